Source: an optimization exercise on an open RTL-to-GDS flow (aim: small area). Production flows keep margins and buffers that such runs may drop. Function was checked by simulation only, so behaviour that the tests miss may differ from the original. Order is by start time. A run may have started before the one above it ended, and the first run may already hold edits. Not every run is shown, and edits may drop behaviour that the tests do not exercise. No driver is modelled on the clock port, so clocking that relies on it looks cheaper here than on a real chip.

<file path="flow/config.mk">
export PLATFORM = sky130hd
export DESIGN_NAME = frame_gen_top
export DESIGN_NICKNAME = frame_gen_top
export VERILOG_FILES = /design/flow/design.v
export SDC_FILE = /design/flow/constraint.sdc
export NUM_CORES = 4
export LEC_CHECK = 0
export CAP_MARGIN = 20
export CORE_MARGIN = 2
export CORE_UTILIZATION = 40
export SLEW_MARGIN = 20
</file>
<file path="flow/constraint.sdc">
create_clock -name core_clock -period 8.0 [get_ports {clk}]
set_input_delay 1.6000 -clock core_clock [delete_from_list [all_inputs] [get_ports {clk}]]
set_output_delay 1.6000 -clock core_clock [all_outputs]
set_load 0.01 [all_outputs]
</file>
<file path="flow/design.v">
`timescale 1ns/1ps
module frame_fsm (
    input  logic clk,
    input  logic i_rst_n,
    input  logic i_start,
    input  logic i_body_last,
    output logic o_load,
    output logic o_preamble,
    output logic o_body,
    output logic o_fcs
);
    localparam logic [1:0] ST_IDLE     = 2'd0;
    localparam logic [1:0] ST_PREAMBLE = 2'd1;
    localparam logic [1:0] ST_BODY     = 2'd2;
    localparam logic [1:0] ST_FCS      = 2'd3;
    logic [1:0] state_q;
    logic [1:0] state_d;
    always_comb begin
        state_d = state_q;
        case (state_q)
            ST_IDLE: begin
                if (i_start) begin
                    state_d = ST_PREAMBLE;
                end
            end
            ST_PREAMBLE: begin
                state_d = ST_BODY;     
            end
            ST_BODY: begin
                if (i_body_last) begin
                    state_d = ST_FCS;
                end
            end
            ST_FCS: begin
                state_d = ST_IDLE;
            end
            default: begin
                state_d = ST_IDLE;
            end
        endcase
    end
    always_ff @(posedge clk or negedge i_rst_n) begin
        if (!i_rst_n) begin
            state_q <= ST_IDLE;
        end else begin
            state_q <= state_d;
        end
    end
    assign o_load     = (state_q == ST_IDLE) && i_start;
    assign o_preamble = (state_q == ST_PREAMBLE);
    assign o_body     = (state_q == ST_BODY);
    assign o_fcs      = (state_q == ST_FCS);
endmodule
`timescale 1ns/1ps
module beat_counter #(
    parameter int PAYLOAD_LENGTH = 16
) (
    input  logic        clk,
    input  logic        i_rst_n,
    input  logic        i_load,
    input  logic        i_body,
    input  logic [15:0] i_payload_length,
    output logic        o_body_last
);
    localparam int HEADER_BYTES      = 14;
    localparam int MIN_PAYLOAD_BYTES = 46;
    localparam int BEAT_BYTES        = 8;
    logic [15:0] eff_len;
    logic [15:0] padded_len;
    logic [15:0] body_bytes;
    logic [15:0] body_beats;
    logic [15:0] last_q;      
    logic [15:0] count_q;
    always_comb begin
        eff_len    = (i_payload_length > 16'(PAYLOAD_LENGTH)) ? 16'(PAYLOAD_LENGTH) : i_payload_length;
        padded_len = (eff_len < 16'(MIN_PAYLOAD_BYTES)) ? 16'(MIN_PAYLOAD_BYTES) : eff_len;
        body_bytes = padded_len + 16'(HEADER_BYTES);
        body_beats = (body_bytes + 16'(BEAT_BYTES - 1)) / 16'(BEAT_BYTES);
    end
    always_ff @(posedge clk or negedge i_rst_n) begin
        if (!i_rst_n) begin
            last_q  <= '0;
            count_q <= '0;
        end else if (i_load) begin
            last_q  <= body_beats - 16'd1;
            count_q <= '0;
        end else if (i_body) begin
            count_q <= count_q + 16'd1;
        end
    end
    assign o_body_last = i_body && (count_q == last_q);
endmodule
`timescale 1ns/1ps
module crc32_beat (
    input  logic        clk,
    input  logic        i_rst_n,
    input  logic        i_init,
    input  logic        i_update,
    input  logic [63:0] i_data,
    output logic [31:0] o_fcs_value
);
    localparam logic [31:0] CRC_POLY = 32'h04C11DB7;
    localparam logic [31:0] CRC_INIT = 32'hFFFFFFFF;
    logic [31:0] crc_q;
    logic [31:0] crc_next;
    always_comb begin
        logic feedback;
        crc_next = crc_q;
        for (int i = 0; i < 64; i++) begin
            feedback = crc_next[31] ^ i_data[63 - i];
            crc_next = {crc_next[30:0], 1'b0};
            if (feedback) begin
                crc_next = crc_next ^ CRC_POLY;
            end
        end
    end
    always_ff @(posedge clk or negedge i_rst_n) begin
        if (!i_rst_n) begin
            crc_q <= CRC_INIT;
        end else if (i_init) begin
            crc_q <= CRC_INIT;     
        end else if (i_update) begin
            crc_q <= crc_next;
        end
    end
    assign o_fcs_value = ~crc_q;     
endmodule
`timescale 1ns/1ps
module frame_assembler #(
    parameter int         PAYLOAD_LENGTH  = 16,
    parameter logic [7:0] PAYLOAD_PATTERN = 8'h55
) (
    input  logic                          clk,
    input  logic                          i_rst_n,
    input  logic                          i_load,
    input  logic                          i_preamble,
    input  logic                          i_body,
    input  logic                          i_fcs,
    input  logic [111:0]                  i_header,
    input  logic [8*PAYLOAD_LENGTH-1:0]   i_payload,
    input  logic [15:0]                   i_payload_length,
    input  logic [7:0]                    i_mode,
    input  logic [31:0]                   i_fcs_value,
    output logic [63:0]                   o_body_beat,
    output logic                          o_valid,
    output logic                          o_done,
    output logic [63:0]                   o_frame_out
);
    localparam int HEADER_BYTES      = 14;
    localparam int MIN_PAYLOAD_BYTES = 46;
    localparam int BEAT_BYTES        = 8;
    localparam logic [7:0]  MODE_FIXED_PAYLOAD = 8'd1;
    localparam logic [63:0] PREAMBLE_SFD = 64'h55555555555555D5;
    localparam int BYTE_W  = 8;
    localparam int BEAT_W  = 64;
    localparam int HDR_W   = 112;
    localparam int MAX_PAYLOAD = (PAYLOAD_LENGTH > MIN_PAYLOAD_BYTES) ?
                                 PAYLOAD_LENGTH : MIN_PAYLOAD_BYTES;
    localparam int MAX_BEATS   = (HEADER_BYTES + MAX_PAYLOAD + BEAT_BYTES - 1) / BEAT_BYTES;
    localparam int SHIFT_W     = MAX_BEATS * BEAT_W;
    logic [SHIFT_W-1:0] load_image;
    logic [SHIFT_W-1:0] shift_q;
    logic [15:0]        eff_len;
    logic               fixed_mode;
    assign eff_len    = (i_payload_length > 16'(PAYLOAD_LENGTH)) ? 16'(PAYLOAD_LENGTH) : i_payload_length;
    assign fixed_mode = (i_mode == MODE_FIXED_PAYLOAD);
    always_comb begin
        logic [7:0] pay_byte;
        load_image = '0;
        load_image[SHIFT_W-1 -: HDR_W] = i_header;
        for (int i = 0; i < PAYLOAD_LENGTH; i++) begin
            pay_byte = fixed_mode ? PAYLOAD_PATTERN : i_payload[BYTE_W * i +: BYTE_W];
            if (16'(i) >= eff_len) begin
                pay_byte = '0;     
            end
            load_image[SHIFT_W - 1 - BYTE_W * (HEADER_BYTES + i) -: BYTE_W] = pay_byte;
        end
    end
    always_ff @(posedge clk) begin
        if (i_load) begin
            shift_q <= load_image;
        end else if (i_body) begin
            shift_q <= {shift_q[SHIFT_W-BEAT_W-1:0], 64'd0};
        end
    end
    assign o_body_beat = shift_q[SHIFT_W-1 -: BEAT_W];
    always_ff @(posedge clk or negedge i_rst_n) begin
        if (!i_rst_n) begin
            o_valid     <= 1'b0;
            o_done      <= 1'b0;
            o_frame_out <= '0;
        end else begin
            o_valid <= i_preamble || i_body;
            o_done  <= i_fcs;
            if (i_preamble) begin
                o_frame_out <= PREAMBLE_SFD;
            end else if (i_body) begin
                o_frame_out <= o_body_beat;
            end else if (i_fcs) begin
                o_frame_out <= {i_fcs_value, 32'd0};     
            end else begin
                o_frame_out <= '0;
            end
        end
    end
endmodule
`timescale 1ns/1ps
module frame_gen_top #(
    parameter int         PAYLOAD_LENGTH  = 128,
    parameter logic [7:0] PAYLOAD_PATTERN = 8'h55
) (
    input  logic                        clk,
    input  logic                        i_rst_n,
    input  logic                        i_start,
    input  logic [111:0]                i_header,           
    input  logic [15:0]                 i_payload_length,
    input  logic [8*PAYLOAD_LENGTH-1:0] i_payload,          
    input  logic [7:0]                  i_mode,
    output logic                        o_valid,
    output logic [63:0]                 o_frame_out,
    output logic                        o_done
);
    logic  load;
    logic  preamble;
    logic  body;
    logic  fcs;
    logic  body_last;
    logic [63:0] body_beat;     
    logic [31:0] fcs_value;
    frame_fsm u_fsm (
        .clk         (clk),
        .i_rst_n     (i_rst_n),
        .i_start     (i_start),
        .i_body_last (body_last),
        .o_load      (load),
        .o_preamble  (preamble),
        .o_body      (body),
        .o_fcs       (fcs)
    );
    beat_counter #(
        .PAYLOAD_LENGTH (PAYLOAD_LENGTH)
    ) u_counter (
        .clk              (clk),
        .i_rst_n          (i_rst_n),
        .i_load           (load),
        .i_body           (body),
        .i_payload_length (i_payload_length),
        .o_body_last      (body_last)
    );
    crc32_beat u_crc (
        .clk         (clk),
        .i_rst_n     (i_rst_n),
        .i_init      (load),
        .i_update    (body),
        .i_data      (body_beat),
        .o_fcs_value (fcs_value)
    );
    frame_assembler #(
        .PAYLOAD_LENGTH  (PAYLOAD_LENGTH),
        .PAYLOAD_PATTERN (PAYLOAD_PATTERN)
    ) u_assembler (
        .clk              (clk),
        .i_rst_n          (i_rst_n),
        .i_load           (load),
        .i_preamble       (preamble),
        .i_body           (body),
        .i_fcs            (fcs),
        .i_header         (i_header),
        .i_payload        (i_payload),
        .i_payload_length (i_payload_length),
        .i_mode           (i_mode),
        .i_fcs_value      (fcs_value),
        .o_body_beat      (body_beat),
        .o_valid          (o_valid),
        .o_done           (o_done),
        .o_frame_out      (o_frame_out)
    );
endmodule
</file>
<file path="flow/run.sh">
#!/bin/bash
# synth_recipe.tcl (not shown) runs the flow's synth.tcl, then flattens the netlist and writes it again
# the make line also repeats each setting of config.mk as NAME=value (left out here)
make -C /OpenROAD-flow-scripts/flow DESIGN_CONFIG=/design/flow/config.mk WORK_HOME=/design/flow/orfs CLKGATE_MAP_FILE= SYNTH_SCRIPT=/design/flow/synth_recipe.tcl finish
</file>
==> impl_metrics.toml, run 1 <==
[run_status]
status = "no timing/DRC/antenna violations"

[floorplan]
die_h_um = 398
fp.coreArea_um2 = 154000
die_area_um2 = 158000
rows = 144
die_width_um = 398
io_pins = 1229
initial_utilization = 0.403

[grt]
grt_pass1_wl_mm = 396
grt_max_degree = 221
grt_usage = 0.372
overflow = 0
grt_pass1_vias = 46500
grt_antenna_before_repair = 193

[detailed_routing]
wire_per_inst_um = 35.4
drt_iter0_markers = 6899
vias_per_cell = 5.77
vias = 49600
wirelength_mm = 304
antenna_left = 0
dr.pass1.iters = 8
remaining_drc_errors = 0

[sta]
fin_worst_skew_ps = 34.5
setup_violations = 0
worstMarginPinSlew_ps = 1230
maxSlewHeadroom = 0.182
rsz0062_at_grt = "no"
fin_setup_tns_ps = 0
maxSlewViolCount = 0
final.period_utilization = 0.891
timing.final.crit_period_ps = 7130
max_freq_mhz = 140
hold_viol_final = 0

[layout]
nets = 7508
drive_gt1_frac = 0.0674
fillers = 13500
multi_input_area_um2 = 23600
regArea_um2 = 37400
area_growth_pct = 31.6

[synth]
netlist_area_um2 = 62100
synth-main-ff-cell = "edfxtp_1"
ys_warn_count = 4
netlist_instances = 5181
ys_ff_latch = 1266
netlist.area_leader.share = 0.550
synth_edf_count = 1136
seq_area_frac_synth = 0.603
synth_area_leaders = "edfxtp_1 55%, o21ai_0 7.4%, a22o_1 6.4%, nand2_1 6.0%, xnor2_1 4.0%"
ys_types = 51
syn_avg_cell_area_um2 = 12.0
syn_nets = 6351
synth.largest_area_cell = "edfxtp_1"
async_flop_share = 0.103

[clock_network]
cts_root_buffer = "clkbuf_16"
post-cts-setup-buffer-count = 0
cts_buffers = 144
cts_resized = 0
cts_tree = "built"
htreeDepth = 4
clkSlewWorstSetupHoldPaths_ps = 60
clk_latency_ps = 820
hold_buffers = 0
clk_path_buf_depth = 3
cts_sinks = 1266

[worst_setup_path]
crit_top_cell = "xnor2_1"
slowest_stage = "xnor2_1"
path_max_fanout = 7
crit_path_max_incr_delay_ps = 660
rrSetupSlack_ps = 870
crit_buf_inv = 0
crit_family = "XOR/XNOR gates"
cp-start-kind = "register"
reg2reg_to = "u_crc.crc_q[13]"
worstSetupPathType = "reg2reg"
cp.required_ps = 8730
r2r_start = "u_crc.crc_q[29]"
endpoint_kind = "register"
cp_data_arrival_time_ps = 7860
crit_path_cell_trace = "xor2_4 > xnor3_1 > xor2_2 > xor2_1 > xnor2_1 > xor2_1 > xor3_1 > xor3_1 > xnor2_1 > xnor3_1 > xnor2_1 > xnor3_1 > xnor2_1 > nor2_1 > o21ai_1"
r2r_cells = 15

[worst_hold_path]
min_to = "u_assembler.shift_q[1093]"
min_path_type = "reg2reg"
holdPathStages = 2
hp-start = "u_assembler.shift_q[1029]"

[place]
dp_hpwl_mm = 244
place.gp.congestion = 0.994
portBuffers = 1228

[job]
cap_violations = 0
cells by family (layout without fill, tap and decap cells):
group	after synthesis	in the layout	share of synthesized area
adder cells (fa/ha/maj)	7	7	0.00141
flip-flops	1266	1266	0.603
other	0	102	0
XOR/XNOR	575	575	0.121
multiplexers	4	4	0.000645
buffers and inverters	320	1592	0.0194
AND/OR/NAND/NOR	1417	1417	0.0931
AO/OA/AOI/OAI	1592	1592	0.161
cell usage after synthesis (2+ instances only):
library cell,n
o21a_1,34
xnor2_4,9
a31o_2,2
and3_1,38
xor2_2,8
o31ai_1,4
o21ai_0,916
and2_1,99
nand4_1,8
buf_1,7
nand2b_1,7
edfxtp_1,1136
a22oi_1,16
a21oi_1,93
mux2i_1,4
clkbuf_1,309
xor3_1,15
xor3_2,6
or2_2,3
nor2_1,242
xnor3_1,102
dfrtp_1,98
nor4_1,4
nand2_1,985
xor2_1,101
inv_1,4
xnor2_2,29
ha_1,7
nand3_1,12
dfstp_2,32
a221o_1,16
xnor3_2,13
a22o_1,453
xor2_4,7
xnor2_1,285
nor3_1,7
o211ai_1,2
a21o_1,44
or3_1,6
o21ai_1,7
sequential cells by signal (all words and copies together), names as in the netlist:
name                     flops
u_assembler.o_done           1
u_assembler.o_valid          1
u_fsm.state_q                2
u_assembler.o_frame_out     64
u_assembler.shift_q       1136
u_counter.count_q           16
u_crc.crc_q                 32
u_counter.last_q            14
worst max-delay path by stage:
stage | from | depth (start not counted) | slack (ps) | endpoint
after floorplan | i_start | 9 | 20 | u_counter.count_q[15]
after global placement | u_crc.crc_q[29] | 16 | 910 | u_crc.crc_q[31]
after detailed placement | u_crc.crc_q[29] | 15 | 990 | u_crc.crc_q[13]
after CTS | u_crc.crc_q[29] | 15 | 930 | u_crc.crc_q[13]
after global routing | u_crc.crc_q[29] | 15 | 570 | u_crc.crc_q[13]
final | u_crc.crc_q[29] | 15 | 870 | u_crc.crc_q[13]
metal layers:
| metal | share of wire | GRT usage |
|---|---|---|
| met4 | 0.052 | 0.187 |
| met5 | 0.0022 | 0.00242 |
| met2 | 0.47 | 0.598 |
| met1 | 0.37 | 0.461 |
| met3 | 0.10 | 0.104 |
through the flow:
stage          setup WS (ps)  cell area, um2  hold slack (ps)  utilization  instances
6_report                 868           81700              504        0.530       8599
2_1_floorplan           17.6           62100              454            -       5181
3_5_place_dp             992           76700              491        0.498       8235
3_3_place_gp             914           76700              492        0.498       8234
5_1_grt                  567           81600              510        0.529       8557
4_1_cts                  927           81400              493        0.528       8496
cells in the final DEF, fill, tap and decap left out, drive strengths merged, types with 6 or more instances in the layout:
cell type / synthesis / layout
inv: 4 / 9
clkdlybuf4s50: 0 / 1227
a21o: 44 / 44
and3: 38 / 38
xor2: 116 / 116
nand3: 12 / 12
a22o: 453 / 453
xnor3: 115 / 115
a221o: 16 / 16
bufinv: 0 / 10
nand2: 985 / 985
nor3: 7 / 7
xnor2: 323 / 323
dfrtp: 98 / 98
clkbuf: 309 / 189
or3: 6 / 6
xor3: 21 / 21
buf: 7 / 100
and2: 100 / 100
edfxtp: 1136 / 1136
a21oi: 93 / 93
clkinv: 0 / 55
o21a: 34 / 34
dfstp: 32 / 32
ha: 7 / 7
a22oi: 16 / 16
nor2: 242 / 242
o21ai: 923 / 923
nand2b: 7 / 7
diode: 0 / 102
nand4: 8 / 8
worst min-delay path, delay by kind of cell, from the launching register on:
kind / cells / cell delay [ps]
flops: 1 / 320
simple gates: 2 / 100
layout make-up:
| type | instances | share of cell area |
|---|---|---|
| Clock inverter | 72 | 0.00955 |
| Clock buffer | 189 | 0.0481 |
| Inverter | 4 | 0.000184 |
| Sequential cell | 1266 | 0.458 |
| Multi-Input combinational cell | 3595 | 0.289 |
| Tap cell | 2044 | 0.0313 |
| Antenna cell | 102 | 0.00313 |
| Timing Repair Buffer | 1327 | 0.161 |
Power of run 1 is left out: the tool's default activity adds up to more than one toggle a clock period on the data nets, which glitch-free logic cannot reach.
==> run 2, diff against run 1 <==
==> flow/design.v (replaced) <==
`timescale 1ns/1ps
module frame_fsm (
    input  logic       clk,
    input  logic       i_rst_n,
    input  logic       i_start,
    input  logic       i_body_last,
    output logic       o_load,        
    output logic       o_load_n,      
    output logic       o_preamble,
    output logic       o_body,
    output logic       o_fcs,
    output logic       o_hdr0,        
    output logic       o_hdr1,        
    output logic       o_beat7        
);
    logic       wait_q;
    logic       pre_q;
    logic       body_q;
    logic       fcs_q;
    logic       busy_q;      
    logic [2:0] beat_q;      
    logic       accept;
    assign accept = i_start && !(wait_q || pre_q || body_q);
    always_ff @(posedge clk or negedge i_rst_n) begin
        if (!i_rst_n) begin
            wait_q <= 1'b0;
            pre_q  <= 1'b0;
            body_q <= 1'b0;
            fcs_q  <= 1'b0;
            busy_q <= 1'b0;
        end else begin
            wait_q <= accept;
            pre_q  <= wait_q;
            body_q <= pre_q || (body_q && !i_body_last);
            fcs_q  <= body_q && i_body_last;
            busy_q <= accept || wait_q || pre_q || (body_q && !i_body_last);
        end
    end
    always_ff @(posedge clk) begin
        if (pre_q) begin
            beat_q <= 3'd0;
        end else if (beat_q != 3'd7) begin
            beat_q <= beat_q + 3'd1;
        end
    end
    assign o_load     = i_start && !busy_q;
    assign o_load_n   = !accept;
    assign o_preamble = pre_q;
    assign o_body     = body_q;
    assign o_fcs      = fcs_q;
    assign o_hdr0     = body_q && (beat_q == 3'd0);
    assign o_hdr1     = body_q && (beat_q == 3'd1);
    assign o_beat7    = (beat_q == 3'd7);
endmodule
`timescale 1ns/1ps
module beat_counter #(
    parameter int PAYLOAD_LENGTH = 16
) (
    input  logic        clk,
    input  logic        i_load,
    input  logic        i_preamble,
    input  logic        i_body,
    input  logic        i_hdr0,
    input  logic        i_hdr1,
    input  logic        i_beat7,
    input  logic [15:0] i_payload_length,
    input  logic [7:0]  i_mode,
    output logic [7:0]  o_pass,        
    output logic [7:0]  o_pass_n,      
    output logic [7:0]  o_set,         
    output logic        o_body_last
);
    localparam int HEADER_BYTES = 14;
    localparam logic [7:0] MODE_FIXED_PAYLOAD = 8'd1;
    logic [7:0] eff_len;
    logic [7:0] len13;
    logic [5:0] qhi_q;       
    logic [2:0] qlo_q;       
    logic       fixed_q;
    logic       odd_q;       
    assign eff_len = (i_payload_length > 16'(PAYLOAD_LENGTH)) ? 8'(PAYLOAD_LENGTH) : i_payload_length[7:0];
    assign len13   = eff_len + 8'(HEADER_BYTES - 1);
    always_ff @(posedge clk) begin
        if (i_load) begin
            qhi_q   <= {1'b0, len13[7:3]} + 6'd2;     
            qlo_q   <= len13[2:0];
            fixed_q <= (i_mode == MODE_FIXED_PAYLOAD);
        end else begin
            qhi_q   <= qhi_q - 6'd1;
        end
    end
    always_ff @(posedge clk) begin
        odd_q <= !i_preamble && !odd_q;
    end
    logic qneg;
    logic qbig;
    assign qneg = qhi_q[5];
    assign qbig = !qhi_q[5] && (qhi_q[4:0] != 5'd0);
    always_comb begin
        logic valid;
        logic payload;
        for (int w = 0; w < 8; w++) begin
            valid   = !qneg && (qbig || (3'(w) <= qlo_q));
            payload = !(i_hdr0 || (i_hdr1 && w < HEADER_BYTES - 8));
            o_pass[w]   = i_body && odd_q && valid && !(fixed_q && payload);
            o_pass_n[w] = i_body && !odd_q && valid && !(fixed_q && payload);
            o_set[w]  = i_preamble || (i_body && valid && fixed_q && payload);
        end
    end
    assign o_body_last = i_body && i_beat7 && !qbig;
endmodule
`timescale 1ns/1ps
module crc32_beat (
    input  logic        clk,
    input  logic        i_init,
    input  logic [63:0] i_data,
    output logic [31:0] o_fcs_value
);
    logic [31:0] fcs_q;
    logic [31:0] u;
    logic [31:0] crc_next;
    logic [155:0] t;
    assign u = ~fcs_q ^ i_data[63:32];
    assign t[0] = u[18] ^ u[28];
    assign t[1] = u[12] ^ i_data[24];
    assign t[2] = u[20] ^ i_data[31];
    assign t[3] = u[19] ^ i_data[28];
    assign t[4] = u[15] ^ u[25];
    assign t[5] = u[22] ^ u[27];
    assign t[6] = u[24] ^ i_data[27];
    assign t[7] = u[0] ^ u[26];
    assign t[8] = u[23] ^ i_data[26];
    assign t[9] = u[1] ^ i_data[8];
    assign t[10] = u[4] ^ i_data[9];
    assign t[11] = i_data[16] ^ t[0];
    assign t[12] = u[21] ^ i_data[7];
    assign t[13] = i_data[0] ^ t[1];
    assign t[14] = u[13] ^ i_data[25];
    assign t[15] = i_data[18] ^ t[2];
    assign t[16] = i_data[19] ^ i_data[29];
    assign t[17] = u[16] ^ u[29];
    assign t[18] = u[17] ^ t[5];
    assign t[19] = i_data[2] ^ i_data[14];
    assign t[20] = u[10] ^ i_data[5];
    assign t[21] = i_data[4] ^ i_data[12];
    assign t[22] = i_data[1] ^ i_data[17];
    assign t[23] = u[9] ^ i_data[21];
    assign t[24] = u[8] ^ i_data[20];
    assign t[25] = u[31] ^ i_data[6];
    assign t[26] = u[5] ^ i_data[10];
    assign t[27] = i_data[3] ^ i_data[15];
    assign t[28] = u[6] ^ i_data[11];
    assign t[29] = u[11] ^ i_data[23];
    assign t[30] = u[30] ^ i_data[22];
    assign t[31] = t[7] ^ t[12];
    assign t[32] = u[3] ^ i_data[13];
    assign t[33] = t[6] ^ t[22];
    assign t[34] = u[2] ^ u[14];
    assign t[35] = t[8] ^ t[10];
    assign t[36] = t[9] ^ t[27];
    assign t[37] = u[14] ^ i_data[30];
    assign t[38] = t[3] ^ t[23];
    assign t[39] = u[16] ^ t[4];
    assign t[40] = u[7] ^ t[19];
    assign t[41] = u[6] ^ t[15];
    assign t[42] = i_data[29] ^ t[29];
    assign t[43] = t[13] ^ t[25];
    assign t[44] = i_data[4] ^ t[17];
    assign t[45] = u[11] ^ t[24];
    assign t[46] = i_data[30] ^ t[11];
    assign t[47] = u[15] ^ t[28];
    assign t[48] = i_data[20] ^ t[18];
    assign t[49] = u[19] ^ t[32];
    assign t[50] = u[23] ^ i_data[1];
    assign t[51] = u[7] ^ t[16];
    assign t[52] = u[24] ^ t[16];
    assign t[53] = u[26] ^ t[14];
    assign t[54] = i_data[24] ^ t[20];
    assign t[55] = i_data[5] ^ t[1];
    assign t[56] = u[2] ^ i_data[9];
    assign t[57] = i_data[6] ^ i_data[19];
    assign t[58] = t[21] ^ t[39];
    assign t[59] = u[0] ^ i_data[22];
    assign t[60] = i_data[0] ^ t[34];
    assign t[61] = u[18] ^ u[29];
    assign t[62] = t[17] ^ t[46];
    assign t[63] = u[20] ^ i_data[8];
    assign t[64] = t[3] ^ t[33];
    assign t[65] = i_data[2] ^ t[38];
    assign t[66] = i_data[29] ^ t[30];
    assign t[67] = u[30] ^ t[11];
    assign t[68] = u[27] ^ t[31];
    assign t[69] = u[9] ^ u[28];
    assign t[70] = t[8] ^ t[44];
    assign t[71] = i_data[6] ^ i_data[30];
    assign t[72] = u[18] ^ i_data[31];
    assign t[73] = i_data[26] ^ t[37];
    assign t[74] = i_data[7] ^ t[4];
    assign t[75] = u[5] ^ u[26];
    assign t[76] = i_data[16] ^ t[35];
    assign t[77] = i_data[3] ^ i_data[13];
    assign t[78] = t[13] ^ t[76];
    assign t[79] = i_data[25] ^ t[18];
    assign t[80] = u[3] ^ u[31];
    assign t[81] = t[26] ^ t[40];
    assign t[82] = t[20] ^ t[50];
    assign t[83] = u[20] ^ t[21];
    assign t[84] = t[24] ^ t[51];
    assign t[85] = i_data[17] ^ t[52];
    assign t[86] = t[32] ^ t[67];
    assign t[87] = u[22] ^ t[14];
    assign t[88] = u[21] ^ t[54];
    assign t[89] = t[26] ^ t[43];
    assign t[90] = u[10] ^ t[48];
    assign t[91] = t[55] ^ t[79];
    assign t[92] = u[8] ^ t[36];
    assign t[93] = u[9] ^ t[53];
    assign t[94] = t[17] ^ t[28];
    assign t[95] = i_data[3] ^ t[2];
    assign t[96] = u[7] ^ i_data[23];
    assign t[97] = i_data[14] ^ i_data[27];
    assign t[98] = i_data[27] ^ t[2];
    assign t[99] = u[28] ^ t[10];
    assign t[100] = u[10] ^ t[3];
    assign t[101] = t[15] ^ t[30];
    assign t[102] = t[8] ^ t[56];
    assign t[103] = i_data[4] ^ t[82];
    assign t[104] = u[27] ^ t[86];
    assign t[105] = u[1] ^ t[34];
    assign t[106] = i_data[24] ^ t[68];
    assign t[107] = t[42] ^ t[63];
    assign t[108] = u[19] ^ t[47];
    assign t[109] = u[25] ^ t[65];
    assign t[110] = t[58] ^ t[72];
    assign t[111] = u[12] ^ t[85];
    assign t[112] = i_data[28] ^ t[7];
    assign t[113] = u[30] ^ t[29];
    assign t[114] = u[23] ^ i_data[18];
    assign t[115] = i_data[22] ^ t[107];
    assign t[116] = i_data[12] ^ t[75];
    assign t[117] = i_data[25] ^ t[96];
    assign t[118] = u[24] ^ t[87];
    assign t[119] = u[17] ^ i_data[21];
    assign t[120] = i_data[2] ^ i_data[18];
    assign t[121] = i_data[10] ^ t[57];
    assign t[122] = u[8] ^ t[26];
    assign t[123] = t[6] ^ t[73];
    assign t[124] = i_data[15] ^ t[33];
    assign t[125] = t[93] ^ t[110];
    assign t[126] = t[15] ^ t[88];
    assign t[127] = u[25] ^ t[22];
    assign t[128] = t[18] ^ t[61];
    assign t[129] = t[6] ^ t[56];
    assign t[130] = i_data[7] ^ t[108];
    assign t[131] = t[4] ^ t[37];
    assign t[132] = t[80] ^ t[100];
    assign t[133] = t[0] ^ t[66];
    assign t[134] = t[14] ^ t[31];
    assign t[135] = u[21] ^ t[42];
    assign t[136] = t[36] ^ t[48];
    assign t[137] = t[45] ^ t[64];
    assign t[138] = i_data[8] ^ t[49];
    assign t[139] = i_data[15] ^ i_data[28];
    assign t[140] = i_data[23] ^ t[53];
    assign t[141] = u[29] ^ t[49];
    assign t[142] = u[13] ^ t[132];
    assign t[143] = u[5] ^ t[138];
    assign t[144] = t[19] ^ t[31];
    assign t[145] = u[7] ^ t[7];
    assign t[146] = u[19] ^ t[25];
    assign t[147] = t[9] ^ t[91];
    assign t[148] = t[47] ^ t[105];
    assign t[149] = t[38] ^ t[77];
    assign t[150] = t[55] ^ t[83];
    assign t[151] = u[15] ^ i_data[31];
    assign t[152] = t[41] ^ t[71];
    assign t[153] = t[4] ^ t[69];
    assign t[154] = i_data[21] ^ t[114];
    assign t[155] = i_data[11] ^ t[70];
    assign crc_next[0] = u[21] ^ i_data[12] ^ i_data[29] ^ t[62] ^ t[87] ^ t[89] ^ t[102] ^ t[112] ^ t[151];
    assign crc_next[1] = u[17] ^ i_data[9] ^ t[12] ^ t[43] ^ t[64] ^ t[104] ^ t[116] ^ t[148];
    assign crc_next[2] = t[40] ^ t[68] ^ t[78] ^ t[127] ^ t[143] ^ t[152];
    assign crc_next[3] = i_data[19] ^ t[5] ^ t[33] ^ t[41] ^ t[81] ^ t[92] ^ t[99] ^ t[134];
    assign crc_next[4] = u[27] ^ t[28] ^ t[36] ^ t[37] ^ t[43] ^ t[84] ^ t[120] ^ t[125];
    assign crc_next[5] = u[14] ^ t[12] ^ t[84] ^ t[89] ^ t[103] ^ t[128] ^ t[149];
    assign crc_next[6] = t[19] ^ t[23] ^ t[45] ^ t[63] ^ t[71] ^ t[103] ^ t[118] ^ t[130] ^ t[133];
    assign crc_next[7] = t[11] ^ t[26] ^ t[27] ^ t[54] ^ t[60] ^ t[65] ^ t[74] ^ t[115] ^ t[118] ^ t[145];
    assign crc_next[8] = t[0] ^ t[5] ^ t[9] ^ t[21] ^ t[28] ^ t[29] ^ t[59] ^ t[60] ^ t[95] ^ t[122] ^ t[127] ^ t[142];
    assign crc_next[9] = t[10] ^ t[50] ^ t[69] ^ t[120] ^ t[135] ^ t[141] ^ t[145] ^ t[148] ^ t[150];
    assign crc_next[10] = u[1] ^ u[8] ^ u[31] ^ i_data[0] ^ t[20] ^ t[35] ^ t[40] ^ t[52] ^ t[95] ^ t[104] ^ t[112];
    assign crc_next[11] = u[1] ^ i_data[14] ^ t[5] ^ t[27] ^ t[78] ^ t[125] ^ t[137];
    assign crc_next[12] = i_data[0] ^ i_data[2] ^ i_data[9] ^ i_data[13] ^ t[21] ^ t[23] ^ t[124] ^ t[126] ^ t[128] ^ t[131] ^ t[146];
    assign crc_next[13] = u[11] ^ u[22] ^ i_data[25] ^ t[3] ^ t[11] ^ t[39] ^ t[77] ^ t[82] ^ t[101] ^ t[121] ^ t[144];
    assign crc_next[14] = u[20] ^ t[29] ^ t[111] ^ t[136] ^ t[144] ^ t[146] ^ t[155];
    assign crc_next[15] = u[13] ^ u[25] ^ u[30] ^ t[12] ^ t[46] ^ t[129] ^ t[136] ^ t[150] ^ t[154];
    assign crc_next[16] = i_data[5] ^ i_data[21] ^ t[13] ^ t[58] ^ t[59] ^ t[73] ^ t[85] ^ t[143];
    assign crc_next[17] = u[1] ^ u[17] ^ i_data[1] ^ i_data[5] ^ i_data[13] ^ i_data[20] ^ i_data[22] ^ t[10] ^ t[39] ^ t[97] ^ t[140] ^ t[152];
    assign crc_next[18] = u[16] ^ i_data[23] ^ i_data[26] ^ t[34] ^ t[57] ^ t[72] ^ t[81] ^ t[106] ^ t[119] ^ t[139];
    assign crc_next[19] = u[3] ^ i_data[24] ^ i_data[27] ^ i_data[29] ^ t[11] ^ t[24] ^ t[36] ^ t[59] ^ t[79] ^ t[130];
    assign crc_next[20] = u[2] ^ i_data[17] ^ t[9] ^ t[35] ^ t[38] ^ t[62] ^ t[83] ^ t[117];
    assign crc_next[21] = u[17] ^ i_data[17] ^ i_data[26] ^ t[66] ^ t[122] ^ t[126] ^ t[129] ^ t[141];
    assign crc_next[22] = u[2] ^ u[3] ^ u[13] ^ t[15] ^ t[16] ^ t[78] ^ t[94] ^ t[97] ^ t[113] ^ t[116] ^ t[153];
    assign crc_next[23] = u[6] ^ i_data[6] ^ t[35] ^ t[51] ^ t[60] ^ t[86] ^ t[90] ^ t[124] ^ t[151];
    assign crc_next[24] = u[0] ^ u[4] ^ t[62] ^ t[74] ^ t[80] ^ t[81] ^ t[137] ^ t[154];
    assign crc_next[25] = u[4] ^ u[17] ^ t[75] ^ t[92] ^ t[94] ^ t[101] ^ t[109] ^ t[111];
    assign crc_next[26] = i_data[3] ^ i_data[28] ^ t[13] ^ t[30] ^ t[41] ^ t[70] ^ t[90] ^ t[117] ^ t[121] ^ t[153];
    assign crc_next[27] = u[31] ^ i_data[1] ^ t[0] ^ t[6] ^ t[54] ^ t[84] ^ t[113] ^ t[119] ^ t[134] ^ t[155];
    assign crc_next[28] = i_data[12] ^ t[25] ^ t[30] ^ t[45] ^ t[61] ^ t[109] ^ t[123] ^ t[147];
    assign crc_next[29] = u[10] ^ u[12] ^ t[25] ^ t[74] ^ t[98] ^ t[102] ^ t[133] ^ t[140] ^ t[149];
    assign crc_next[30] = i_data[10] ^ i_data[14] ^ t[44] ^ t[106] ^ t[115] ^ t[123] ^ t[142];
    assign crc_next[31] = u[30] ^ i_data[11] ^ t[98] ^ t[99] ^ t[131] ^ t[135] ^ t[139] ^ t[147];
    always_ff @(posedge clk) begin
        if (i_init) begin
            fcs_q <= '0;     
        end else begin
            fcs_q <= ~crc_next;
        end
    end
    assign o_fcs_value = fcs_q;
endmodule
`timescale 1ns/1ps
module frame_assembler #(
    parameter int PAYLOAD_LENGTH = 16
) (
    input  logic                          clk,
    input  logic                          i_load,
    input  logic                          i_load_n,
    input  logic                          i_preamble,
    input  logic                          i_fcs,
    input  logic [7:0]                    i_pass,        
    input  logic [7:0]                    i_pass_n,      
    input  logic [7:0]                    i_set,
    input  logic [111:0]                  i_header,
    input  logic [8*PAYLOAD_LENGTH-1:0]   i_payload,
    input  logic [31:0]                   i_fcs_value,
    output logic [63:0]                   o_frame_out
);
    localparam int HEADER_BYTES      = 14;
    localparam int MIN_PAYLOAD_BYTES = 46;
    localparam int BEAT_BYTES        = 8;
    localparam int BODY_BYTES  = HEADER_BYTES + ((PAYLOAD_LENGTH > MIN_PAYLOAD_BYTES) ?
                                 PAYLOAD_LENGTH : MIN_PAYLOAD_BYTES);
    localparam int MAX_BEATS   = (BODY_BYTES + BEAT_BYTES - 1) / BEAT_BYTES;
    localparam int STAGES      = MAX_BEATS + 2;
    localparam logic [7:0]  PATTERN = 8'h55;
    localparam int IMG_W = 8 * BEAT_BYTES * MAX_BEATS;
    logic [IMG_W-1:0] image;
    always_comb begin
        image = '0;
        for (int b = 0; b < HEADER_BYTES; b++) begin
            image[IMG_W - 1 - 8*b -: 8] = i_header[111 - 8*b -: 8];
        end
        for (int b = 0; b < PAYLOAD_LENGTH; b++) begin
            image[IMG_W - 1 - 8*(HEADER_BYTES + b) -: 8] = i_payload[8*b +: 8];
        end
    end
    logic [STAGES-1:0][63:0] stage_q;
    always_ff @(posedge clk) begin
        stage_q[0] <= stage_q[1];
        stage_q[1] <= stage_q[2];
        stage_q[STAGES-1] <= ~({64{i_load}} & image[63:0]);
    end
    for (genvar s = 2; s < STAGES - 1; s++) begin : g_stage
        localparam int BASE = 64 * (MAX_BEATS - 1 - (s - 2));
        always_ff @(posedge clk) begin
            stage_q[s] <= ~(({64{i_load}} | stage_q[s+1]) & ({64{i_load_n}} | image[BASE +: 64]));
        end
    end
    logic [63:0] shown;
    always_comb begin
        for (int w = 0; w < 8; w++) begin
            for (int i = 0; i < 8; i++) begin
                shown[63 - 8*w - 7 + i] = (i_pass[w] & stage_q[0][63 - 8*w - 7 + i]) |
                                          (i_pass_n[w] & ~stage_q[0][63 - 8*w - 7 + i]) |
                                          (i_set[w] & PATTERN[i]);
            end
        end
    end
    assign o_frame_out = shown | {{32{i_fcs}} & i_fcs_value, 24'd0, i_preamble, 7'd0};     
endmodule
`timescale 1ns/1ps
module frame_gen_top #(
    parameter int         PAYLOAD_LENGTH  = 128,
    parameter logic [7:0] PAYLOAD_PATTERN = 8'h55
) (
    input  logic                        clk,
    input  logic                        i_rst_n,
    input  logic                        i_start,
    input  logic [111:0]                i_header,           
    input  logic [15:0]                 i_payload_length,
    input  logic [8*PAYLOAD_LENGTH-1:0] i_payload,          
    input  logic [7:0]                  i_mode,
    output logic                        o_valid,
    output logic [63:0]                 o_frame_out,
    output logic                        o_done
);
    logic        load;
    logic        load_n;
    logic        preamble;
    logic        body;
    logic        fcs;
    logic        hdr0;
    logic        hdr1;
    logic        beat7;
    logic        body_last;
    logic [7:0]  pass;
    logic [7:0]  pass_n;
    logic [7:0]  set;
    logic [31:0] fcs_value;
    frame_fsm u_fsm (
        .clk         (clk),
        .i_rst_n     (i_rst_n),
        .i_start     (i_start),
        .i_body_last (body_last),
        .o_load      (load),
        .o_load_n    (load_n),
        .o_preamble  (preamble),
        .o_body      (body),
        .o_fcs       (fcs),
        .o_hdr0      (hdr0),
        .o_hdr1      (hdr1),
        .o_beat7     (beat7)
    );
    beat_counter #(
        .PAYLOAD_LENGTH (PAYLOAD_LENGTH)
    ) u_counter (
        .clk              (clk),
        .i_load           (load),
        .i_preamble       (preamble),
        .i_body           (body),
        .i_hdr0           (hdr0),
        .i_hdr1           (hdr1),
        .i_beat7          (beat7),
        .i_payload_length (i_payload_length),
        .i_mode           (i_mode),
        .o_pass           (pass),
        .o_pass_n         (pass_n),
        .o_set            (set),
        .o_body_last      (body_last)
    );
    crc32_beat u_crc (
        .clk         (clk),
        .i_init      (preamble),
        .i_data      (o_frame_out),
        .o_fcs_value (fcs_value)
    );
    frame_assembler #(
        .PAYLOAD_LENGTH (PAYLOAD_LENGTH)
    ) u_assembler (
        .clk         (clk),
        .i_load      (load),
        .i_load_n    (load_n),
        .i_preamble  (preamble),
        .i_fcs       (fcs),
        .i_pass      (pass),
        .i_pass_n    (pass_n),
        .i_set       (set),
        .i_header    (i_header),
        .i_payload   (i_payload),
        .i_fcs_value (fcs_value),
        .o_frame_out (o_frame_out)
    );
    assign o_valid = preamble || body;
    assign o_done  = fcs;
endmodule
==> flow/flow/run.sh (new file) <==
#!/bin/bash
# The standard layout, with the port buffers made from the smallest buffer
# cell and clock tree synthesis without dummy loads.
set -euo pipefail
export BUFFER_PORTS_ARGS="-buffer_cell sky130_fd_sc_hd__buf_1"
export CTS_ARGS="-sink_clustering_enable -repair_clock_nets -dont_use_dummy_load"
bash standard.sh > standard.log 2>&1
==> flow/standard.sh (new file) <==
#!/bin/bash
# synth_recipe.tcl (not shown) runs the flow's synth.tcl, then flattens the netlist and writes it again
# the make line also repeats each setting of config.mk as NAME=value (left out here)
make -C /OpenROAD-flow-scripts/flow DESIGN_CONFIG=/design/flow/config.mk WORK_HOME=/design/flow/orfs CLKGATE_MAP_FILE= SYNTH_SCRIPT=/design/flow/synth_recipe.tcl "${@:-finish}"
--- a/flow/config.mk
+++ b/flow/config.mk
@@ -8,4 +8,4 @@
 export CAP_MARGIN = 20
 export CORE_MARGIN = 2
-export CORE_UTILIZATION = 40
+export CORE_UTILIZATION = 22
 export SLEW_MARGIN = 20
removed: flow/run.sh
==> run 2 against run 1 <==
Effect of this change:
- worst setup slack improved by 1900 ps
- sequential cell count rose by 49
- global-route usage fell by 15 points
- hold slack got worse by 250 ps
- largest cell class unchanged
- still clean
- clock-buffer cell count fell by 47
- core utilization fell by 25 points
==> impl_metrics.toml, run 2 <==
[sta]
fin_worst_skew_ps = 94.6
timing.final.crit_period_ps = 5270
rsz0062_at_grt = "no"
fin_setup_tns_ps = 0
maxSlewHeadroom = 0.188
final.period_utilization = 0.658
max_freq_mhz = 190
setup_violations = 0
worstMarginPinSlew_ps = 1220
maxSlewViolCount = 0
hold_viol_final = 0
setup_slack_ps = 2730

[detailed_routing]
antenna_left = 0
drt_iter0_markers = 3479
remaining_drc_errors = 0
wirelength_mm = 222
vias = 34100
dr.pass1.iters = 6
wire_per_inst_um = 30.3
vias_per_cell = 4.65

[run_status]
status = "no timing/DRC/antenna violations"

[grt]
grt_pass1_wl_mm = 284
grt_antenna_before_repair = 155
grt_usage = 0.218
overflow = 0
grt_max_degree = 217
grt_pass1_vias = 32700

[clock_network]
cts_root_buffer = "clkbuf_16"
cts_tree = "built"
clkSlewWorstSetupHoldPaths_ps = 50
cts_buffers = 142
htreeDepth = 4
clk_path_buf_depth = 3
clk_latency_ps = 800
cts_sinks = 1315
post-cts-setup-buffer-count = 0
hold_buffers = 0
cts_resized = 0

[worst_setup_path]
slowest_stage = "edfxtp_1"
path_max_fanout = 21
cp_data_arrival_time_ps = 3670
crit_path_cell_trace = "inv_1 > nor2_1 > nor2_1 > o21ai_2 > buf_1"
crit_path_max_incr_delay_ps = 910
endpoint_kind = "output pin"
crit_top_cell = "nor2_1"
crit_family = "flip-flops"
cp-start-kind = "register"
cp.required_ps = 6400
worstSetupPathType = "reg2out"
crit_buf_inv = 2

[layout]
nets = 5928
drive_gt1_frac = 0.0595
layout_commonest_cell = "dfxtp_1"
fillers = 20200
area_growth_pct = 25.7
largest_register_ffs = 1264
top_register = "u_assembler.stage_q"
final_cell_mix = "1305 x dfxtp_1, 1228 x buf_1, 1075 x o22ai_1"
reg_top3 = "u_assembler.stage_q (1264), u_crc.fcs_q (32), u_counter.qhi_q (6)"
stdcell_count = 7332

[synth]
synth_compound_area_frac = 0.183
synth_adder_area_share = 0.00239
synth_edf_count = 4
seq_area_frac_synth = 0.629
synth_common_cells = "1306 x dfxtp_1, 1075 x o22ai_1, 299 x xnor2_1"
syn_nets = 4795
synth-xor-area-share = 0.114
synth-main-ff-cell = "dfxtp_1"
synth_most_common_cell = "dfxtp_1"
netlist_area_um2 = 42000
netlist_instances = 3624
synthSimpleGateAreaFrac = 0.0320
synth_mux_area_frac = 0.00948
synth_comb_area_leader = "compound AO/OA/AOI/OAI gates"
async_flop_share = 0.00380
ys_warn_count = 4
netlist.area_leader.share = 0.623
syn_avg_cell_area_um2 = 11.6
ys_types = 74
synth_area_leaders = "dfxtp_1 62%, o22ai_1 16%, xnor2_1 6.2%, clkbuf_1 2.3%, xor2_1 2.1%"
synth.largest_area_cell = "dfxtp_1"
ys_ff_latch = 1315

[floorplan]
die_width_um = 441
die_area_um2 = 194000
rows = 160
io_pins = 1229
fp.coreArea_um2 = 190000
die_h_um = 441
initial_utilization = 0.221

[place]
portBuffers = 1228
dp_hpwl_mm = 180
post-place-ws_ps = 3360
place.gp.congestion = 1.01
dpl.cell_count = 7124

[worst_hold_path]
min_path_type = "reg2reg"

[job]
cap_violations = 0
## run 2: cells by family after synthesis
logic type      Yosys count
fa+ha+maj                 8
simple gates            294
mux                      27
flops                  1315
xor+xnor                463
compound gates         1199
buf+inv                 318
## run 2: layout make-up
type                    instances  area (um2)  area share
inverters                      36         135     0.00256
well taps                    2511        3140      0.0596
clock buffers                 142        3550      0.0674
repair buffers               1271        5030      0.0954
flip-flops and latches       1315       26400       0.501
diodes                         66         165     0.00313
multi-input cells            1991       14300       0.271
## run 2: stage by stage
step                      cell area, um2  hold WS (ps)  utilization
after global placement             49000           311        0.258
final                              52700           252        0.278
after global routing               52700           260        0.277
after CTS                          52600           259        0.277
after detailed placement           49000           312        0.258
after floorplan                    42000           310            -
## run 2: worst paths after layout
path | startpoint | end | slack, ps | cells after the start
min in group asynchronous | i_rst_n | u_fsm.wait_q | 860 | 1
worst min register to register | u_assembler.stage_q[184] | u_assembler.stage_q[120] | 250 | 0
worst max register to register | u_fsm.beat_q[1] | u_crc.fcs_q[2] | 3210 | 13
max in group asynchronous | i_rst_n | u_fsm.pre_q | 6730 | 1
worst max-delay path | u_counter.fixed_q | o_frame_out[20] | 2730 | 5
worst min-delay path | u_assembler.stage_q[184] | u_assembler.stage_q[120] | 250 | 0
## run 2: routing by layer
metal / up-vias / wire (um) / GRT usage
met5: - / 284 / 0.00744
met4: 48 / 8610 / 0.0841
met3: 411 / 22000 / 0.0750
met2: 1757 / 103000 / 0.348
met1: 16300 / 88600 / 0.268
li1: 15600 / - / -
## run 2: worst register-to-register path, delay by kind of cell, from the launching register on
| kind | cells | cell delay [ps] |
|---|---|---|
| flops | 1 | 320 |
| compound gates | 3 | 1240 |
| simple gates | 1 | 70 |
| buf+inv | 2 | 290 |
| xor+xnor | 5 | 2010 |
| fa+ha+maj | 1 | 220 |
| mux | 1 | 450 |
Power of run 2 is left out for the same reason.
==> run 3, diff against run 2 <==
==> flow/flow/run.sh (replaced) <==
#!/bin/bash
# The standard layout with three changes to how it is built:
#  - port buffers made from the smallest buffer cell (buf_1);
#  - clock tree synthesis with clkbuf_4/clkbuf_8, clusters of up to 25 sinks
#    within 120 um, and no dummy loads;
#  - after clock tree synthesis, flow/post_cts.tcl upsizes any clock buffer
#    whose sinks see a clock slew above 115 ps (placement estimate).
set -euo pipefail
export BUFFER_PORTS_ARGS="-buffer_cell sky130_fd_sc_hd__buf_1"
export CTS_ARGS="-sink_clustering_enable -repair_clock_nets -dont_use_dummy_load -buf_list {sky130_fd_sc_hd__clkbuf_4 sky130_fd_sc_hd__clkbuf_8} -sink_clustering_size 25 -sink_clustering_max_diameter 120"
export POST_CTS_TCL="$PWD/flow/post_cts.tcl"
export CLK_SLEW_TARGET=0.115
bash standard.sh > standard.log 2>&1
==> flow/flow/post_cts.tcl (new file) <==
# After clock tree synthesis: upsize clock buffers whose sinks see a slow
# clock edge, so every flip-flop clock pin stays well inside the slew limit.
proc clk_sink_slew { inst } {
  set worst 0
  foreach out [get_pins -of_objects $inst -filter "direction == output"] {
    foreach p [get_pins -of_objects [get_nets -of_objects $out] -filter "direction == input"] {
      set s [get_property $p slew_max]
      if { $s > $worst } { set worst $s }
    }
  }
  return $worst
}
set up_list {sky130_fd_sc_hd__clkbuf_1 sky130_fd_sc_hd__clkbuf_2 sky130_fd_sc_hd__clkbuf_4 sky130_fd_sc_hd__clkbuf_8 sky130_fd_sc_hd__clkbuf_16}
set limit [expr { [info exists ::env(CLK_SLEW_TARGET)] ? $::env(CLK_SLEW_TARGET) : 0.100 }]
for { set pass 0 } { $pass < 4 } { incr pass } {
  estimate_parasitics -placement
  set changed 0
  foreach inst [get_cells *] {
    set m [get_property $inst ref_name]
    set i [lsearch $up_list $m]
    if { $i < 0 || $i == [llength $up_list] - 1 } { continue }
    if { [clk_sink_slew $inst] > $limit } {
      replace_cell $inst [lindex $up_list [expr { $i + 1 }]]
      incr changed
    }
  }
  puts "post_cts pass $pass: upsized $changed clock buffers"
  if { $changed == 0 } { break }
}
detailed_placement
check_placement -verbose
estimate_parasitics -placement
==> run 3 against run 2 <==
Effect of this change:
- area after synthesis stayed put
- die area stayed put
- largest cell class unchanged
- hold slack better by 55 ps
- via count is 1.5% lower
- critical path depth stayed put
==> impl_metrics.toml, run 3 <==
[worst_setup_path]
path_max_fanout = 21
r2r_cells = 13
cp.required_ps = 6400
cp-start-kind = "register"
startpoint = "u_counter.fixed_q"
worstSetupPathType = "reg2out"
endpoint_kind = "output pin"
cp_data_arrival_time_ps = 3700
r2r_start = "u_fsm.beat_q[0]"
reg2reg_to = "u_crc.fcs_q[2]"
rrSetupSlack_ps = 3220

[sta]
rsz0062_at_grt = "no"
worstMarginPinSlew_ps = 1220
hold_viol_final = 0
final.period_utilization = 0.663
maxSlewViolCount = 0
setup_violations = 0
fin_worst_skew_ps = 83.1
max_freq_mhz = 189
maxSlewHeadroom = 0.184
timing.final.crit_period_ps = 5300
holdWs_ps = 308
fin_setup_tns_ps = 0

[grt]
grt_pass1_vias = 32000
grt_max_degree = 217
grt_usage = 0.215
grt_antenna_before_repair = 154
overflow = 0
grt_pass1_wl_mm = 281

[floorplan]
initial_utilization = 0.221
io_pins = 1229
die_width_um = 441
die_area_um2 = 194000
rows = 160
fp.coreArea_um2 = 190000
die_h_um = 441

[synth]
netlist.area_leader.share = 0.623
synth.largest_area_cell = "dfxtp_1"
seq_area_frac_synth = 0.629
netlist_area_um2 = 42000
ys_warn_count = 4
synth_most_common_cell = "dfxtp_1"
synth_area_leaders = "dfxtp_1 62%, o22ai_1 16%, xnor2_1 6.2%, clkbuf_1 2.3%, xor2_1 2.1%"
synth-main-ff-cell = "dfxtp_1"
synth_edf_count = 4
syn_avg_cell_area_um2 = 11.6
syn_nets = 4795
ys_types = 74
synth_common_cells = "1306 x dfxtp_1, 1075 x o22ai_1, 299 x xnor2_1"
netlist_instances = 3624
ys_ff_latch = 1315
async_flop_share = 0.00380

[job]
cap_violations = 0

[place]
portBuffers = 1228
place.gp.congestion = 1.01
dpl.cell_count = 7124
dp_hpwl_mm = 180

[detailed_routing]
drt_iter0_markers = 3955
antenna_left = 0
vias_per_cell = 4.62
vias = 33600
wire_per_inst_um = 30.3
remaining_drc_errors = 0
dr.pass1.iters = 5
wirelength_mm = 220

[worst_hold_path]
hp-start = "u_assembler.stage_q[141]"
holdPathStages = 0
min_path_type = "reg2reg"
min_to = "u_assembler.stage_q[77]"

[layout]
drive_gt1_frac = 0.0446
top_register = "u_assembler.stage_q"
reg_top3 = "u_assembler.stage_q (1264), u_crc.fcs_q (32), u_counter.qhi_q (6)"
nets = 5854
area_growth_pct = 21.2
largest_register_ffs = 1264
stdcell_count = 7268
layout_commonest_cell = "dfxtp_1"
final_cell_mix = "1305 x dfxtp_1, 1228 x buf_1, 1075 x o22ai_1"

[clock_network]
clk_latency_ps = 700
cts_sinks = 1315
cts_tree = "built"
clkSlewWorstSetupHoldPaths_ps = 100

[run_status]
status = "no timing/DRC/antenna violations"
==> run 3: logic make-up (layout without fill, tap and decap cells) <==
kind of cell,after synthesis,in the layout,synth area share
flip-flops,1315,1315,0.629
buffers and inverters,318,1375,0.0300
AND/OR/NAND/NOR,294,294,0.0320
AO/OA/AOI/OAI,1199,1199,0.183
XOR/XNOR,463,463,0.114
other,0,76,0
adder cells (fa/ha/maj),8,8,0.00239
multiplexers,27,27,0.00948
==> run 3: stage by stage <==
step,setup WS (ps),util,instance area [um2]
floorplan,4410,-,42000
global route,2520,0.267,50700
finish,2700,0.268,50800
global placement,3410,0.258,49000
detailed placement,3360,0.258,49000
==> run 3: worst max path at each step <==
stage,end,slack [ps],cells after the start
floorplan,o_frame_out[16],4410,7
global placement,u_crc.fcs_q[2],3410,13
detailed placement,u_crc.fcs_q[27],3360,10
global route,o_frame_out[20],2520,5
finish,o_frame_out[20],2700,5
==> run 3: critical path, cell delays in order (launching register included) <==
cell and delay [ps]:
edfxtp_1 930, inv_1 490, nor2_1 520, nor2_1 120
o21ai_2 720, buf_1 220
==> run 3: per-layer routing <==
layer | routed length [um] | vias up | GRT usage | part of all wire
li1 | - | 15400 | - | -
met1 | 87400 | 16100 | 0.266 | 0.40
met2 | 102000 | 1727 | 0.343 | 0.46
met3 | 22600 | 366 | 0.0719 | 0.10
met4 | 8280 | 44 | 0.0823 | 0.038
met5 | 293 | - | 0.00744 | 0.0013
==> run 3: final cells by class <==
class / instances / area (um2)
multi-input combinational: 1991 / 14300
tap: 2511 / 3140
sequential: 1315 / 26400
timing repair buffer: 1271 / 5030
clock buffer: 68 / 1620
inverter: 36 / 135
fill: 20400 / 139000
antenna: 76 / 190
Power of run 3 is left out for the same reason.
==> run 4, diff against run 3 <==
==> flow/flow/run.sh (replaced) <==
#!/bin/bash
# The standard layout with these changes to how it is built:
#  - synthesis is the standard synthesis with an area-only abc mapping
#    script (flow/synth_area.tcl, flow/abc_area.abc); registers are unchanged;
#  - port buffers made from the smallest buffer cell (buf_1);
#  - clock tree synthesis with clkbuf_4/clkbuf_8, clusters of up to 25 sinks
#    within 120 um, and no dummy loads;
#  - after clock tree synthesis, flow/post_cts.tcl upsizes any clock buffer
#    whose sinks see a clock slew above 115 ps (placement estimate).
set -euo pipefail
export FLOW_SYNTH_TCL="$PWD/synth_recipe.tcl"
export FLOW_ABC_SCRIPT="$PWD/flow/abc_area.abc"
export BUFFER_PORTS_ARGS="-buffer_cell sky130_fd_sc_hd__buf_1"
export CTS_ARGS="-sink_clustering_enable -repair_clock_nets -dont_use_dummy_load -buf_list {sky130_fd_sc_hd__clkbuf_4 sky130_fd_sc_hd__clkbuf_8} -sink_clustering_size 25 -sink_clustering_max_diameter 120"
export POST_CTS_TCL="$PWD/flow/post_cts.tcl"
export CLK_SLEW_TARGET=0.115
sed "s#SYNTH_SCRIPT=[^ ]*#SYNTH_SCRIPT=$PWD/flow/synth_area.tcl#" standard.sh > standard_area.sh
grep -q "SYNTH_SCRIPT=$PWD/flow/synth_area.tcl" standard_area.sh
bash standard_area.sh > standard.log 2>&1
==> flow/flow/abc_area.abc (new file) <==
&get -n
&st
&nf -R 1000
&put
==> flow/flow/synth_area.tcl (new file) <==
# The standard synthesis (synth_recipe.tcl, sourced below) with one change:
# the abc technology-mapping call uses flow/abc_area.abc, an area-only mapping
# that keeps the shared xor terms of the crc. Registers are mapped before abc
# (dfflibmap), so they come out exactly as in the standard synthesis.
proc abc {args} {
  set i [lsearch -exact $args -script]
  if { $i >= 0 && [string match *abc_speed.script [lindex $args [expr {$i + 1}]]] } {
    lset args [expr {$i + 1}] $::env(FLOW_ABC_SCRIPT)
  }
  yosys abc {*}$args
}
source $::env(FLOW_SYNTH_TCL)
==> run 4 against run 3 <==
Effect of this change:
- still clean on timing, DRC and antenna
- die area fell by 6.8%
- clock skew fell by 3.4 ps
- hold slack got worse by 4.0 ps
- first-iteration DRC count fell by 37%
- sequential cell count did not move
- final area fell by 3.8%
- global-route usage fell by 3.1 points
- critical path depth rose by 14
- via count fell by 4.8%
- core utilization rose by 0.96 points
- area after synthesis fell by 6.9%
- worst setup slack got worse by 700 ps
- critical path type is now reg2reg
- critical endpoint is now u_crc.fcs_q[22]
- largest cell class unchanged
==> impl_metrics.toml, run 4 <==
[run_status]
status = "no timing/DRC/antenna violations"

[sta]
holdWs_ps = 304
timing.final.crit_period_ps = 6010
maxSlewHeadroom = 0.192
worstMarginPinSlew_ps = 1210
maxSlewViolCount = 0
rsz0062_at_grt = "no"
final.period_utilization = 0.751
fin_worst_skew_ps = 79.7
hold_viol_final = 0
setup_violations = 0
max_freq_mhz = 166

[floorplan]
rows = 154
initial_utilization = 0.222
io_pins = 1229
die_area_um2 = 181000
die_width_um = 425
fp.coreArea_um2 = 176000
die_h_um = 425

[worst_setup_path]
endpoint_kind = "register"
cp-start-kind = "register"
path_max_fanout = 15
cp.required_ps = 8550
r2r_cells = 19
cp_data_arrival_time_ps = 6560
worstSetupPathType = "reg2reg"

[grt]
grt_pass1_vias = 30600
grt_pass1_wl_mm = 235
grt_usage = 0.184
grt_max_degree = 219
grt_antenna_before_repair = 42
overflow = 0

[synth]
synth_area_leaders = "dfxtp_1 67%, o22ai_1 17%, xnor2_1 7.4%, xor2_1 2.8%, nand2_1 1.0%"
netlist_instances = 3204
synth_common_cells = "1306 x dfxtp_1, 1072 x o22ai_1, 331 x xnor2_1"
seq_area_frac_synth = 0.676
synth_most_common_cell = "dfxtp_1"
ys_ff_latch = 1315
synth-main-ff-cell = "dfxtp_1"
syn_avg_cell_area_um2 = 12.2
synth_edf_count = 4
netlist_area_um2 = 39100
netlist.area_leader.share = 0.669
synth.largest_area_cell = "dfxtp_1"
syn_nets = 4375
ys_warn_count = 4
async_flop_share = 0.00380
ys_types = 32

[detailed_routing]
vias = 32000
wirelength_mm = 177
wire_per_inst_um = 25.6
vias_per_cell = 4.62
drt_iter0_markers = 2494
dr.pass1.iters = 6
antenna_left = 0
remaining_drc_errors = 0

[layout]
largest_register_ffs = 1264
nets = 5736
layout_commonest_cell = "dfxtp_1"
area_growth_pct = 25.2
reg_top3 = "u_assembler.stage_q (1264), u_crc.fcs_q (32), u_counter.qhi_q (6)"
final_cell_mix = "1306 x dfxtp_1, 1228 x buf_1, 1072 x o22ai_1"
top_register = "u_assembler.stage_q"
drive_gt1_frac = 0.0294

[clock_network]
cts_tree = "built"
clkSlewWorstSetupHoldPaths_ps = 100
clk_latency_ps = 680
cts_sinks = 1315

[worst_hold_path]
min_path_type = "reg2reg"
holdPathStages = 0

[job]
cap_violations = 0

[place]
place.gp.congestion = 0.991
dp_hpwl_mm = 141
portBuffers = 1228
[run 4: cell types whose count changed after synthesis, sizes merged, moves of 27 or more]
cell    change
a21oi      -31
clkbuf    -256
nand2b     -28
xnor3      -29
nand2      -27
inv        -35
[run 4: critical path, stage by stage (launching register included)]
cell and delay, ps:
dfxtp_1 420, clkinv_1 100, ha_1 210, o211ai_1 520
nand2_1 400, nand3_1 470, o21ai_0 160, a211o_1 290
xor2_1 410, xor2_1 490, xor2_1 800, xnor2_1 170
xnor2_1 370, xnor2_1 180, xnor2_1 160, xnor2_1 160
xnor2_1 100, xnor2_1 170, xnor2_1 140, nor2b_1 140
[run 4: area by class of cell]
class,instances,area [um2]
sequential,1315,26400
inverter,10,37.5
clock buffer,68,1600
multi-input combinational,1879,12700
timing repair buffer,1291,5240
tap,2340,2930
antenna,19,47.5
fill,18900,127000
[run 4: metal layers]
metal	track usage	wire length, um	vias to the layer above
met4	0.0493	4460	12
li1	-	-	15000
met1	0.241	75900	15600
met2	0.306	85400	1220
met5	0	75	-
met3	0.0376	11300	227
[run 4: logic make-up (layout without fill, tap and decap cells)]
| group | after synthesis | after routing | synth area share |
|---|---|---|---|
| AOI/OAI and AO/OA | 1168 | 1168 | 0.190 |
| xor gates and xnor gates | 455 | 455 | 0.102 |
| adders and majority gates | 8 | 8 | 0.00256 |
| buffers and inverters | 10 | 1369 | 0.000961 |
| DFF | 1315 | 1315 | 0.676 |
| muxes | 14 | 14 | 0.00359 |
| other | 0 | 19 | 0 |
| and+or+nand+nor | 234 | 234 | 0.0254 |
[run 4: worst paths after layout]
| path | end | start | slack, ps |
|---|---|---|---|
| min | u_assembler.stage_q[48] | u_assembler.stage_q[112] | 300 |
| min in group asynchronous | u_fsm.pre_q | i_rst_n | 770 |
| min reg2reg | u_assembler.stage_q[48] | u_assembler.stage_q[112] | 300 |
| max in group asynchronous | u_fsm.busy_q | i_rst_n | 7010 |
| max | u_crc.fcs_q[22] | u_fsm.beat_q[0] | 1990 |
| max reg2reg | u_crc.fcs_q[22] | u_fsm.beat_q[0] | 1990 |
[run 4: through the flow]
stage | instance area [um2] | instances | setup TNS, ps | util | setup slack, ps
after floorplan | 39100 | 3204 | -7116070 | - | -6540
after global placement | 47200 | 6834 | 0 | 0.268 | 2190
after detailed placement | 47300 | 6835 | 0 | 0.268 | 2170
after global routing | 48900 | 6907 | 0 | 0.277 | 1620
final | 48900 | 6922 | 0 | 0.277 | 1990
Power of run 4 is left out for the same reason.
==> run 5, diff against run 4 <==
--- a/flow/config.mk
+++ b/flow/config.mk
@@ -6,6 +6,6 @@
 export NUM_CORES = 4
 export LEC_CHECK = 0
-export CAP_MARGIN = 20
+export CAP_MARGIN = 0
 export CORE_MARGIN = 2
 export CORE_UTILIZATION = 22
-export SLEW_MARGIN = 20
+export SLEW_MARGIN = 0
==> run 5 against run 4 <==
Effect of this change:
- via count is 0.43% lower
- hold slack lost 1.0 ps
- register-to-register slack about the same
==> impl_metrics.toml, run 5 <==
[clock_network]
clk_latency_ps = 700
cts_tree = "built"
cts_sinks = 1315
clkSlewWorstSetupHoldPaths_ps = 100

[worst_setup_path]
cp-start-kind = "register"
worstSetupPathType = "reg2reg"
endpoint_kind = "register"
cp_data_arrival_time_ps = 6550
path_max_fanout = 15
r2r_cells = 19
cp.required_ps = 8550

[detailed_routing]
drt_iter0_markers = 2729
wirelength_mm = 177
dr.pass1.iters = 5
vias_per_cell = 4.60
antenna_left = 0
remaining_drc_errors = 0
wire_per_inst_um = 25.6
vias = 31800

[layout]
largest_register_ffs = 1264
final_cell_mix = "1306 x dfxtp_1, 1228 x buf_1, 1072 x o22ai_1"
final_util = 0.277
area_growth_pct = 25.1
stdcell_area_um2 = 48900
stdcell_count = 6914
drive_gt1_frac = 0.0292
nets = 5735
fillers = 18900
reg_top3 = "u_assembler.stage_q (1264), u_crc.fcs_q (32), u_counter.qhi_q (6)"
top_register = "u_assembler.stage_q"
layout_commonest_cell = "dfxtp_1"

[sta]
max_freq_mhz = 167
fin_setup_tns_ps = 0
maxSlewViolCount = 0
timing.final.crit_period_ps = 6000
worstMarginPinSlew_ps = 1210
final.period_utilization = 0.750
rsz0062_at_grt = "no"
fin_worst_skew_ps = 81.7
maxSlewHeadroom = 0.193
hold_viol_final = 0
setup_violations = 0

[grt]
grt_max_degree = 219
grt_usage = 0.184
grt_pass1_wl_mm = 234
grt_pass1_vias = 30300
overflow = 0
grt_antenna_before_repair = 54

[synth]
netlist_instances = 3204
synth-main-ff-cell = "dfxtp_1"
syn_nets = 4375
synth_area_leaders = "dfxtp_1 67%, o22ai_1 17%, xnor2_1 7.4%, xor2_1 2.8%, nand2_1 1.0%"
netlist.area_leader.share = 0.669
syn_avg_cell_area_um2 = 12.2
synth_most_common_cell = "dfxtp_1"
ys_ff_latch = 1315
async_flop_share = 0.00380
netlist_area_um2 = 39100
ys_types = 32
ys_warn_count = 4
synth.largest_area_cell = "dfxtp_1"
seq_area_frac_synth = 0.676
synth_edf_count = 4
synth_common_cells = "1306 x dfxtp_1, 1072 x o22ai_1, 331 x xnor2_1"

[run_status]
status = "no timing/DRC/antenna violations"

[worst_hold_path]
min_path_type = "reg2reg"
holdPathStages = 0

[place]
place.gp.congestion = 0.991
portBuffers = 1228
place_area_um2 = 47200
dpl.cell_count = 6834
dp_hpwl_mm = 140

[floorplan]
io_pins = 1229
rows = 154
die_width_um = 425
die_area_um2 = 181000
initial_utilization = 0.222
die_h_um = 425
fp.coreArea_um2 = 176000

[job]
cap_violations = 0
-- run 5: cell counts after synthesis --
No cell type changed its count.
-- run 5: worst max-delay path: stages (launching register included) --
cell      delay [ps]
dfxtp_1          420
clkinv_1          90
ha_1             210
o211ai_1         490
nand2_1          400
nand3_1          500
o21ai_0          170
a211o_1          290
xor2_1           420
xor2_1           480
xor2_1           790
xnor2_1          160
xnor2_1          360
xnor2_1          150
xnor2_1          160
xnor2_1          150
xnor2_1          160
xnor2_1          170
xnor2_1          150
nor2b_1          140
-- run 5: final cells by class --
class | instances | area, um2 | area share
sequential | 1315 | 26400 | 0.540
antenna | 12 | 30.0 | 0.000615
clock buffer | 68 | 1600 | 0.0327
timing repair buffer | 1290 | 5210 | 0.107
inverter | 10 | 37.5 | 0.000768
multi-input combinational | 1879 | 12700 | 0.259
tap | 2340 | 2930 | 0.0599
-- run 5: path summary, 6_finish.rpt --
check,startpoint,end,slack (ps)
hold / removal,u_assembler.stage_q[148],u_assembler.stage_q[84],300
hold reg to reg,u_assembler.stage_q[148],u_assembler.stage_q[84],300
setup / recovery,u_fsm.beat_q[0],u_crc.fcs_q[22],2000
min in group asynchronous,i_rst_n,u_fsm.wait_q,770
max in group asynchronous,i_rst_n,u_fsm.pre_q,7010
setup reg to reg,u_fsm.beat_q[0],u_crc.fcs_q[22],2000
-- run 5: cell families (layout without fill, tap and decap cells) --
logic type / count (synthesis) / after routing / synth area share
AO/OA/AOI/OAI: 1168 / 1168 / 0.190
adder cells (fa/ha/maj): 8 / 8 / 0.00256
XOR/XNOR: 455 / 455 / 0.102
buffers and inverters: 10 / 1368 / 0.000961
other: 0 / 12 / 0
AND/OR/NAND/NOR: 234 / 234 / 0.0254
flip-flops: 1315 / 1315 / 0.676
multiplexers: 14 / 14 / 0.00359
-- run 5: metrics by stage --
step	worst slack (ps)	hold WS (ps)
3_3_place_gp	2190	313
5_1_grt	1610	333
6_report	2000	303
3_5_place_dp	2120	312
2_1_floorplan	-6540	310
-- run 5: layer usage --
metal / GRT usage / part of all wire / up-vias
met2: 0.305 / 0.48 / 1225
met3: 0.0423 / 0.069 / 233
met4: 0.0502 / 0.028 / 14
met5: 0 / 0.00050 / -
met1: 0.239 / 0.42 / 15400
li1: - / - / 15000
Power of run 5 is left out for the same reason.
==> run 6, diff against run 5 <==
--- a/flow/config.mk
+++ b/flow/config.mk
@@ -6,6 +6,7 @@
 export NUM_CORES = 4
 export LEC_CHECK = 0
-export CAP_MARGIN = 0
+export CAP_MARGIN = 20
 export CORE_MARGIN = 2
 export CORE_UTILIZATION = 22
-export SLEW_MARGIN = 0
+export PLACE_DENSITY = 0.8
+export SLEW_MARGIN = 20
==> run 6 against run 5 <==
Effect of this change:
- synthesized cell count unchanged
- global-route usage grew 0.16 points
- final area is essentially flat
- still clean
==> impl_metrics.toml, run 6 <==
[synth]
seq_area_frac_synth = 0.676
ys_ff_latch = 1315
netlist.area_leader.share = 0.669
synth_edf_count = 4
netlist_instances = 3204
ys_warn_count = 4
synth_compound_area_frac = 0.190
netlist_area_um2 = 39100
syn_nets = 4375
syn_avg_cell_area_um2 = 12.2
synthSimpleGateAreaFrac = 0.0254
synth-xor-area-share = 0.102
async_flop_share = 0.00380
synth.largest_area_cell = "dfxtp_1"
synth_comb_area_leader = "compound AO/OA/AOI/OAI gates"
synth_most_common_cell = "dfxtp_1"
synth_area_leaders = "dfxtp_1 67%, o22ai_1 17%, xnor2_1 7.4%, xor2_1 2.8%, nand2_1 1.0%"
synth_adder_area_share = 0.00256
ys_types = 32
synth_common_cells = "1306 x dfxtp_1, 1072 x o22ai_1, 331 x xnor2_1"
synth-main-ff-cell = "dfxtp_1"
synth_mux_area_frac = 0.00359

[sta]
hold_viol_final = 0
max_freq_mhz = 166
maxSlewViolCount = 0
maxSlewHeadroom = 0.179
rsz0062_at_grt = "no"
setup_violations = 0
worstMarginPinSlew_ps = 1230
final.period_utilization = 0.755
timing.final.crit_period_ps = 6040
fin_worst_skew_ps = 104

[layout]
layout_commonest_cell = "dfxtp_1"
nets = 5728
stdcell_area_um2 = 48800
drive_gt1_frac = 0.0281
area_growth_pct = 25.0
top_register = "u_assembler.stage_q"
reg_top3 = "u_assembler.stage_q (1264), u_crc.fcs_q (32), u_counter.qhi_q (6)"
multi_input_area_um2 = 12700
largest_register_ffs = 1264
fillers = 18500
final_cell_mix = "1306 x dfxtp_1, 1228 x buf_1, 1072 x o22ai_1"
regArea_um2 = 26400

[detailed_routing]
vias = 32300
vias_per_cell = 4.68
wirelength_mm = 179
remaining_drc_errors = 0
antenna_left = 0
wire_per_inst_um = 25.9
drt_iter0_markers = 3019
dr.pass1.iters = 6

[worst_setup_path]
cp-start-kind = "register"
cp.required_ps = 8520
path_max_fanout = 9
worstSetupPathType = "reg2reg"
cp_data_arrival_time_ps = 6560
endpoint_kind = "register"

[clock_network]
clkSlewWorstSetupHoldPaths_ps = 100
cts_sinks = 1315
clk_latency_ps = 710
cts_tree = "built"

[grt]
grt_pass1_wl_mm = 235
grt_antenna_before_repair = 57
grt_max_degree = 243
grt_pass1_vias = 30400
grt_usage = 0.186
overflow = 0

[floorplan]
io_pins = 1229
initial_utilization = 0.222
die_h_um = 425
fp.coreArea_um2 = 176000
die_width_um = 425
rows = 154
die_area_um2 = 181000

[place]
place.gp.congestion = 1.00
dp_hpwl_mm = 143
portBuffers = 1228
place_area_um2 = 47200

[worst_hold_path]
min_path_type = "reg2reg"

[run_status]
status = "no timing/DRC/antenna violations"

[job]
cap_violations = 0
==> run 6: cell counts after synthesis <==
No cell type changed its count.
==> run 6: final cells by class <==
class / count / share of cell area
Tap cell: 2340 / 0.0600
Clock buffer: 70 / 0.0331
Antenna cell: 18 / 0.000922
Inverter: 10 / 0.000769
Timing Repair Buffer: 1281 / 0.105
Sequential cell: 1315 / 0.540
Multi-Input combinational cell: 1879 / 0.259
==> run 6: cell families (layout without fill, tap and decap cells) <==
group,count (synthesis),count (layout)
flops,1315,1315
compound gates,1168,1168
xor+xnor,455,455
simple gates,234,234
mux,14,14
buf+inv,10,1361
fa+ha+maj,8,8
other cells,0,18
==> run 6: final timing paths <==
check	startpoint	to	slack, ps	depth (start not counted)
worst max-delay path	u_counter.qhi_q[0]	u_crc.fcs_q[26]	1960	20
worst min-delay path	u_assembler.stage_q[91]	u_assembler.stage_q[27]	210	0
worst max register to register	u_counter.qhi_q[0]	u_crc.fcs_q[26]	1960	20
worst min register to register	u_assembler.stage_q[91]	u_assembler.stage_q[27]	210	0
max in group asynchronous	i_rst_n	u_fsm.pre_q	6990	1
min in group asynchronous	i_rst_n	u_fsm.fcs_q	770	1
==> run 6: per-stage QoR <==
stage / std cells / hold slack [ps] / TNS, ps / setup WS (ps) / util
floorplan: 3204 / 310 / -7116070 / -6540 / -
global placement: 6823 / 313 / 0 / 2190 / 0.267
detailed placement: 6825 / 312 / 0 / 2160 / 0.268
global route: 6903 / 214 / 0 / 1690 / 0.277
finish: 6913 / 209 / 0 / 1960 / 0.277
==> run 6: metal layers <==
| layer | track usage | share of wire |
|---|---|---|
| met4 | 0.0772 | 0.037 |
| met5 | 0 | 0.00056 |
| met3 | 0.0375 | 0.075 |
| met2 | 0.302 | 0.47 |
| met1 | 0.238 | 0.41 |
==> run 6: worst max-delay path: stages (launching register included) <==
cell	delay (ps)
dfxtp_1	340
clkinv_1	80
ha_1	160
nand2_1	50
o21ai_0	700
a21oi_1	270
and3_1	390
nand2_1	110
o21ai_0	70
a211o_1	260
xor2_1	450
xor2_1	380
xor2_1	870
xnor2_1	330
xnor2_1	230
xnor2_1	490
xnor2_1	200
xnor2_1	150
xnor2_1	150
xnor2_1	140
nor2_1	50
Power of run 6 is left out for the same reason.
==> run 7, diff against run 6 <==
==> flow/flow/abc_area.abc (replaced) <==
&get -n
&st
&dch -f
&nf -R 1000
&put
--- a/flow/config.mk
+++ b/flow/config.mk
@@ -9,4 +9,3 @@
 export CORE_MARGIN = 2
 export CORE_UTILIZATION = 22
-export PLACE_DENSITY = 0.8
 export SLEW_MARGIN = 20
==> run 7 against run 6 <==
Effect of this change:
- routed wire length decreased by 1.1%
- clock skew decreased by 34 ps
- sequential share of layout area increased by 0.19 points
- register-to-register slack improved by 350 ps
- still clean
- sequential cell count unchanged
- largest cell class unchanged
==> impl_metrics.toml, run 7 <==
[floorplan]
io_pins = 1229
fp.coreArea_um2 = 176000
initial_utilization = 0.221
rows = 154
die_area_um2 = 180000
die_width_um = 425
die_h_um = 425

[synth]
async_flop_share = 0.00380
synth_compound_area_frac = 0.196
synth_mux_area_frac = 0.000257
netlist.area_leader.share = 0.672
ys_warn_count = 4
ys_ff_latch = 1315
synth.largest_area_cell = "dfxtp_1"
netlist_instances = 3209
synth_most_common_cell = "dfxtp_1"
synth_adder_area_share = 0.00257
synthSimpleGateAreaFrac = 0.0227
synth_common_cells = "1306 x dfxtp_1, 1073 x o22ai_1, 299 x xnor2_1"
synth-main-ff-cell = "dfxtp_1"
synth_area_leaders = "dfxtp_1 67%, o22ai_1 17%, xnor2_1 6.7%, xor2_1 3.2%, nand2_1 1.1%"
synth_edf_count = 4
netlist_area_um2 = 38900
synth-xor-area-share = 0.0988
syn_nets = 4380
seq_area_frac_synth = 0.678
ys_types = 38
syn_avg_cell_area_um2 = 12.1
synth_comb_area_leader = "compound AO/OA/AOI/OAI gates"

[layout]
area_growth_pct = 25.1
final_cell_mix = "1306 x dfxtp_1, 1228 x buf_1, 1073 x o22ai_1"
largest_register_ffs = 1264
reg_top3 = "u_assembler.stage_q (1264), u_crc.fcs_q (32), u_counter.qhi_q (6)"
nets = 5731
top_register = "u_assembler.stage_q"
layout_commonest_cell = "dfxtp_1"
drive_gt1_frac = 0.0276

[worst_setup_path]
cp-start-kind = "register"
rrSetupSlack_ps = 2310
endpoint_kind = "register"
reg2reg_to = "u_crc.fcs_q[13]"
r2r_cells = 15
cp_data_arrival_time_ps = 6270
worstSetupPathType = "reg2reg"
startpoint = "u_counter.qhi_q[3]"
r2r_start = "u_counter.qhi_q[3]"
cp.required_ps = 8570
path_max_fanout = 8

[clock_network]
cts_tree = "built"
cts_sinks = 1315
clkSlewWorstSetupHoldPaths_ps = 100
clk_latency_ps = 710

[worst_hold_path]
hp-start = "u_assembler.stage_q[171]"
min_path_type = "reg2reg"
min_to = "u_assembler.stage_q[107]"
holdPathStages = 0

[grt]
grt_pass1_vias = 30500
grt_pass1_wl_mm = 236
grt_usage = 0.186
overflow = 0
grt_max_degree = 193
grt_antenna_before_repair = 46

[sta]
holdWs_ps = 308
rsz0062_at_grt = "no"
timing.final.crit_period_ps = 5690
maxSlewHeadroom = 0.181
final.period_utilization = 0.712
fin_worst_skew_ps = 69.9
maxSlewViolCount = 0
worstMarginPinSlew_ps = 1220
hold_viol_final = 0
max_freq_mhz = 176
fin_setup_tns_ps = 0
setup_violations = 0
setup_slack_ps = 2310

[place]
dp_hpwl_mm = 139
place.gp.congestion = 1.01
post-place-ws_ps = 2560
portBuffers = 1228

[detailed_routing]
antenna_left = 0
dr.pass1.iters = 6
remaining_drc_errors = 0
drt_iter0_markers = 2940
vias_per_cell = 4.63
vias = 32000
wire_per_inst_um = 25.6
wirelength_mm = 177

[job]
cap_violations = 0

[run_status]
status = "no timing/DRC/antenna violations"
[run 7: how the worst max path moves through the flow]
stage                                    to  cells after the start
final                       u_crc.fcs_q[13]                     15
after global routing         u_crc.fcs_q[0]                     16
after detailed placement     u_crc.fcs_q[0]                     16
after global placement      u_crc.fcs_q[13]                     16
after floorplan           u_counter.fixed_q                      2
[run 7: kinds of logic after synthesis]
kind of cell / after synthesis
AND/OR/NAND/NOR: 212
AO/OA/AOI/OAI: 1220
buffers and inverters: 14
multiplexers: 1
XOR/XNOR: 439
flip-flops: 1315
adder cells (fa/ha/maj): 8
[run 7: critical path, cell delays in order (launching register included)]
cell and delay, ps:
dfxtp_1 350, nor2_1 210, nand2_1 80, o21ai_0 630, nand2_1 250, o21ai_0 640
o2111ai_1 330, xor2_1 470, xor2_1 230, xnor2_1 770, xor2_1 600, xnor2_1 190
xnor2_1 420, xnor2_1 190, xnor2_1 140, nor2_1 50
[run 7: layout make-up]
class | count | area, um2
Tap cell | 2340 | 2930
Timing Repair Buffer | 1281 | 5120
Inverter | 14 | 78.8
Sequential cell | 1315 | 26400
Clock buffer | 68 | 1620
Multi-Input combinational cell | 1880 | 12500
Antenna cell | 11 | 27.5
Fill cell | 18800 | 127000
[run 7: metrics by stage]
stage / cell area, um2 / utilization / std cells
detailed placement: 47000 / 0.267 / 6830
floorplan: 38900 / - / 3209
global route: 48600 / 0.277 / 6902
finish: 48700 / 0.277 / 6909
global placement: 47000 / 0.267 / 6828
[run 7: metal layers]
metal | vias up | global-route usage | share of wire
met5 | - | 0 | 0.00043
met4 | 10 | 0.0572 | 0.026
met3 | 213 | 0.0397 | 0.077
met2 | 1386 | 0.299 | 0.47
met1 | 15500 | 0.248 | 0.43
li1 | 14900 | - | -
Power of run 7 is left out for the same reason.
==> run 8, diff against run 7 <==
--- a/flow/config.mk
+++ b/flow/config.mk
@@ -7,5 +7,6 @@
 export LEC_CHECK = 0
 export CAP_MARGIN = 20
+export CORE_ASPECT_RATIO = 0.7
 export CORE_MARGIN = 2
-export CORE_UTILIZATION = 22
+export CORE_UTILIZATION = 27
 export SLEW_MARGIN = 20
==> run 8 against run 7 <==
Effect of this change:
- critical path type unchanged
- non-clock buffer count grew 2
- worst setup slack got worse by 410 ps
- still clean
- final area fell by 1.5%
- register-to-register slack worse by 410 ps
- global-route usage up 1.5 points
- sequential share of layout area is 0.81 points higher
- core utilization increased by 5.9 points
- routed wire length shrank 11%
- area after synthesis stayed put
- sequential cell count stayed put
- hold slack better by 9.8 ps
- highest routed layer unchanged
- synthesized cell count unchanged
==> impl_metrics.toml, run 8 <==
[run_status]
status = "no timing/DRC/antenna violations"

[layout]
area_growth_pct = 23.2
nets = 5726
top_register = "u_assembler.stage_q"
stdcell_area_um2 = 47900
final_cell_mix = "1306 x dfxtp_1, 1228 x buf_1, 1073 x o22ai_1"
layout_commonest_cell = "dfxtp_1"
drive_gt1_frac = 0.0264
stdcell_count = 6451
largest_register_ffs = 1264
reg_top3 = "u_assembler.stage_q (1264), u_crc.fcs_q (32), u_counter.qhi_q (6)"

[sta]
rsz0062_at_grt = "no"
worstMarginPinSlew_ps = 1150
timing.final.crit_period_ps = 6110
final.period_utilization = 0.763
max_freq_mhz = 164
maxSlewHeadroom = 0.225
maxSlewViolCount = 0
setup_violations = 0
hold_viol_final = 0
fin_worst_skew_ps = 31.4
holdWs_ps = 318
fin_setup_tns_ps = 0

[floorplan]
initial_utilization = 0.272
die_h_um = 322
die_area_um2 = 147000
rows = 116
io_pins = 1229
fp.coreArea_um2 = 143000
die_width_um = 458

[worst_setup_path]
cp_data_arrival_time_ps = 6700
cp.required_ps = 8590
worstSetupPathType = "reg2reg"
cp-start-kind = "register"
endpoint_kind = "register"
path_max_fanout = 8

[clock_network]
cts_tree = "built"
cts_sinks = 1315
clkSlewWorstSetupHoldPaths_ps = 110
clk_latency_ps = 710

[grt]
grt_max_degree = 210
overflow = 0
grt_pass1_wl_mm = 212
grt_antenna_before_repair = 32
grt_usage = 0.201
grt_pass1_vias = 29600

[synth]
synth_most_common_cell = "dfxtp_1"
synth_area_leaders = "dfxtp_1 67%, o22ai_1 17%, xnor2_1 6.7%, xor2_1 3.2%, nand2_1 1.1%"
synth-main-ff-cell = "dfxtp_1"
netlist_area_um2 = 38900
syn_avg_cell_area_um2 = 12.1
async_flop_share = 0.00380
synth_common_cells = "1306 x dfxtp_1, 1073 x o22ai_1, 299 x xnor2_1"
netlist_instances = 3209
syn_nets = 4380
netlist.area_leader.share = 0.672
synth_edf_count = 4
ys_ff_latch = 1315
ys_warn_count = 4
ys_types = 38
seq_area_frac_synth = 0.678
synth.largest_area_cell = "dfxtp_1"

[place]
dpl.cell_count = 6380
dp_hpwl_mm = 122
portBuffers = 1228
place_area_um2 = 46400
place.gp.congestion = 0.985

[worst_hold_path]
min_path_type = "reg2reg"

[job]
cap_violations = 0

[detailed_routing]
remaining_drc_errors = 0
drt_iter0_markers = 3038
vias = 31400
vias_per_cell = 4.86
antenna_left = 0
wire_per_inst_um = 24.5
dr.pass1.iters = 8
wirelength_mm = 158
## run 8: cell counts after synthesis
Identical to the previous run, type by type.
## run 8: per-stage QoR
step / utilization / worst slack, ps
floorplan: - / 1040
finish: 0.335 / 1890
detailed placement: 0.325 / 2150
global placement: 0.325 / 2240
global route: 0.335 / 1550
## run 8: cells by family (layout without fill, tap and decap cells)
family | after synthesis | after routing | synth area share
AO/OA/AOI/OAI | 1220 | 1220 | 0.196
XOR/XNOR | 439 | 439 | 0.0988
adder cells (fa/ha/maj) | 8 | 8 | 0.00257
buffers and inverters | 14 | 1358 | 0.00135
flip-flops | 1315 | 1315 | 0.678
multiplexers | 1 | 1 | 0.000257
other | 0 | 10 | 0
AND/OR/NAND/NOR | 212 | 212 | 0.0227
## run 8: path summary, 6_finish.rpt
kind	slack, ps	to	from	depth (start not counted)
setup / recovery	1890	u_crc.fcs_q[0]	u_counter.qhi_q[3]	16
hold / removal	320	u_assembler.stage_q[51]	u_assembler.stage_q[115]	0
setup reg to reg	1890	u_crc.fcs_q[0]	u_counter.qhi_q[3]	16
hold reg to reg	320	u_assembler.stage_q[51]	u_assembler.stage_q[115]	0
max in group asynchronous	7060	u_fsm.pre_q	i_rst_n	1
min in group asynchronous	730	u_fsm.fcs_q	i_rst_n	1
## run 8: worst max-delay path: stages, from the launching register on
cell,delay (ps)
dfxtp_1,350
nor2_1,190
nand2_1,90
o21ai_0,560
nand2_1,230
o21ai_0,770
o2111ai_1,370
xor2_1,290
xnor2_1,690
xor2_1,730
xnor2_1,320
xor2_1,650
xnor2_1,180
xnor2_1,170
xnor2_1,190
a21oi_1,90
o21a_1,140
## run 8: final cells by class
cell class                      instances  area, um2
Antenna cell                           10       25.0
Clock buffer                           61       1480
Fill cell                           14700      95000
Inverter                               14       78.8
Multi-Input combinational cell       1880      12500
Sequential cell                      1315      26400
Tap cell                             1888       2360
Timing Repair Buffer                 1283       5110
## run 8: metal layers
metal  GRT usage  part of all wire
met5           0           0.00056
met4      0.0477             0.022
met3      0.0729              0.10
met2       0.299              0.43
met1       0.275              0.44
Power of run 8 is left out for the same reason.

## afterwards: timing with drivers on the ports
Ports are ideal in the flow. The routed layouts listed here were re-timed in OpenROAD. Step 1 sets driving cells, clkbuf_16 on the clock port and buf_2 on the other inputs (assumed; they add their load-dependent delay and slew). Step 2 moves the port delays by t, midway between the first and last clock arrival at a register: inputs arrive t later, outputs are due t later. That takes back most of the time a late clock gives input paths. Three values: ideal ports, drivers, drivers and shift; two values: the first two.
run | t, ns | setup slack, ns | slew at the worst register clock pin (ns)
run 1 | 0.897 | 0.868 / 0.868 / 0.868 | 0.07 / 0.07
run 2 | 0.818 | 2.732 / 2.655 / 3.214 | 0.07 / 0.07
run 3 | 0.736 | 2.695 / 2.622 / 3.221 | 0.11 / 0.11
run 4 | 0.734 | 1.992 / 1.992 / 1.992 | 0.11 / 0.11
run 5 | 0.732 | 2.002 / 2.002 / 2.002 | 0.11 / 0.11
run 6 | 0.725 | 1.959 / 1.959 / 1.959 | 0.11 / 0.11
run 7 | 0.766 | 2.307 / 2.281 / 2.307 | 0.11 / 0.11
run 8 | 0.773 | 1.893 / 1.893 / 1.893 | 0.11 / 0.11
After both steps setup and hold are still met in every run listed.
